Context: an optimization exercise on an open-source flow, tuned for small area, a short achievable clock period and few clock cycles per item. The choices shown serve that exercise and are no tape-out recipe. At most, simulation tests tie the RTL to the original design; equivalence was not proved. Runs are listed by start time; runs that overlapped did not see each other's results, and the first one shown may already differ from the original design. The series may have gaps, and a smaller design here may also do less where the tests do not look. The RTL of runs 1 and 2 was laid out without a check of its function. Power and IR drop assume default switching activity.

==> flow/design.v <==
package ahbmx_pkg;
  localparam int ADDR_W    = 32;    
  localparam int DATA_W    = 32;    
  localparam int MEM_WORDS = 64;    
  typedef enum logic [1:0] {
    IDLE   = 2'b00,
    BUSY   = 2'b01,
    NONSEQ = 2'b10,
    SEQ    = 2'b11
  } htrans_e;
  typedef enum logic {
    OKAY  = 1'b0,
    ERROR = 1'b1
  } hresp_e;
  typedef enum logic [2:0] {
    BYTE = 3'b000,
    HALF = 3'b001,
    WORD = 3'b010
  } hsize_e;
  typedef struct packed {
    logic              sel;
    logic [ADDR_W-1:0] addr;
    htrans_e           trans;
    logic              write;
    hsize_e            size;
  } ahb_addr_t;
  typedef struct packed {
    logic   readyout;
    hresp_e resp;
  } ahb_resp_t;
  typedef enum logic {
    IDLE_PHASE = 1'b0,
    DATA_PHASE = 1'b1
  } arb_state_e;
endpackage
`timescale 1ns/1ns
module ahbmx_in_stage
(
  input  logic                 HCLK,
  input  logic                 HRESETn,
  input  ahbmx_pkg::ahb_addr_t bus_in,         
  input  logic                 hready,         
  input  logic                 grant_active,   
  input  ahbmx_pkg::ahb_resp_t slv_resp,       
  output ahbmx_pkg::ahb_addr_t fwd,            
  output logic                 req,            
  output ahbmx_pkg::ahb_resp_t master_resp     
);
  logic                 addr_valid;     
  logic                 load_reg;       
  logic                 take;           
  logic                 pend_q;         
  logic                 data_valid_q;   
  ahbmx_pkg::ahb_addr_t held_q;         
  assign addr_valid = bus_in.sel & bus_in.trans[1];
  assign load_reg   = addr_valid & hready;
  assign take = grant_active & slv_resp.readyout;
  always_ff @(posedge HCLK)
  begin
    if (load_reg)
    begin
      held_q <= bus_in;
    end
  end
  always_ff @(posedge HCLK)
  begin
    if (!HRESETn)
    begin
      pend_q <= 1'b0;
    end
    else if (take)
    begin
      pend_q <= 1'b0;     
    end
    else if (load_reg)
    begin
      pend_q <= 1'b1;     
    end
  end
  always_ff @(posedge HCLK)
  begin
    if (!HRESETn)
    begin
      data_valid_q <= 1'b0;
    end
    else if (hready)
    begin
      data_valid_q <= addr_valid;
    end
  end
  always_comb
  begin
    if (pend_q)
    begin
      fwd       = held_q;
      fwd.sel   = 1'b1;
      fwd.trans = ahbmx_pkg::NONSEQ;    
    end
    else
    begin
      fwd = bus_in;                     
    end
  end
  assign req = load_reg | pend_q;
  always_comb
  begin
    if (!data_valid_q)
    begin
      master_resp.readyout = 1'b1;      
      master_resp.resp     = ahbmx_pkg::OKAY;
    end
    else if (pend_q)
    begin
      master_resp.readyout = 1'b0;      
      master_resp.resp     = ahbmx_pkg::OKAY;
    end
    else
    begin
      master_resp = slv_resp;
    end
  end
endmodule
`timescale 1ns/1ns
module ahbmx_out_stage
(
  input  logic                           HCLK,
  input  logic                           HRESETn,
  input  ahbmx_pkg::ahb_addr_t           fwd0,        
  input  ahbmx_pkg::ahb_addr_t           fwd1,        
  input  logic                           req0,
  input  logic                           req1,
  input  logic [ahbmx_pkg::DATA_W-1:0]   wdata0,
  input  logic [ahbmx_pkg::DATA_W-1:0]   wdata1,
  input  ahbmx_pkg::ahb_resp_t           slv_resp,    
  input  logic [ahbmx_pkg::DATA_W-1:0]   slv_rdata,
  output logic                           active0,     
  output logic                           active1,     
  output ahbmx_pkg::ahb_addr_t           slv_addr,
  output logic [ahbmx_pkg::DATA_W-1:0]   slv_wdata,
  output ahbmx_pkg::ahb_resp_t           resp0,
  output ahbmx_pkg::ahb_resp_t           resp1,
  output logic [ahbmx_pkg::DATA_W-1:0]   rdata        
);
  logic                  slv_ready;    
  logic                  pick;         
  logic                  grant;        
  logic                  grant_q;      
  logic                  last_q;       
  logic                  req_g;        
  logic                  accept;       
  ahbmx_pkg::ahb_addr_t  fwd_g;
  ahbmx_pkg::arb_state_e dp_state_q;   
  logic                  dp_owner_q;   
  assign slv_ready = slv_resp.readyout;
  always_comb
  begin
    if (req0 && req1)
      pick = ~last_q;
    else if (req0)
      pick = 1'b0;
    else if (req1)
      pick = 1'b1;
    else
      pick = grant_q;
  end
  assign grant   = slv_ready ? pick : grant_q;
  assign active0 = ~grant;
  assign active1 = grant;
  assign fwd_g = grant ? fwd1 : fwd0;
  assign req_g = grant ? req1 : req0;
  always_comb
  begin
    slv_addr     = fwd_g;
    slv_addr.sel = fwd_g.sel & req_g;
  end
  assign accept = slv_addr.sel & slv_addr.trans[1] & slv_ready;
  always_ff @(posedge HCLK)
  begin
    if (!HRESETn)
    begin
      grant_q    <= 1'b0;
      last_q     <= 1'b1;                    
      dp_state_q <= ahbmx_pkg::IDLE_PHASE;
      dp_owner_q <= 1'b0;
    end
    else if (slv_ready)
    begin
      grant_q <= grant;
      if (accept)
      begin
        last_q     <= grant;
        dp_state_q <= ahbmx_pkg::DATA_PHASE;
        dp_owner_q <= grant;
      end
      else
      begin
        dp_state_q <= ahbmx_pkg::IDLE_PHASE;
      end
    end
  end
  assign slv_wdata = dp_owner_q ? wdata1 : wdata0;    
  assign rdata     = slv_rdata;
  ahbmx_pkg::ahb_resp_t  idle_resp;
  assign idle_resp = {1'b1, ahbmx_pkg::OKAY};
  assign resp0 = (dp_state_q == ahbmx_pkg::DATA_PHASE && !dp_owner_q)
                 ? slv_resp : idle_resp;
  assign resp1 = (dp_state_q == ahbmx_pkg::DATA_PHASE && dp_owner_q)
                 ? slv_resp : idle_resp;
endmodule
`timescale 1ns/1ns
module ahbmx_sram
(
  input  logic                          HCLK,
  input  logic                          HRESETn,
  input  ahbmx_pkg::ahb_addr_t          bus,
  input  logic                          hready,    
  input  logic [ahbmx_pkg::DATA_W-1:0]  wdata,
  output ahbmx_pkg::ahb_resp_t          resp,
  output logic [ahbmx_pkg::DATA_W-1:0]  rdata
);
  logic [ahbmx_pkg::DATA_W-1:0]             mem [ahbmx_pkg::MEM_WORDS];
  logic [$clog2(ahbmx_pkg::MEM_WORDS)-1:0]  word_q;    
  logic [ahbmx_pkg::DATA_W/8-1:0]           be;        
  logic [ahbmx_pkg::DATA_W/8-1:0]           be_q;
  logic                                     write_q;
  logic                                     accept;
  logic                                     in_range;
  logic                                     busy_q;    
  logic                                     done_q;    
  logic                                     err_q;
  assign accept   = hready & bus.sel & bus.trans[1];
  assign in_range = bus.addr[ahbmx_pkg::ADDR_W-1:2] < ahbmx_pkg::MEM_WORDS;
  always_comb
  begin
    case (bus.size)
      ahbmx_pkg::BYTE: be = 4'b0001 << bus.addr[1:0];
      ahbmx_pkg::HALF: be = bus.addr[1] ? 4'b1100 : 4'b0011;
      default:         be = 4'b1111;
    endcase
  end
  always_ff @(posedge HCLK)
  begin
    if (accept)
    begin
      word_q  <= bus.addr[2 +: $clog2(ahbmx_pkg::MEM_WORDS)];
      be_q    <= be;
      write_q <= bus.write;
    end
    if (busy_q)
      rdata <= mem[word_q];               
    if (done_q && write_q && !err_q)
    begin
      for (int b = 0; b < ahbmx_pkg::DATA_W/8; b++)
      begin
        if (be_q[b])
          mem[word_q][b*8 +: 8] <= wdata[b*8 +: 8];
      end
    end
  end
  always_ff @(posedge HCLK)
  begin
    if (!HRESETn)
    begin
      busy_q <= 1'b0;
      done_q <= 1'b0;
      err_q  <= 1'b0;
    end
    else
    begin
      busy_q <= accept;
      done_q <= busy_q;
      if (accept)
        err_q <= ~in_range;
    end
  end
  assign resp.readyout = ~busy_q;
  assign resp.resp     = (err_q && (busy_q || done_q)) ? ahbmx_pkg::ERROR
                                                       : ahbmx_pkg::OKAY;
endmodule
`timescale 1ns/1ns
module ahbmx_top
(
  input  logic                          HCLK,
  input  logic                          HRESETn,
  input  ahbmx_pkg::ahb_addr_t          m0_addr,
  input  logic [ahbmx_pkg::DATA_W-1:0]  m0_wdata,
  input  logic                          m0_hready,
  output ahbmx_pkg::ahb_resp_t          m0_resp,
  output logic [ahbmx_pkg::DATA_W-1:0]  m0_rdata,
  input  ahbmx_pkg::ahb_addr_t          m1_addr,
  input  logic [ahbmx_pkg::DATA_W-1:0]  m1_wdata,
  input  logic                          m1_hready,
  output ahbmx_pkg::ahb_resp_t          m1_resp,
  output logic [ahbmx_pkg::DATA_W-1:0]  m1_rdata
);
  ahbmx_pkg::ahb_addr_t          fwd0;
  ahbmx_pkg::ahb_addr_t          fwd1;
  logic                          req0;
  logic                          req1;
  logic                          active0;
  logic                          active1;
  ahbmx_pkg::ahb_resp_t          resp0;       
  ahbmx_pkg::ahb_resp_t          resp1;       
  ahbmx_pkg::ahb_addr_t          slv_addr;
  logic [ahbmx_pkg::DATA_W-1:0]  slv_wdata;
  ahbmx_pkg::ahb_resp_t          slv_resp;
  logic [ahbmx_pkg::DATA_W-1:0]  slv_rdata;
  logic [ahbmx_pkg::DATA_W-1:0]  rdata;
  ahbmx_in_stage u_in0 (
    .HCLK(HCLK), .HRESETn(HRESETn), .bus_in(m0_addr), .hready(m0_hready),
    .grant_active(active0), .slv_resp(resp0),
    .fwd(fwd0), .req(req0), .master_resp(m0_resp)
  );
  ahbmx_in_stage u_in1 (
    .HCLK(HCLK), .HRESETn(HRESETn), .bus_in(m1_addr), .hready(m1_hready),
    .grant_active(active1), .slv_resp(resp1),
    .fwd(fwd1), .req(req1), .master_resp(m1_resp)
  );
  ahbmx_out_stage u_out (
    .HCLK(HCLK), .HRESETn(HRESETn),
    .fwd0(fwd0), .fwd1(fwd1), .req0(req0), .req1(req1),
    .wdata0(m0_wdata), .wdata1(m1_wdata),
    .slv_resp(slv_resp), .slv_rdata(slv_rdata),
    .active0(active0), .active1(active1),
    .slv_addr(slv_addr), .slv_wdata(slv_wdata),
    .resp0(resp0), .resp1(resp1), .rdata(rdata)
  );
  ahbmx_sram u_sram (
    .HCLK(HCLK), .HRESETn(HRESETn), .bus(slv_addr), .hready(slv_resp.readyout),
    .wdata(slv_wdata), .resp(slv_resp), .rdata(slv_rdata)
  );
  assign m0_rdata = rdata;
  assign m1_rdata = rdata;
endmodule
`timescale 1ns/1ns
module ahbmx
(
  input  logic        HCLK,
  input  logic        HRESETn,
  input  logic        m0_hsel,
  input  logic [31:0] m0_haddr,
  input  logic [1:0]  m0_htrans,
  input  logic        m0_hwrite,
  input  logic [2:0]  m0_hsize,
  input  logic [31:0] m0_hwdata,
  input  logic        m0_hready,
  output logic        m0_hreadyout,
  output logic        m0_hresp,
  output logic [31:0] m0_hrdata,
  input  logic        m1_hsel,
  input  logic [31:0] m1_haddr,
  input  logic [1:0]  m1_htrans,
  input  logic        m1_hwrite,
  input  logic [2:0]  m1_hsize,
  input  logic [31:0] m1_hwdata,
  input  logic        m1_hready,
  output logic        m1_hreadyout,
  output logic        m1_hresp,
  output logic [31:0] m1_hrdata
);
  ahbmx_pkg::ahb_addr_t m0_addr;
  ahbmx_pkg::ahb_addr_t m1_addr;
  ahbmx_pkg::ahb_resp_t m0_resp;
  ahbmx_pkg::ahb_resp_t m1_resp;
  assign m0_addr = {m0_hsel, m0_haddr, m0_htrans, m0_hwrite, m0_hsize};
  assign m1_addr = {m1_hsel, m1_haddr, m1_htrans, m1_hwrite, m1_hsize};
  assign m0_hreadyout = m0_resp.readyout;
  assign m0_hresp     = m0_resp.resp;
  assign m1_hreadyout = m1_resp.readyout;
  assign m1_hresp     = m1_resp.resp;
  ahbmx_top u_top (
    .HCLK(HCLK), .HRESETn(HRESETn),
    .m0_addr(m0_addr), .m0_wdata(m0_hwdata), .m0_hready(m0_hready),
    .m0_resp(m0_resp), .m0_rdata(m0_hrdata),
    .m1_addr(m1_addr), .m1_wdata(m1_hwdata), .m1_hready(m1_hready),
    .m1_resp(m1_resp), .m1_rdata(m1_hrdata)
  );
endmodule
==> flow/run.sh <==
#!/bin/bash
# synth_recipe.tcl (not shown) runs the flow's synth.tcl, then flattens the netlist and writes it again
# the make line also repeats each setting of config.mk as NAME=value (left out here)
make -C /OpenROAD-flow-scripts/flow DESIGN_CONFIG=/design/flow/config.mk WORK_HOME=/design/flow/orfs CLKGATE_MAP_FILE= SYNTH_SCRIPT=/design/flow/synth_recipe.tcl finish
==> flow/config.mk <==
export PLATFORM = sky130hd
export DESIGN_NAME = ahbmx
export DESIGN_NICKNAME = ahbmx
export VERILOG_FILES = /design/flow/design.v
export SDC_FILE = /design/flow/constraint.sdc
export NUM_CORES = 4
export LEC_CHECK = 0
export CAP_MARGIN = 20
export CORE_MARGIN = 2
export CORE_UTILIZATION = 40
export PLACE_DENSITY = 0.6
export SLEW_MARGIN = 20
==> flow/constraint.sdc <==
create_clock -name core_clock -period 5.0 [get_ports {HCLK}]
set_input_delay 1.0000 -clock core_clock [delete_from_list [all_inputs] [get_ports {HCLK}]]
set_output_delay 1.0000 -clock core_clock [all_outputs]
set_load 0.01 [all_outputs]
==> flow_summary_export.csv, run 1 <==
group,metric,value,unit
synthesis,yosysUniqueCellTypes,66,
synthesis,synth-edff-count,2163,
power,vdd_drop_max,0.0003305,V
global_routing,track_usage,24.79,%
timing,max_freq,0.2397,GHz
finish,drive_above_1_share,20.32,%
worst_setup_path,start_kind,"register",
worst_setup_path,crit_type,"register to primary output",
place,place_ws,1107,ps
clock_network,path_clk_slew,60,ps
global_routing,grt_max_degree,79,
worst_setup_path,r2r_slack,930,ps
floorplanning,rows,168,
worst_setup_path,cp_max_fo,45,
clock_network,postCtsResizedCells,0,
route,vias_per_cell,6.101,
clock_network,hold_buffers,0,
worst_setup_path,endpoint_kind,"primary output",
worst_setup_path,cp_cell_sequence,"o211ai_1, nor4b_1, clkdlybuf4s50_1",
finish,utilization,47.15,%
clock_network,numCtsBuffers,214,
route,post-route-drc-count,0,
finish,area_delta_synth_final,16.86,%
synthesis,syn_inst,4731,
synthesis,ys_warn_count,3,
route,num_vias,50360,
worst_setup_path,r2r-start,"u_top.u_sram.word_q[3]",
global_routing,grt-ovfl-total,0,
finish,final_common_cell,"edfxtp_1",
finish,mostFrequentLayoutCells,"edfxtp_1, buf_4, nor2_1, mux2i_1, clkbuf_16",
timing,final.min_clock_period,4172,ps
min_path,holdCritPathClass,"register to register",
global_routing,grt_pass1_vias,48340,
worst_setup_path,cp.arrival,3170,ps
worst_setup_path,critPathBufInv,1,
synthesis,syn_nets,4877,
power,p_leak,31.74,nW
worst_setup_path,max_stage_delay,1010,ps
route,drt_iter0_markers,8356,
clock_network,cts_max_level,4,
min_path,holdCritStartpoint,"u_top.u_in0.data_valid_q",
timing,maxSlewHeadroom,21.26,%
route,ant_nets,0,
synthesis,ys.flop_type,"edfxtp_1",
timing,worst_slack,827.7,ps
route,wl_per_cell,33.14,um
floorplanning,die_x,464.2,um
timing,hold_viol_final,0,
timing,finalSetupViolCount,0,
finish,layout.nets,5405,
worst_setup_path,required,4000,ps
timing,period_share,83.45,%
floorplanning,io_pins,214,
synthesis,syn_area,84720,sq um
clock_network,clk_path_buf_depth,3,
place,dpl.hpwl,171400,um
timing,holdWs,556.1,ps
timing,finalMaxSlewViolations,0,
timing,fin_worst_skew,64.64,ps
global_routing,antenna_found_initial,14,
route,drt-total-wl,273600,um
place,gp_congestion,0.8759,
place,numPortBuffers,211,
timing,grt_setup_unrepaired,"false",
place,dp.cells,7848,
worst_setup_path,slowest_stage,"dfxtp_4",
worst_setup_path,crit_family,"flip-flops",
worst_setup_path,reg2reg_depth,4,
floorplanning,die-area,215500,sq um
clock_network,postCtsSetupRepairBufs,0,
finish,fin_area,99010,sq um
synthesis,synth.avg_cell_area,17.91,sq um
synthesis,ys_seq_area_share,76.93,%
outcome,status,"complete, no violations",
synthesis,ys_seq_elements,2174,
route,dr.pass1.iters,8,
floorplanning,core-area,210000,sq um
timing,setup-tns-final,0,ps
floorplanning,die_height,464.2,um
clock_network,root_buffer,"clkbuf_16",
min_path,whs_path_depth,2,
job,cap_violations,0,
clock_network,cts_tree,"built",
worst_setup_path,timing.rr.end,"u_top.u_sram.mem[27][0]",
min_path,whs_endpoint,"u_top.u_in0.data_valid_q",
power,power,39.87,mW
floorplanning,start_util,40.35,%
synthesis,async_flop_share,0,%
clock_network,clock_sinks,2174,
timing,worst_pin_slew,1178,ps
clock_network,clk_latency,890,ps
finish,final_cells,8254,
global_routing,grt_pass1_wl,377000,um
place,dpl_cell_area,92320,sq um
power,p_per_area,402.7,nW/um^2
[synth_stat cells (23+ instances only)]
cell	number	share of area, %
buf_4	78	0.69
o22ai_1	117	0.86
nand3_1	23	0.14
mux4_2	150	4.0
a31oi_1	26	0.19
a221oi_1	210	2.2
buf_1	25	0.11
a21oi_1	120	0.71
mux2i_1	267	3.2
nor2_1	372	1.6
nand2_1	154	0.68
a221o_1	38	0.45
clkbuf_1	105	0.47
buf_2	126	0.74
o21ai_0	132	0.78
mux2_2	173	2.3
a22oi_1	138	1.2
edfxtp_1	2163	77
a22o_1	31	0.32
[cell families (layout without fill, tap and decap cells)]
| kind of cell | after synthesis | in the layout | synth area share, % |
|---|---|---|---|
| DFF | 2174 | 2174 | 76.93 |
| AOI/OAI and AO/OA | 914 | 914 | 7.748 |
| and+or+nand+nor | 689 | 689 | 3.533 |
| muxes | 593 | 593 | 9.486 |
| buffers and inverters | 361 | 1067 | 2.308 |
| other | 0 | 12 | 0 |
[worst max path at each step]
stage | slack (ps) | from | cells after the start | endpoint
after floorplan | 1490 | m1_hsel | 6 | u_top.u_sram.err_q
after global placement | 1160 | u_top.u_sram.word_q[2] | 9 | u_top.u_sram.rdata[10]
after detailed placement | 1110 | u_top.u_sram.word_q[3] | 4 | u_top.u_sram.mem[27][21]
after CTS | 680 | u_top.u_sram.busy_q | 3 | m0_hresp
after global routing | 620 | u_top.u_sram.busy_q | 3 | m0_hresp
final | 830 | u_top.u_sram.busy_q | 3 | m0_hresp
[worst reg2reg max path, stage by stage (launching register included)]
cell and delay (ps):
edfxtp_1 780, nand2_1 350, nor2_4 860, nand2_1 750, nor2_1 930
[flip-flops by register name, indices dropped and copies added (netlist names), 4 cells and up]
signal	cells
u_top.u_in0.held_q	36
u_top.u_in1.held_q	36
u_top.u_sram.be_q	4
u_top.u_sram.mem	2048
u_top.u_sram.rdata	32
u_top.u_sram.word_q	6
[area by class of cell]
class | count | area, sq um
Timing Repair Buffer | 666 | 5828
Antenna cell | 12 | 30.03
Inverter | 7 | 38.79
Clock buffer | 285 | 5652
Clock inverter | 109 | 994.7
Tap cell | 2805 | 3510
Fill cell | 17550 | 111000
Sequential cell | 2174 | 65180
Multi-Input combinational cell | 2196 | 17770
[power by group]
| group | switching [mW] | total, mW | internal, mW |
|---|---|---|---|
| sequential | 0.0838 | 20.4 | 20.3 |
| clock | 6.98 | 15.5 | 8.49 |
| combinational | 2.73 | 4.01 | 1.28 |
| total | 9.79 | 39.9 | 30.1 |
[routing by layer]
layer  GRT usage [%]  share of wire (%)  vias to the layer above
met5          0.5570              0.089                        -
met2           37.77                 45                     3353
met3           5.795                 12                      560
li1                -                  -                    20360
met4           11.06                4.7                        6
met1           33.84                 38                    26080
==> run 2: changes to the inputs <==
==> flow/design.v (replaced) <==
package ahbmx_pkg;
  localparam int ADDR_W    = 32;    
  localparam int DATA_W    = 32;    
  localparam int MEM_WORDS = 64;    
  typedef enum logic [1:0] {
    IDLE   = 2'b00,
    BUSY   = 2'b01,
    NONSEQ = 2'b10,
    SEQ    = 2'b11
  } htrans_e;
  typedef enum logic {
    OKAY  = 1'b0,
    ERROR = 1'b1
  } hresp_e;
  typedef enum logic [2:0] {
    BYTE = 3'b000,
    HALF = 3'b001,
    WORD = 3'b010
  } hsize_e;
  typedef struct packed {
    logic              sel;
    logic [ADDR_W-1:0] addr;
    htrans_e           trans;
    logic              write;
    hsize_e            size;
  } ahb_addr_t;
  typedef struct packed {
    logic   readyout;
    hresp_e resp;
  } ahb_resp_t;
  typedef enum logic {
    IDLE_PHASE = 1'b0,
    DATA_PHASE = 1'b1
  } arb_state_e;
endpackage
`timescale 1ns/1ns
module ahbmx
(
  input  logic        HCLK,
  input  logic        HRESETn,
  input  logic        m0_hsel,
  input  logic [31:0] m0_haddr,
  input  logic [1:0]  m0_htrans,
  input  logic        m0_hwrite,
  input  logic [2:0]  m0_hsize,
  input  logic [31:0] m0_hwdata,
  input  logic        m0_hready,
  output logic        m0_hreadyout,
  output logic        m0_hresp,
  output logic [31:0] m0_hrdata,
  input  logic        m1_hsel,
  input  logic [31:0] m1_haddr,
  input  logic [1:0]  m1_htrans,
  input  logic        m1_hwrite,
  input  logic [2:0]  m1_hsize,
  input  logic [31:0] m1_hwdata,
  input  logic        m1_hready,
  output logic        m1_hreadyout,
  output logic        m1_hresp,
  output logic [31:0] m1_hrdata
);
  localparam int BB  = 2;           
  localparam int NBK = 1 << BB;     
  localparam int WB  = 6 - BB;      
  localparam int NW  = 1 << WB;     
  logic [1:0]       sel;
  logic [1:0][31:0] addr;
  logic [1:0][1:0]  trans;
  logic [1:0]       write;
  logic [1:0][2:0]  size;
  logic [1:0][31:0] wdata;
  logic [1:0]       ready;
  assign sel   = {m1_hsel,   m0_hsel};
  assign addr  = {m1_haddr,  m0_haddr};
  assign trans = {m1_htrans, m0_htrans};
  assign write = {m1_hwrite, m0_hwrite};
  assign size  = {m1_hsize,  m0_hsize};
  assign wdata = {m1_hwdata, m0_hwdata};
  assign ready = {m1_hready, m0_hready};
  logic [1:0]       ro_q;       
  logic [1:0]       rs_q;       
  logic [1:0]       wait_q;     
  logic [1:0]       err1_q;     
  logic [1:0]       srv_q;      
  logic [1:0][5:0]  word_q;     
  logic [1:0][3:0]  be_q;       
  logic [1:0]       wr_q;       
  logic             prio_q;     
  logic [NBK-1:0][WB-1:0] raddr_q;   
  logic [31:0] mem [64];
  logic [1:0]       acc;        
  logic [1:0]       inr;        
  logic [1:0]       cv;         
  logic [1:0][5:0]  cw;
  logic [1:0][3:0]  cbe;
  logic [1:0]       cwr;
  logic [1:0][3:0]  be_in;
  logic             clash;
  logic             win1;       
  logic [1:0]       go;
  always_comb
  begin
    for (int p = 0; p < 2; p++)
    begin
      acc[p] = sel[p] & trans[p][1] & ready[p];
      inr[p] = ~|addr[p][31:8];
      case (size[p])
        3'd0:    be_in[p] = 4'b0001 << addr[p][1:0];
        3'd1:    be_in[p] = addr[p][1] ? 4'b1100 : 4'b0011;
        default: be_in[p] = 4'b1111;
      endcase
      cv[p]  = wait_q[p] | (acc[p] & inr[p]);
      cw[p]  = wait_q[p] ? word_q[p] : addr[p][7:2];
      cbe[p] = wait_q[p] ? be_q[p]   : be_in[p];
      cwr[p] = wait_q[p] ? wr_q[p]   : write[p];
    end
    clash = cv[0] & cv[1] & (cwr[0] == cwr[1]) & (cw[0][BB-1:0] == cw[1][BB-1:0]);
    win1  = wait_q[1] | (~wait_q[0] & prio_q);
    go[0] = cv[0] & ~(clash & win1);
    go[1] = cv[1] & ~(clash & ~win1);
  end
  always_ff @(posedge HCLK)
  begin
    if (!HRESETn)
    begin
      ro_q   <= 2'b11;
      rs_q   <= 2'b00;
      wait_q <= 2'b00;
      err1_q <= 2'b00;
      srv_q  <= 2'b00;
      prio_q <= 1'b0;
    end
    else
    begin
      for (int p = 0; p < 2; p++)
      begin
        wait_q[p] <= cv[p] & ~go[p];
        srv_q[p]  <= go[p];
        err1_q[p] <= acc[p] & ~inr[p];
        if (acc[p] & ~inr[p])
        begin
          ro_q[p] <= 1'b0;                  
          rs_q[p] <= 1'b1;
        end
        else if (err1_q[p])
        begin
          ro_q[p] <= 1'b1;                  
          rs_q[p] <= 1'b1;
        end
        else
        begin
          ro_q[p] <= ~(cv[p] & ~go[p]);     
          rs_q[p] <= 1'b0;
        end
      end
      if (clash)
        prio_q <= ~win1;
    end
  end
  always_ff @(posedge HCLK)
  begin
    for (int p = 0; p < 2; p++)
    begin
      if (!wait_q[p])
      begin
        word_q[p] <= addr[p][7:2];
        be_q[p]   <= be_in[p];
        wr_q[p]   <= write[p];
      end
    end
  end
  always_ff @(posedge HCLK)
  begin
    for (int b = 0; b < NBK; b++)
    begin
      if (go[1] & ~cwr[1] & (cw[1][BB-1:0] == b))
        raddr_q[b] <= cw[1][5:BB];
      else
        raddr_q[b] <= cw[0][5:BB];
    end
  end
  logic [1:0]             wen;      
  logic [NBK-1:0][31:0]   bwd;      
  assign wen = srv_q & wr_q;
  always_comb
  begin
    for (int b = 0; b < NBK; b++)
      bwd[b] = (wen[1] && word_q[1][BB-1:0] == b) ? wdata[1] : wdata[0];
  end
  always_ff @(posedge HCLK)
  begin
    for (int i = 0; i < 64; i++)
      for (int j = 0; j < 4; j++)
        if ((wen[0] && word_q[0] == i && be_q[0][j]) ||
            (wen[1] && word_q[1] == i && be_q[1][j]))
          mem[i][j*8 +: 8] <= bwd[i % NBK][j*8 +: 8];
  end
  logic [NBK-1:0][31:0] brd;
  always_comb
  begin
    for (int b = 0; b < NBK; b++)
      brd[b] = mem[{raddr_q[b], BB'(b)}];
  end
  assign m0_hrdata = brd[word_q[0][BB-1:0]];
  assign m1_hrdata = brd[word_q[1][BB-1:0]];
  assign m0_hreadyout = ro_q[0];
  assign m0_hresp     = rs_q[0];
  assign m1_hreadyout = ro_q[1];
  assign m1_hresp     = rs_q[1];
endmodule
==> run 2 against run 1 <==
  * The layout now fails its checks (setup timing)
  * Hold slack lost 110 ps
  * Largest power group unchanged
  * Sequential share of layout area shrank 5.6 points
  * Area after synthesis grew 2.8%
  * Utilization grew 0.83 points
  * Die area grew 2.8%
  * Global-route usage grew 8.3 points
  * Count of clock-buffer cells in the layout shrank 7
  * Highest routed layer unchanged
  * Critical path type unchanged
  * Flip-flop and latch count shrank 77
  * Critical path depth grew 8
==> flow_summary_export.csv, run 2 <==
group,metric,value,unit
global_routing,grt_max_degree,65,
finish,mostFrequentLayoutCells,"edfxtp_1, buf_4, a22o_1, nor2_1, a22oi_1",
synthesis,ys_warn_count,2,
finish,final-seq-area,62620,sq um
place,dpl_cell_area,94890,sq um
power,p_per_area,373.8,nW/um^2
finish,regMostFlops,"mem",
global_routing,grtUsageMet3,9.543,%
route,num_vias,62010,
synthesis,synth_most_common_cell,"edfxtp_1",
clock_network,path_clk_slew,60,ps
clock_network,cts_max_level,4,
power,p_leak,34.01,nW
finish,layout.nets,6344,
worst_setup_path,start_kind,"register",
route,ant_nets,0,
timing,max_freq,0.1949,GHz
route,wl_per_cell,40.69,um
clock_network,clock_sinks,2097,
finish,reg_top3,"mem (2048), raddr_q (16), word_q (12)",
outcome,status,"finished with violations",
timing,finalMaxSlewViolations,0,
finish,largest_reg_flops,2048,
worst_setup_path,required,4000,ps
synthesis,synth.avg_cell_area,15.52,sq um
synthesis,yosys.area.top_type_share,70.89,%
timing,finalSetupViolCount,13,
timing,final.min_clock_period,5132,ps
route,post-route-drc-count,0,
timing,maxSlewHeadroom,18.99,%
clock_network,hold_buffers,0,
worst_setup_path,max_stage_delay,640,ps
route,vias_per_cell,6.699,
synthesis,async_flop_share,0,%
clock_network,numCtsBuffers,212,
synthesis,yosysTopAreaCell,"edfxtp_1",
global_routing,globalRouteMet1Util,42.12,%
global_routing,grt_pass1_wl,501300,um
clock_network,root_buffer,"clkbuf_16",
timing,fin_worst_skew,46.70,ps
job,cap_violations,0,
synthesis,ys_seq_elements,2097,
global_routing,grt_pass1_vias,58060,
clock_network,clk_latency,900,ps
synthesis,synth_common_cells,"edfxtp_1, a22o_1, nor2_1, a22oi_1, clkbuf_1",
outcome,violatedChecks,"setup timing",
floorplanning,die_x,470.6,um
timing,period_share,102.6,%
worst_setup_path,cp_max_fo,24,
timing,grt_setup_unrepaired,"true",
place,place_ws,219.4,ps
finish,area_delta_synth_final,19.40,%
clock_network,clk_path_buf_depth,3,
finish,multi_input_comb_area,23730,sq um
route,drt-total-wl,376700,um
synthesis,yosysUniqueCellTypes,79,
synthesis,syn_area,87090,sq um
global_routing,antenna_found_initial,33,
floorplanning,rows,171,
finish,drive_above_1_share,20.97,%
worst_setup_path,cp.arrival,4130,ps
synthesis,ys_seq_area_share,71.83,%
worst_setup_path,slowest_stage,"clkdlybuf4s50_1",
timing,worst_slack,-132.0,ps
floorplanning,die-area,221500,sq um
route,dr.pass1.iters,6,
place,dpl.hpwl,258700,um
floorplanning,io_pins,214,
min_path,holdCritPathClass,"register to register",
timing,worst_pin_slew,1215,ps
worst_setup_path,crit_type,"register to primary output",
synthesis,syn_inst,5610,
finish,fin_area,104000,sq um
synthesis,ys.flop_type,"edfxtp_1",
global_routing,met2_usage,48.73,%
global_routing,grt-ovfl-total,0,
global_routing,track_usage,33.08,%
place,numPortBuffers,211,
worst_setup_path,crit_family,"buffers and inverters",
route,drt_iter0_markers,10500,
power,vdd_drop_max,0.0003936,V
worst_setup_path,cp_cell_sequence,"buf_4, buf_6, nor3b_1, buf_4, a32o_1, o21ai_0, a31oi_1, buf_4, a22oi_2, o211ai_1, clkdlybuf4s50_1",
global_routing,grt-busiest-layer,"met2",
synthesis,syn_nets,5756,
floorplanning,die_height,470.6,um
floorplanning,core-area,216700,sq um
worst_setup_path,endpoint_kind,"primary output",
clock_network,cts_tree,"built",
worst_setup_path,critPathBufInv,5,
timing,hold_viol_final,0,
finish,fillers,18420,
floorplanning,start_util,40.18,%
synthesis,synth_area_leaders,"edfxtp_1, a22o_1, mux2i_1",
finish,final_common_cell,"edfxtp_1",
place,gp_congestion,1.018,
worst_setup_path,cpMostUsedCell,"buf_4",
synthesis,synth-edff-count,2056,
==> run 2: path summary, 6_finish.rpt <==
path              start       endpoint  slack [ps]  depth (start not counted)
max reg2reg   word_q[0]     raddr_q[9]         760                          8
max          raddr_q[9]  m1_hrdata[28]        -130                         11
min reg2reg      prio_q         prio_q         450                          2
min              prio_q         prio_q         450                          2
==> run 2: kinds of logic after synthesis <==
logic type | count (synthesis) | share of synthesized area [%]
AOI/OAI and AO/OA | 1551 | 13.69
xor gates and xnor gates | 2 | 0.02012
buffers and inverters | 450 | 2.083
DFF | 2097 | 71.83
muxes | 506 | 6.688
and+or+nand+nor | 1004 | 5.686
==> run 2: report_power, final <==
part | leakage, nW | internal (mW) | switching (mW)
Clock | 3.24 | 8.59 | 7.11
Sequential | 18.8 | 19.3 | 0.0650
Combinational | 12.0 | 1.24 | 2.57
==> run 2: cell type report <==
type | count | area share [%]
flip-flops and latches | 2097 | 60.22
multi-input cells | 3063 | 22.82
diodes | 27 | 0.06497
repair buffers | 781 | 6.833
clock inverters | 114 | 1.099
inverters | 43 | 0.1660
well taps | 2854 | 3.434
clock buffers | 278 | 5.360
==> run 2: metrics by stage <==
step | setup TNS [ps] | utilization [%] | total power, mW | hold slack [ps] | instances
after floorplan | 0 | - | 21.08 | 425.8 | 5610
after global placement | 0 | 43.77 | 23.10 | 438.3 | 8727
after detailed placement | 0 | 43.78 | 23.12 | 444.9 | 8729
after CTS | -605.4 | 47.64 | 38.59 | 451.6 | 9198
after global routing | -177.3 | 47.96 | 39.45 | 496.1 | 9239
final | -579.2 | 47.98 | 38.87 | 447.8 | 9257
==> run 2: worst min-delay path: stages, from the launching register on <==
cell,delay [ps]
dfxtp_1,300
nand2_1,50
o21bai_1,50
==> run 2: repair_timing <==
action,CTS,global route
setup buffers,77,30
pin swaps,13,7
setup endpoints to repair,64,48
gates resized for setup,202,90
==> run 2: routing by layer <==
layer	part of all wire, %	up-vias
li1	-	24190
met3	13	1065
met1	35	31640
met5	0.050	-
met2	43	5097
met4	8.3	24
==> run 3: changes to the inputs <==
--- a/flow/design.v
+++ b/flow/design.v
@@ -33,6 +33,48 @@
     DATA_PHASE = 1'b1
   } arb_state_e;
 endpackage
+`timescale 1ns/1ns
+module ahbmx_out_stage
+#(
+  parameter int NBK = 4                   
+)
+(
+  input  logic [NBK-1:0][31:0] brd,       
+  input  logic [NBK-1:0]       bsel,      
+  input  logic [3:0]           fwd0,      
+  input  logic [3:0]           fwd1,      
+  input  logic [31:0]          wdata0,
+  input  logic [31:0]          wdata1,
+  output logic [31:0]          rdata
+);
+  logic [31:0] rd;
+  always_comb
+  begin
+    rd = '0;
+    for (int b = 0; b < NBK; b++)
+      rd = rd | (brd[b] & {32{bsel[b]}});
+    for (int j = 0; j < 4; j++)
+      rdata[j*8 +: 8] = fwd0[j] ? wdata0[j*8 +: 8] :
+                        fwd1[j] ? wdata1[j*8 +: 8] : rd[j*8 +: 8];
+  end
+endmodule
+`timescale 1ns/1ns
+module ahbmx_sram
+#(
+  parameter int NW = 16                   
+)
+(
+  input  logic [NW-1:0][31:0] words,
+  input  logic [NW-1:0]       sel,        
+  output logic [31:0]         rdata
+);
+  always_comb
+  begin
+    rdata = '0;
+    for (int i = 0; i < NW; i++)
+      rdata = rdata | (words[i] & {32{sel[i]}});
+  end
+endmodule
 `timescale 1ns/1ns
 module ahbmx
 (
@@ -86,7 +128,6 @@
   logic [1:0][3:0]  be_q;       
   logic [1:0]       wr_q;       
   logic             prio_q;     
-  logic [NBK-1:0][WB-1:0] raddr_q;   
   logic [31:0] mem [64];
   logic [1:0]       acc;        
   logic [1:0]       inr;        
@@ -169,16 +210,6 @@
       end
     end
   end
-  always_ff @(posedge HCLK)
-  begin
-    for (int b = 0; b < NBK; b++)
-    begin
-      if (go[1] & ~cwr[1] & (cw[1][BB-1:0] == b))
-        raddr_q[b] <= cw[1][5:BB];
-      else
-        raddr_q[b] <= cw[0][5:BB];
-    end
-  end
   logic [1:0]             wen;      
   logic [NBK-1:0][31:0]   bwd;      
   assign wen = srv_q & wr_q;
@@ -195,14 +226,53 @@
             (wen[1] && word_q[1] == i && be_q[1][j]))
           mem[i][j*8 +: 8] <= bwd[i % NBK][j*8 +: 8];
   end
-  logic [NBK-1:0][31:0] brd;
-  always_comb
-  begin
+  logic [1:0][NBK-1:0]   rdb;      
+  logic [1:0][NW-1:0]    wdec;     
+  logic [1:0][NBK-1:0]   bdec;     
+  logic [NBK-1:0]        take1;    
+  logic [NBK-1:0][NW-1:0] rsel;    
+  logic [NBK-1:0][NW-1:0][31:0] bwords;
+  logic [NBK-1:0][31:0]  brd;      
+  logic [1:0][1:0][3:0]  fwd;      
+  logic [1:0][31:0]      rdn;
+  logic [1:0][31:0]      rdata_q;
+  always_comb
+  begin
+    for (int p = 0; p < 2; p++)
+    begin
+      for (int b = 0; b < NBK; b++)
+      begin
+        bdec[p][b] = (cw[p][BB-1:0] == b);
+        rdb[p][b]  = cv[p] & ~cwr[p] & bdec[p][b];
+      end
+      for (int i = 0; i < NW; i++)
+        wdec[p][i] = (cw[p][5:BB] == i);
+      for (int x = 0; x < 2; x++)
+        fwd[p][x] = {4{wen[x] & (word_q[x] == cw[p])}} & be_q[x];
+    end
     for (int b = 0; b < NBK; b++)
-      brd[b] = mem[{raddr_q[b], BB'(b)}];
-  end
-  assign m0_hrdata = brd[word_q[0][BB-1:0]];
-  assign m1_hrdata = brd[word_q[1][BB-1:0]];
+    begin
+      take1[b] = rdb[1][b] & (~rdb[0][b] | win1);
+      rsel[b]  = take1[b] ? wdec[1] : wdec[0];
+      for (int i = 0; i < NW; i++)
+        bwords[b][i] = mem[i*NBK + b];
+    end
+  end
+  for (genvar b = 0; b < NBK; b++)
+  begin : g_bank
+    ahbmx_sram #(.NW(NW)) u_rd (.words(bwords[b]), .sel(rsel[b]), .rdata(brd[b]));
+  end
+  for (genvar p = 0; p < 2; p++)
+  begin : g_port
+    ahbmx_out_stage #(.NBK(NBK)) u_rd (
+      .brd(brd), .bsel(bdec[p]), .fwd0(fwd[p][0]), .fwd1(fwd[p][1]),
+      .wdata0(wdata[0]), .wdata1(wdata[1]), .rdata(rdn[p])
+    );
+  end
+  always_ff @(posedge HCLK)
+    rdata_q <= rdn;
+  assign m0_hrdata = rdata_q[0];
+  assign m1_hrdata = rdata_q[1];
   assign m0_hreadyout = ro_q[0];
   assign m0_hresp     = rs_q[0];
   assign m1_hreadyout = ro_q[1];
--- a/flow/config.mk
+++ b/flow/config.mk
@@ -9,4 +9,7 @@
 export CORE_MARGIN = 2
 export CORE_UTILIZATION = 40
 export PLACE_DENSITY = 0.6
+export SETUP_SLACK_MARGIN = 2.0
 export SLEW_MARGIN = 20
+export SYNTH_HIERARCHICAL = 1
+export SYNTH_MINIMUM_KEEP_SIZE = 0
==> run 3 against run 2 <==
  * The run now finishes clean
  * Non-clock buffer count decreased by 6
  * Sequential share of layout area rose by 1.6 points
  * Total power shrank 0.21%
  * Utilization up 1.6 points
  * Synthesized cell count is 15% lower
  * Flip-flop and latch count grew 48
  * Register-to-register slack better by 90 ps
  * Area after synthesis down 3.9%
  * Clock skew fell by 10 ps
  * Critical endpoint is now rdata_q[51]
==> flow_summary_export.csv, run 3 <==
group,metric,value,unit
floorplanning,start_util,40.35,%
worst_setup_path,cp.arrival,4910,ps
timing,finalSetupViolCount,0,
clock_network,hold_buffers,0,
power,p_leak,33.14,nW
worst_setup_path,slowest_stage,"clkdlybuf4s50_1",
clock_network,clock_sinks,2145,
worst_setup_path,cp_cell_sequence,"clkdlybuf4s50_1, mux2i_2, inv_1, nor2_1, buf_4, nand2_1, buf_4, mux2i_4, buf_12, a22o_1, a221oi_4, nand4_1, buf_6, a222oi_1, a31oi_1, buf_4",
timing,finalMaxSlewViolations,0,
synthesis,synth_compound_area_share,15.44,%
min_path,holdCritStartpoint,"err1_q[1]",
synthesis,synthSimpleGateAreaFrac,3.049,%
floorplanning,die_x,461.5,um
synthesis,synthMuxAreaShare,2.697,%
job,cap_violations,0,
finish,final_common_cell,"edfxtp_1",
clock_network,cts_max_level,4,
worst_setup_path,critPathBufInv,7,
min_path,holdCritPathClass,"register to register",
route,post-route-drc-count,0,
synthesis,yosys.area.top_type_share,73.74,%
global_routing,track_usage,27.17,%
finish,area_delta_synth_final,22.83,%
synthesis,synth-xor-area-share,0.2825,%
timing,final.min_clock_period,4169,ps
timing,fin_worst_skew,36.29,ps
synthesis,syn_nets,4905,
min_path,whs_endpoint,"rs_q[1]",
finish,drive_above_1_share,25.84,%
floorplanning,rows,167,
synthesis,ys_seq_elements,2145,
finish,fillers,17020,
place,numPortBuffers,211,
worst_setup_path,crit_type,"input pin to register",
worst_setup_path,timing.rr.end,"rdata_q[51]",
finish,utilization,49.56,%
timing,maxSlewHeadroom,22.66,%
synthesis,async_flop_share,0,%
global_routing,grt-ovfl-total,0,
global_routing,antenna_found_initial,43,
worst_setup_path,r2r-start,"wait_q[1]",
min_path,whs_path_depth,1,
power,p_per_area,377.2,nW/um^2
place,gp_congestion,0.9837,
global_routing,grt_pass1_vias,50530,
route,ant_nets,0,
timing,period_share,83.37,%
worst_setup_path,cp_max_fo,4,
route,drt-total-wl,296600,um
clock_network,numCtsBuffers,209,
floorplanning,die_height,461.5,um
synthesis,synth_most_common_cell,"edfxtp_1",
timing,setup-tns-final,0,ps
synthesis,synth_area_leaders,"edfxtp_1, a22o_1, a221oi_1",
clock_network,cts_tree,"built",
power,vdd_drop_max,0.0003033,V
finish,mostFrequentLayoutCells,"edfxtp_1, a22o_1, buf_4, a221oi_1, clkbuf_16",
worst_setup_path,max_stage_delay,720,ps
floorplanning,die-area,213000,sq um
floorplanning,core-area,207500,sq um
finish,reg_top3,"mem (2048), rdata_q (64), word_q (12)",
power,power,38.79,mW
route,drt_iter0_markers,8493,
clock_network,clk_path_buf_depth,3,
synthesis,ys.flop_type,"edfxtp_1",
floorplanning,io_pins,214,
global_routing,grt_max_degree,65,
worst_setup_path,reg2reg_depth,18,
synthesis,synth_common_cells,"edfxtp_1, a22o_1, a221oi_1, nor2_1, clkbuf_1",
timing,holdWs,477.1,ps
synthesis,ys_seq_area_share,75.87,%
global_routing,grt_pass1_wl,400700,um
synthesis,ys_warn_count,10,
route,num_vias,53340,
synthesis,yosysTopAreaCell,"edfxtp_1",
worst_setup_path,start_kind,"input pin",
clock_network,root_buffer,"clkbuf_16",
route,dr.pass1.iters,7,
worst_setup_path,endpoint_kind,"register",
worst_setup_path,required,5740,ps
clock_network,path_clk_slew,60,ps
place,dpl.hpwl,207300,um
synthesis,synth-edff-count,2056,
route,vias_per_cell,6.328,
timing,worst_pin_slew,1156,ps
worst_setup_path,crit_family,"buffers and inverters",
timing,grt_setup_unrepaired,"true",
worst_setup_path,r2r_slack,850,ps
outcome,status,"complete, no violations",
synthesis,syn_area,83720,sq um
finish,regMostFlops,"mem",
route,wl_per_cell,35.19,um
synthesis,synthAdderAreaFrac,0,%
worst_setup_path,cpMostUsedCell,"buf_4",
finish,largest_reg_flops,2048,
synthesis,yosysUniqueCellTypes,47,
clock_network,clk_latency,880,ps
synthesis,synth_comb_area_leader,"compound AO/OA/AOI/OAI gates",
timing,max_freq,0.2399,GHz
finish,layout.nets,5570,
synthesis,synth.avg_cell_area,17.59,sq um
synthesis,syn_inst,4759,
timing,hold_viol_final,0,
-- run 3: cell types whose count changed after synthesis, sizes merged, moves of 72 or more --
cell / before / now
a21oi: 138 / 2
a221oi: 60 / 512
a22o: 350 / 768
a22oi: 271 / 0
a32oi: 77 / 0
clkbuf: 254 / 162
mux2: 217 / 128
mux2i: 250 / 78
nand2: 218 / 122
nand3: 93 / 21
nand4: 10 / 136
nor2: 346 / 181
o21ai: 94 / 16
o22ai: 130 / 57
-- run 3: final cells by class --
type                            count  area, sq um  area share, %
Clock buffer                      268         5584          5.430
Antenna cell                       37        92.59        0.09004
Tap cell                         2788         3488          3.392
Inverter                           35        131.4         0.1278
Clock inverter                    122         1411          1.372
Timing Repair Buffer              775         7989          7.769
Sequential cell                  2145        63540          61.78
Multi-Input combinational cell   2258        20600          20.03
-- run 3: how the worst max path moves through the flow --
stage / cells past startpoint / from / endpoint
floorplan: 13 / m0_haddr[21] / rdata_q[0]
global placement: 16 / m0_haddr[12] / rdata_q[51]
detailed placement: 16 / m0_haddr[24] / rdata_q[51]
CTS: 17 / wait_q[1] / rdata_q[51]
global route: 18 / wait_q[1] / rdata_q[51]
finish: 16 / m0_haddr[6] / rdata_q[51]
-- run 3: per-layer routing --
metal | part of all wire (%) | track usage [%] | vias to the layer above
li1 | - | - | 21890
met1 | 38 | 35.32 | 27450
met2 | 45 | 41.50 | 3347
met3 | 11 | 7.385 | 635
met4 | 5.8 | 14.58 | 16
met5 | 0.058 | 0 | -
-- run 3: cell families after synthesis --
kind of cell,Yosys count
multiplexers,206
AND/OR/NAND/NOR,527
XOR/XNOR,27
AO/OA/AOI/OAI,1497
buffers and inverters,357
flip-flops,2145
-- run 3: report_power, final --
| part | internal (mW) | switching, mW |
|---|---|---|
| sequential | 19.8 | 0.114 |
| clock | 9.22 | 6.93 |
| combinational | 0.984 | 1.79 |
| total | 30.0 | 8.83 |
-- run 3: metrics by stage --
stage          cells  cell area (sq um)  setup slack, ps
2_1_floorplan   4759              84800             1396
3_3_place_gp    7918              93530           -569.1
3_5_place_dp    7918              93530           -512.8
4_1_cts         8374             101900            961.6
5_1_grt         8403             102800            852.1
6_report        8428             102800            831.4
-- run 3: timing repair --
item | 4_1_cts | 5_1_grt
endpoints found under the setup margin | 1717 | 1119
resized for setup | 235 | 138
pin swaps | 86 | 83
cloned | 7 | 4
setup buffers | 59 | 13
Testbench counts for the RTL of run 3, summed over its fixed seeds: cycles 4,279, items 8,000.
==> run 4: changes to the inputs <==
--- a/flow/design.v
+++ b/flow/design.v
@@ -41,21 +41,13 @@
 (
   input  logic [NBK-1:0][31:0] brd,       
   input  logic [NBK-1:0]       bsel,      
-  input  logic [3:0]           fwd0,      
-  input  logic [3:0]           fwd1,      
-  input  logic [31:0]          wdata0,
-  input  logic [31:0]          wdata1,
   output logic [31:0]          rdata
 );
-  logic [31:0] rd;
-  always_comb
-  begin
-    rd = '0;
+  always_comb
+  begin
+    rdata = '0;
     for (int b = 0; b < NBK; b++)
-      rd = rd | (brd[b] & {32{bsel[b]}});
-    for (int j = 0; j < 4; j++)
-      rdata[j*8 +: 8] = fwd0[j] ? wdata0[j*8 +: 8] :
-                        fwd1[j] ? wdata1[j*8 +: 8] : rd[j*8 +: 8];
+      rdata = rdata | (brd[b] & {32{bsel[b]}});
   end
 endmodule
 `timescale 1ns/1ns
@@ -128,10 +120,13 @@
   logic [1:0][3:0]  be_q;       
   logic [1:0]       wr_q;       
   logic             prio_q;     
+  logic             win1_q;     
+  logic [1:0][3:0]  hrb_q;      
   logic [31:0] mem [64];
   logic [1:0]       acc;        
   logic [1:0]       inr;        
   logic [1:0]       cv;         
+  logic [1:0]       ok;         
   logic [1:0][5:0]  cw;
   logic [1:0][3:0]  cbe;
   logic [1:0]       cwr;
@@ -139,6 +134,9 @@
   logic             clash;
   logic             win1;       
   logic [1:0]       go;
+  logic [1:0]       haz;        
+  logic [1:0]       blk;        
+  logic [1:0]       wen;        
   always_comb
   begin
     for (int p = 0; p < 2; p++)
@@ -150,15 +148,23 @@
         3'd1:    be_in[p] = addr[p][1] ? 4'b1100 : 4'b0011;
         default: be_in[p] = 4'b1111;
       endcase
-      cv[p]  = wait_q[p] | (acc[p] & inr[p]);
+      cv[p]  = wait_q[p] | acc[p];          
       cw[p]  = wait_q[p] ? word_q[p] : addr[p][7:2];
       cbe[p] = wait_q[p] ? be_q[p]   : be_in[p];
       cwr[p] = wait_q[p] ? wr_q[p]   : write[p];
     end
+    for (int p = 0; p < 2; p++)
+    begin
+      ok[p]  = wait_q[p] | inr[p];
+      haz[p] = ~cwr[p] & ((wen[0] & (word_q[0] == cw[p])) |
+                          (wen[1] & (word_q[1] == cw[p])));
+    end
+    for (int p = 0; p < 2; p++)
+      blk[p] = cwr[p] & wait_q[1-p] & ~wr_q[1-p] & haz[1-p] & (word_q[1-p] == cw[p]);
     clash = cv[0] & cv[1] & (cwr[0] == cwr[1]) & (cw[0][BB-1:0] == cw[1][BB-1:0]);
-    win1  = wait_q[1] | (~wait_q[0] & prio_q);
-    go[0] = cv[0] & ~(clash & win1);
-    go[1] = cv[1] & ~(clash & ~win1);
+    win1  = win1_q;
+    go[0] = cv[0] & ~(clash & win1)  & ~haz[0] & ~blk[0];
+    go[1] = cv[1] & ~(clash & ~win1) & ~haz[1] & ~blk[1];
   end
   always_ff @(posedge HCLK)
   begin
@@ -170,13 +176,14 @@
       err1_q <= 2'b00;
       srv_q  <= 2'b00;
       prio_q <= 1'b0;
+      win1_q <= 1'b0;
     end
     else
     begin
       for (int p = 0; p < 2; p++)
       begin
-        wait_q[p] <= cv[p] & ~go[p];
-        srv_q[p]  <= go[p];
+        wait_q[p] <= cv[p] & ~go[p] & ok[p];
+        srv_q[p]  <= go[p] & ok[p];
         err1_q[p] <= acc[p] & ~inr[p];
         if (acc[p] & ~inr[p])
         begin
@@ -196,6 +203,8 @@
       end
       if (clash)
         prio_q <= ~win1;
+      win1_q <= (cv[1] & ~go[1] & ok[1]) |
+                (~(cv[0] & ~go[0] & ok[0]) & (clash ? ~win1 : prio_q));
     end
   end
   always_ff @(posedge HCLK)
@@ -207,10 +216,11 @@
         word_q[p] <= addr[p][7:2];
         be_q[p]   <= be_in[p];
         wr_q[p]   <= write[p];
+        for (int b = 0; b < NBK; b++)
+          hrb_q[p][b] <= ~write[p] & (addr[p][2 +: BB] == b);
       end
     end
   end
-  logic [1:0]             wen;      
   logic [NBK-1:0][31:0]   bwd;      
   assign wen = srv_q & wr_q;
   always_comb
@@ -233,9 +243,6 @@
   logic [NBK-1:0][NW-1:0] rsel;    
   logic [NBK-1:0][NW-1:0][31:0] bwords;
   logic [NBK-1:0][31:0]  brd;      
-  logic [1:0][1:0][3:0]  fwd;      
-  logic [1:0][31:0]      rdn;
-  logic [1:0][31:0]      rdata_q;
   always_comb
   begin
     for (int p = 0; p < 2; p++)
@@ -243,12 +250,11 @@
       for (int b = 0; b < NBK; b++)
       begin
         bdec[p][b] = (cw[p][BB-1:0] == b);
-        rdb[p][b]  = cv[p] & ~cwr[p] & bdec[p][b];
+        rdb[p][b]  = wait_q[p] ? hrb_q[p][b]
+                               : acc[p] & ~write[p] & (addr[p][2 +: BB] == b);
       end
       for (int i = 0; i < NW; i++)
         wdec[p][i] = (cw[p][5:BB] == i);
-      for (int x = 0; x < 2; x++)
-        fwd[p][x] = {4{wen[x] & (word_q[x] == cw[p])}} & be_q[x];
     end
     for (int b = 0; b < NBK; b++)
     begin
@@ -262,17 +268,15 @@
   begin : g_bank
     ahbmx_sram #(.NW(NW)) u_rd (.words(bwords[b]), .sel(rsel[b]), .rdata(brd[b]));
   end
-  for (genvar p = 0; p < 2; p++)
-  begin : g_port
-    ahbmx_out_stage #(.NBK(NBK)) u_rd (
-      .brd(brd), .bsel(bdec[p]), .fwd0(fwd[p][0]), .fwd1(fwd[p][1]),
-      .wdata0(wdata[0]), .wdata1(wdata[1]), .rdata(rdn[p])
-    );
-  end
-  always_ff @(posedge HCLK)
-    rdata_q <= rdn;
-  assign m0_hrdata = rdata_q[0];
-  assign m1_hrdata = rdata_q[1];
+  logic [NBK-1:0][31:0]  brd_q;
+  logic [1:0][NBK-1:0]   bsel_q;
+  always_ff @(posedge HCLK)
+  begin
+    brd_q  <= brd;
+    bsel_q <= bdec;
+  end
+  ahbmx_out_stage #(.NBK(NBK)) u_rd0 (.brd(brd_q), .bsel(bsel_q[0]), .rdata(m0_hrdata));
+  ahbmx_out_stage #(.NBK(NBK)) u_rd1 (.brd(brd_q), .bsel(bsel_q[1]), .rdata(m1_hrdata));
   assign m0_hreadyout = ro_q[0];
   assign m0_hresp     = rs_q[0];
   assign m1_hreadyout = ro_q[1];
==> flow/flow/run.sh (new file) <==
#!/bin/bash
# Standard layout (standard.sh), with two changes:
#  - the port buffers are plain buf cells instead of the delay cells that
#    buffer_ports picks by default; every port still gets a buffer;
#  - clock tree synthesis clusters more sinks per leaf buffer and inserts no
#    dummy loads. The tree stays balanced.
# The whole ORFS output goes to standard_flow.log; each step's log is kept
# under orfs/logs.
set -euo pipefail
export BUFFER_PORTS_ARGS="-buffer_cell sky130_fd_sc_hd__buf_2"
export CTS_ARGS="-sink_clustering_enable -repair_clock_nets -dont_use_dummy_load -sink_clustering_size 24 -sink_clustering_max_diameter 80"
bash standard.sh > standard_flow.log 2>&1
==> flow/standard.sh (new file) <==
#!/bin/bash
# synth_recipe.tcl (not shown) runs the flow's synth.tcl, then flattens the netlist and writes it again
# the make line also repeats each setting of config.mk as NAME=value (left out here)
make -C /OpenROAD-flow-scripts/flow DESIGN_CONFIG=/design/flow/config.mk WORK_HOME=/design/flow/orfs CLKGATE_MAP_FILE= SYNTH_SCRIPT=/design/flow/synth_recipe.tcl "${@:-finish}"
--- a/flow/config.mk
+++ b/flow/config.mk
@@ -7,9 +7,9 @@
 export LEC_CHECK = 0
 export CAP_MARGIN = 20
 export CORE_MARGIN = 2
-export CORE_UTILIZATION = 40
-export PLACE_DENSITY = 0.6
-export SETUP_SLACK_MARGIN = 2.0
+export CORE_UTILIZATION = 60
+export PLACE_DENSITY = 0.75
+export SETUP_SLACK_MARGIN = 2.5
 export SLEW_MARGIN = 20
 export SYNTH_HIERARCHICAL = 1
 export SYNTH_MINIMUM_KEEP_SIZE = 0
removed: flow/run.sh
==> run 4 against run 3 <==
  * Die area down 32%
  * Routed wire length grew 4.3%
  * Fmax is 30% higher
  * Critical path depth down 13
  * Design area down 1.3%
  * Utilization increased by 23 points
  * Worst setup slack better by 970 ps
  * Sequential power up 5%
  * First-iteration DRC count grew 19%
  * Highest routed layer unchanged
==> flow_summary_export.csv, run 4 <==
group,metric,value,unit
outcome,status,"complete, no violations",
synthesis,syn_nets,4905,
floorplanning,die_x,380.0,um
timing,grt_setup_unrepaired,"true",
finish,drive_above_1_share,37.02,%
timing,holdWs,461.4,ps
synthesis,synth-xor-area-share,0.2788,%
power,switchingPower,7.649,mW
place,dpl_cell_area,88580,sq um
route,drt-total-wl,309300,um
worst_setup_path,timing.rr.end,"brd_q[0]",
synthesis,yosysTopAreaCell,"edfxtp_1",
timing,max_freq,0.3125,GHz
power,switching_share,23.36,%
timing,finalSetupViolCount,0,
synthesis,async_flop_share,0,%
timing,final.min_clock_period,3200,ps
floorplanning,die-area,144400,sq um
global_routing,grt_pass1_vias,51370,
finish,mostFrequentLayoutCells,"edfxtp_1, a22o_1, a221oi_2, a22o_2, buf_2",
worst_setup_path,endpoint_kind,"primary output",
place,gp_congestion,1.019,
finish,fin_area,101500,sq um
timing,worst_slack,1800,ps
timing,hold_viol_final,0,
worst_setup_path,crit_start,"brd_q[66]",
synthesis,ys.flop_type,"edfxtp_1",
route,wl_per_cell,43.35,um
clock_network,cts_tree,"built",
synthesis,synth-edff-count,2064,
synthesis,synth_area_leaders,"edfxtp_1, a22o_1, a221oi_1",
floorplanning,io_pins,214,
worst_setup_path,start_kind,"register",
global_routing,antenna_found_initial,32,
synthesis,synthMuxAreaShare,2.665,%
global_routing,grt-ovfl-total,0,
finish,layout.nets,5337,
floorplanning,die_height,380.0,um
synthesis,synthSimpleGateAreaFrac,2.890,%
worst_setup_path,r2r_slack,1950,ps
synthesis,syn_area,84820,sq um
worst_setup_path,endpoint,"m1_hrdata[2]",
worst_setup_path,crit_type,"register to primary output",
synthesis,synth_common_cells,"edfxtp_1, a22o_1, a221oi_1, nor2_1, dfxtp_1",
clock_network,clk_path_buf_depth,3,
floorplanning,rows,137,
worst_setup_path,cp.arrival,2200,ps
finish,largest_reg_flops,2048,
power,p_per_area,322.7,nW/um^2
route,post-route-drc-count,0,
floorplanning,start_util,60.64,%
worst_setup_path,required,4000,ps
place,dpl.hpwl,175500,um
power,power_frac_comb,7.9,%
synthesis,synthAdderAreaFrac,0,%
global_routing,track_usage,40.16,%
worst_setup_path,cp_cell_sequence,"a22oi_2, nand2_1, buf_2",
job,cap_violations,0,
synthesis,synth.avg_cell_area,17.82,sq um
worst_setup_path,cp_max_fo,2,
synthesis,ys_seq_elements,2226,
finish,regMostFlops,"mem",
synthesis,yosys.area.top_type_share,73.07,%
min_path,holdCritPathClass,"register to register",
synthesis,synth_compound_area_share,14.69,%
synthesis,syn_inst,4759,
route,num_vias,55480,
finish,reg_top3,"mem (2048), brd_q (128), word_q (12)",
place,place_ws,734.6,ps
clock_network,clk_latency,800,ps
route,dr.pass1.iters,7,
finish,final_common_cell,"edfxtp_1",
power,p_leak,32.81,nW
timing,setup-tns-final,0,ps
worst_setup_path,slowest_stage,"a22oi_2",
finish,area_delta_synth_final,19.61,%
power,p_int,25.09,mW
timing,finalMaxSlewViolations,0,
synthesis,synth_comb_area_leader,"compound AO/OA/AOI/OAI gates",
synthesis,ys_warn_count,10,
finish,fillers,7841,
timing,period_share,64.01,%
clock_network,root_buffer,"clkbuf_16",
worst_setup_path,max_stage_delay,620,ps
worst_setup_path,r2r-start,"wait_q[0]",
clock_network,cts_max_level,3,
global_routing,grt_pass1_wl,400600,um
place,numPortBuffers,211,
timing,fin_worst_skew,64.20,ps
floorplanning,core-area,139900,sq um
worst_setup_path,reg2reg_depth,9,
synthesis,ys_seq_area_share,76.89,%
route,drt_iter0_markers,10080,
clock_network,numCtsBuffers,105,
power,p_clk_share,28.5,%
power,power,32.74,mW
route,vias_per_cell,7.775,
power,power_frac_seq,63.7,%
clock_network,path_clk_slew,100,ps
timing,worst_pin_slew,1130,ps
power,vdd_drop_max,0.0002892,V
synthesis,yosysUniqueCellTypes,51,
synthesis,synth_most_common_cell,"edfxtp_1",
route,ant_nets,0,
timing,maxSlewHeadroom,24.65,%
clock_network,clock_sinks,2226,
global_routing,grt_max_degree,65,
[run 4: cell types whose count changed in the layout (fill, tap and decap cells not counted), sizes merged, moves of 19 or more]
| cell | delta |
|---|---|
| clkdlybuf4s50 | -158 |
| clkbuf | -149 |
| a22oi | +128 |
| clkinv | -83 |
| dfxtp | +73 |
| a31oi | -66 |
| a222oi | -64 |
| buf | +64 |
| o22ai | -54 |
| dlygate4sd2 | -42 |
| diode | +33 |
| bufinv | -25 |
| inv | -19 |
[run 4: layer usage]
layer  vias up  track usage [%]  part of all wire, %
li1      21120                -                    -
met1     27500            50.07                   32
met2      5436            57.53                   43
met3      1401            17.29                   17
met4        30            25.85                  8.7
met5         -            1.753                 0.18
[run 4: layout make-up]
cell class | count | area, sq um | share of cell area, %
clock buffers | 105 | 2628 | 2.590
well taps | 1876 | 2347 | 2.313
flip-flops and latches | 2226 | 65290 | 64.35
inverters | 23 | 93.84 | 0.09249
multi-input cells | 2193 | 23310 | 22.97
repair buffers | 642 | 7617 | 7.508
diodes | 70 | 175.2 | 0.1726
[run 4: power by group through the flow]
| stage | combinational, mW | clock (mW) | sequential [mW] |
|---|---|---|---|
| 2_1_floorplan | 0.965 | 0 | 20.9 |
| 4_1_cts | 2.20 | 9.09 | 20.8 |
| 3_3_place_gp | 1.76 | 0 | 21.2 |
| 3_5_place_dp | 1.80 | 0 | 21.2 |
| 5_1_grt | 2.57 | 9.72 | 20.8 |
| 6_report | 2.57 | 9.32 | 20.9 |
[run 4: how the worst min path moves through the flow]
stage | from | end | slack, ps | depth (start not counted)
2_1_floorplan | err1_q[0] | rs_q[0] | 420 | 2
3_3_place_gp | err1_q[0] | rs_q[0] | 440 | 2
3_5_place_dp | err1_q[0] | rs_q[0] | 450 | 2
4_1_cts | err1_q[0] | rs_q[0] | 460 | 2
5_1_grt | mem[51][19] | brd_q[115] | 490 | 2
6_report | err1_q[0] | rs_q[0] | 460 | 2
[run 4: stage by stage]
stage	std cells	utilization (%)
CTS	6990	70.34
global route	7087	72.45
floorplan	4759	-
global placement	6671	63.29
finish	7135	72.54
detailed placement	6673	63.32
[run 4: what timing repair did]
| item | in CTS | in global routing |
|---|---|---|
| setup endpoints to repair | 2695 | 1739 |
| hold endpoints to repair | 0 | 0 |
| setup buffers | 175 | 54 |
| pin swaps | 173 | 165 |
| resized for setup | 1037 | 382 |
| gates cloned | 37 | 21 |
| hold buffers | 0 | 0 |
[run 4: cell families after synthesis]
| group | after synthesis |
|---|---|
| AOI/OAI and AO/OA | 1442 |
| xor gates and xnor gates | 27 |
| DFF | 2226 |
| buffers and inverters | 341 |
| muxes | 206 |
| and+or+nand+nor | 517 |
[run 4: worst max-delay path: cells and delay by family (launching register included)]
family          cells  cell delay [ps]
compound gates      1              620
flops               1              460
buf+inv             1              180
simple gates        1              150
Testbench counts for the RTL of run 4, summed over its fixed seeds: cycles 4,338, items 8,000.
==> run 5: changes to the inputs <==
--- a/flow/config.mk
+++ b/flow/config.mk
@@ -7,9 +7,9 @@
 export LEC_CHECK = 0
 export CAP_MARGIN = 20
 export CORE_MARGIN = 2
-export CORE_UTILIZATION = 60
-export PLACE_DENSITY = 0.75
-export SETUP_SLACK_MARGIN = 2.5
+export CORE_UTILIZATION = 50
+export PLACE_DENSITY = 0.7
+export SETUP_SLACK_MARGIN = 2.0
 export SLEW_MARGIN = 20
 export SYNTH_HIERARCHICAL = 1
 export SYNTH_MINIMUM_KEEP_SIZE = 0
==> run 5 against run 4 <==
  * Clock skew increased by 0.59 ps
  * Hold slack improved by 2.3 ps
  * Area after synthesis unchanged
  * Die area increased by 20%
  * Fmax increased by 2.4%
  * Count of clock-buffer cells in the layout unchanged
  * Total power decreased by 3.3%
  * Register-to-register slack got worse by 70 ps
  * Critical endpoint is now mem[20][2]
  * Largest power group unchanged
  * Highest routed layer unchanged
==> flow_summary_export.csv, run 5 <==
group,metric,value,unit
outcome,status,"complete, no violations",
synthesis,yosysUniqueCellTypes,51,
finish,final_cells,7162,
finish,final_common_cell,"edfxtp_1",
power,switchingPower,6.887,mW
timing,final.min_clock_period,3124,ps
worst_setup_path,cp_max_fo,10,
place,numPortBuffers,211,
synthesis,synth-edff-count,2064,
min_path,holdCritPathClass,"register to register",
clock_network,path_clk_slew,100,ps
synthesis,synth_area_leaders,"edfxtp_1, a22o_1, a221oi_1",
finish,layout.nets,5078,
worst_setup_path,cp_cell_sequence,"nor2b_1, nand2_1, nor2_1, a22o_1",
global_routing,grt_pass1_wl,332200,um
place,gp_congestion,0.9509,
power,p_per_area,341.1,nW/um^2
finish,largest_reg_flops,2048,
place,dp.cells,6966,
timing,setup-tns-final,0,ps
timing,maxSlewHeadroom,14.87,%
global_routing,grt-ovfl-total,0,
route,num_vias,47900,
clock_network,clk_path_buf_depth,3,
finish,reg_top3,"mem (2048), brd_q (128), word_q (12)",
worst_setup_path,endpoint_kind,"register",
route,post-route-drc-count,0,
finish,drive_above_1_share,17.20,%
synthesis,synth_common_cells,"edfxtp_1, a22o_1, a221oi_1, nor2_1, dfxtp_1",
route,ant_nets,0,
floorplanning,io_pins,214,
clock_network,cts_max_level,3,
synthesis,syn_nets,4905,
worst_setup_path,crit_type,"register to register",
clock_network,cts_tree,"built",
power,p_clk_share,28.8,%
route,dr.pass1.iters,10,
power,power,31.65,mW
place,dpl.hpwl,167400,um
finish,area_delta_synth_final,9.390,%
synthesis,syn_area,84820,sq um
clock_network,hold_buffers,0,
job,cap_violations,0,
synthesis,synth.avg_cell_area,17.82,sq um
floorplanning,rows,151,
global_routing,grt_pass1_vias,46330,
power,p_int,24.77,mW
floorplanning,die-area,173000,sq um
clock_network,root_buffer,"clkbuf_16",
route,drt-total-wl,236500,um
synthesis,synth_most_common_cell,"edfxtp_1",
power,power_frac_seq,65.4,%
worst_setup_path,crit_family,"simple AND/OR/NAND/NOR gates",
power,p_leak,29.15,nW
synthesis,yosysTopAreaCell,"edfxtp_1",
floorplanning,start_util,50.22,%
floorplanning,core-area,168900,sq um
route,vias_per_cell,6.688,
synthesis,ys_seq_elements,2226,
timing,period_share,62.48,%
worst_setup_path,start_kind,"register",
power,switching_share,21.76,%
global_routing,antenna_found_initial,19,
power,vdd_drop_max,0.0003206,V
worst_setup_path,max_stage_delay,740,ps
synthesis,async_flop_share,0,%
timing,fin_worst_skew,64.79,ps
global_routing,grt_max_degree,65,
timing,grt_setup_unrepaired,"true",
floorplanning,die_height,415.9,um
clock_network,clock_sinks,2226,
finish,fillers,12730,
timing,max_freq,0.3201,GHz
finish,regMostFlops,"mem",
synthesis,yosys.area.top_type_share,73.07,%
worst_setup_path,critPathBufInv,0,
synthesis,ys.flop_type,"edfxtp_1",
synthesis,syn_inst,4759,
synthesis,ys_warn_count,10,
finish,mostFrequentLayoutCells,"edfxtp_1, a22o_1, a221oi_1, buf_2, nor2_1",
route,wl_per_cell,33.02,um
timing,finalMaxSlewViolations,0,
synthesis,ys_seq_area_share,76.89,%
floorplanning,die_x,415.9,um
clock_network,numCtsBuffers,105,
clock_network,clk_latency,740,ps
worst_setup_path,required,5390,ps
timing,hold_viol_final,0,
worst_setup_path,slowest_stage,"nor2b_1",
power,power_frac_comb,5.8,%
worst_setup_path,cp.arrival,3510,ps
timing,worst_pin_slew,1277,ps
timing,holdWs,463.7,ps
route,drt_iter0_markers,5939,
timing,finalSetupViolCount,0,
global_routing,track_usage,26.75,%
==> run 5: what timing repair did <==
| action | 4_1_cts | 5_1_grt |
|---|---|---|
| pin swaps | 5 | 5 |
| cloned | 10 | 0 |
| setup endpoints to repair | 297 | 219 |
| resized for setup | 106 | 58 |
| setup buffers | 41 | 26 |
==> run 5: area by class of cell <==
type	instances	area [sq um]	share of cell area (%)
Multi-Input combinational cell	2202	19150	20.64
Sequential cell	2226	65250	70.32
Timing Repair Buffer	374	2863	3.085
Clock buffer	105	2628	2.832
Inverter	23	86.33	0.09304
Antenna cell	14	35.03	0.03776
Tap cell	2218	2775	2.991
==> run 5: routing by layer <==
metal	global-route usage [%]	vias to the layer above	part of all wire [%]
li1	-	20450	-
met1	32.53	24520	36
met2	45.42	2366	50
met3	4.699	564	7.9
met4	14.59	4	6.5
met5	0.5001	-	0.043
==> run 5: path summary, 6_finish.rpt <==
check | startpoint | slack [ps] | to | cells after the start
worst max-delay path | word_q[2] | 1880 | mem[20][2] | 4
worst min-delay path | err1_q[0] | 460 | rs_q[0] | 2
worst max register to register | word_q[2] | 1880 | mem[20][2] | 4
worst min register to register | err1_q[0] | 460 | rs_q[0] | 2
==> run 5: worst reg2reg max path, cell delays in order (launching register included) <==
cell     delay (ps)
dfxtp_2         660
nor2b_1         750
nand2_1         320
nor2_1          380
a22o_1          670
==> run 5: cell families (layout without fill, tap and decap cells) <==
family,count (synthesis),in the layout,share of synthesized area [%]
xor gates and xnor gates,27,27,0.2788
DFF,2226,2226,76.89
other,0,14,0
muxes,206,216,2.665
AOI/OAI and AO/OA,1442,1442,14.69
buffers and inverters,341,502,2.586
and+or+nand+nor,517,517,2.890
==> run 5: metrics by stage <==
stage          setup slack, ps  utilization, %  instance area (sq um)
5_1_grt                   1980           54.93                  92780
4_1_cts                   1926           54.60                  92220
3_3_place_gp             778.9           52.37                  88450
3_5_place_dp             716.4           52.41                  88520
6_report                  1876           54.94                  92790
2_1_floorplan             1959               -                  85220
==> run 5: power by group through the flow <==
stage,Clock [mW],Sequential (mW),Combinational [mW]
6_report,9.12,20.7,1.83
5_1_grt,9.71,20.7,1.91
4_1_cts,9.12,20.7,1.75
3_5_place_dp,0,21.1,1.67
3_3_place_gp,0,21.1,1.62
2_1_floorplan,0,20.9,0.959
==> run 6: changes to the inputs <==
--- a/flow/config.mk
+++ b/flow/config.mk
@@ -7,8 +7,8 @@
 export LEC_CHECK = 0
 export CAP_MARGIN = 20
 export CORE_MARGIN = 2
-export CORE_UTILIZATION = 50
-export PLACE_DENSITY = 0.7
+export CORE_UTILIZATION = 60
+export PLACE_DENSITY = 0.75
 export SETUP_SLACK_MARGIN = 2.0
 export SLEW_MARGIN = 20
 export SYNTH_HIERARCHICAL = 1
==> run 6 against run 5 <==
  * Still clean
  * Utilization up 12 points
  * Combinational power increased by 13%
  * Clock skew fell by 1.6 ps
  * Clock power rose by 0.5%
  * Area after synthesis unchanged
  * Flip-flop and latch count did not move
  * Register-to-register slack worse by 30 ps
  * Hold slack got worse by 3.6 ps
  * Total power increased by 1.3%
  * Sequential power barely moved
  * Count of clock-buffer cells in the layout unchanged
  * Final cell count shrank 2.9%
  * Largest cell class unchanged
  * Highest routed layer unchanged
==> flow_summary_export.csv, run 6 <==
group,metric,value,unit
outcome,status,"complete, no violations",
worst_setup_path,cp_max_fo,10,
route,ant_nets,0,
timing,setup-tns-final,0,ps
synthesis,ys_seq_elements,2226,
synthesis,yosysUniqueCellTypes,51,
finish,mostFrequentLayoutCells,"edfxtp_1, a22o_1, a221oi_1, buf_2, nor2_1",
finish,area_delta_synth_final,10.71,%
clock_network,clk_latency,770,ps
power,p_per_area,341.3,nW/um^2
finish,final_cells,6955,
route,drt-total-wl,275500,um
timing,fin_worst_skew,63.23,ps
global_routing,grt_max_degree,65,
clock_network,clk_path_buf_depth,3,
clock_network,cts_max_level,3,
finish,regMostFlops,"mem",
min_path,whs_path_depth,2,
synthesis,synth.avg_cell_area,17.82,sq um
timing,period_share,63.11,%
synthesis,ys_seq_area_share,76.89,%
timing,worst_pin_slew,1156,ps
power,vdd_drop_max,0.0003134,V
synthesis,ys.flop_type,"edfxtp_1",
worst_setup_path,cp.arrival,3600,ps
global_routing,grt-ovfl-total,0,
worst_setup_path,r2r_slack,1850,ps
synthesis,yosysTopAreaCell,"edfxtp_1",
synthesis,synth-edff-count,2064,
synthesis,synth_area_leaders,"edfxtp_1, a22o_1, a221oi_1",
synthesis,synthSimpleGateAreaFrac,2.890,%
synthesis,synth_common_cells,"edfxtp_1, a22o_1, a221oi_1, nor2_1, dfxtp_1",
global_routing,grt_pass1_vias,48720,
route,drt_iter0_markers,8815,
synthesis,synth-xor-area-share,0.2788,%
min_path,holdCritStartpoint,"mem[51][10]",
synthesis,async_flop_share,0,%
floorplanning,die_x,380.0,um
clock_network,numCtsBuffers,105,
route,post-route-drc-count,0,
place,gp_congestion,0.9719,
timing,hold_viol_final,0,
clock_network,cts_tree,"built",
global_routing,antenna_found_initial,41,
synthesis,yosys.area.top_type_share,73.07,%
power,power,32.06,mW
floorplanning,io_pins,214,
clock_network,root_buffer,"clkbuf_16",
synthesis,synth_compound_area_share,14.69,%
global_routing,grt_pass1_wl,372000,um
synthesis,synthMuxAreaShare,2.665,%
route,wl_per_cell,39.62,um
route,dr.pass1.iters,6,
synthesis,ys_warn_count,10,
place,numPortBuffers,211,
worst_setup_path,r2r-start,"wait_q[0]",
finish,final_common_cell,"edfxtp_1",
job,cap_violations,0,
finish,largest_reg_flops,2048,
synthesis,syn_area,84820,sq um
synthesis,synth_most_common_cell,"edfxtp_1",
floorplanning,die-area,144400,sq um
floorplanning,rows,137,
floorplanning,start_util,60.64,%
route,num_vias,52280,
worst_setup_path,crit_family,"compound AO/OA/AOI/OAI gates",
finish,reg_top3,"mem (2048), brd_q (128), word_q (12)",
synthesis,synthAdderAreaFrac,0,%
finish,utilization,67.14,%
finish,drive_above_1_share,20.65,%
worst_setup_path,max_stage_delay,480,ps
route,vias_per_cell,7.517,
worst_setup_path,timing.rr.end,"brd_q[59]",
timing,maxSlewHeadroom,22.63,%
timing,final.min_clock_period,3156,ps
synthesis,syn_inst,4759,
finish,layout.nets,5164,
synthesis,syn_nets,4905,
global_routing,track_usage,37.10,%
place,dpl.hpwl,174200,um
worst_setup_path,start_kind,"input pin",
place,dp.cells,6659,
synthesis,synth_comb_area_leader,"compound AO/OA/AOI/OAI gates",
min_path,holdCritPathClass,"register to register",
timing,max_freq,0.3169,GHz
timing,finalMaxSlewViolations,0,
clock_network,path_clk_slew,90,ps
finish,fillers,9074,
worst_setup_path,reg2reg_depth,11,
timing,holdWs,460.1,ps
floorplanning,die_height,380.0,um
power,p_leak,29.73,nW
floorplanning,core-area,139900,sq um
worst_setup_path,critPathBufInv,5,
timing,finalSetupViolCount,0,
timing,grt_setup_unrepaired,"true",
worst_setup_path,endpoint_kind,"register",
worst_setup_path,crit_type,"input pin to register",
worst_setup_path,slowest_stage,"nand4_1",
worst_setup_path,cp_cell_sequence,"buf_2, nand3_4, buf_4, o41ai_4, o21ai_4, buf_12, buf_4, mux2i_4, buf_12, a22o_1, a221oi_1, nand4_1",
clock_network,clock_sinks,2226,
worst_setup_path,required,5440,ps
clock_network,hold_buffers,0,
min_path,whs_endpoint,"brd_q[106]",
[run 6: kinds of logic (layout without fill, tap and decap cells)]
group	Yosys count	in the layout
muxes	206	208
other	0	63
DFF	2226	2226
buffers and inverters	341	596
and+or+nand+nor	517	517
AOI/OAI and AO/OA	1442	1442
xor gates and xnor gates	27	27
[run 6: how the worst max path moves through the flow]
stage | endpoint | slack [ps] | cells past startpoint | from
floorplan | brd_q[21] | 1960 | 10 | m1_haddr[3]
global placement | brd_q[25] | 760 | 12 | m1_hready
detailed placement | brd_q[25] | 740 | 12 | m1_hready
CTS | m0_hrdata[14] | 1900 | 4 | bsel_q[3]
global route | brd_q[58] | 1870 | 12 | m1_hready
finish | brd_q[59] | 1840 | 12 | m1_hready
[run 6: power breakdown]
group | total [mW] | switching (mW) | internal, mW | leakage, nW
Clock | 9.17 | 5.42 | 3.74 | 1.29
Combinational | 2.07 | 1.44 | 0.637 | 8.50
Sequential | 20.8 | 0.366 | 20.4 | 19.9
Total | 32.1 | 7.23 | 24.8 | 29.7
[run 6: worst min-delay path, delay by kind of cell, from the launching register on]
family / cells / cell delay [ps]
DFF: 1 / 330
AOI/OAI and AO/OA: 1 / 70
and+or+nand+nor: 1 / 60
[run 6: area by class of cell]
| class | count | area [sq um] | area share (%) |
|---|---|---|---|
| Sequential cell | 2226 | 65270 | 69.50 |
| Multi-Input combinational cell | 2194 | 19430 | 20.69 |
| Timing Repair Buffer | 468 | 3991 | 4.250 |
| Clock buffer | 105 | 2628 | 2.798 |
| Tap cell | 1876 | 2347 | 2.500 |
| Antenna cell | 63 | 157.7 | 0.1679 |
| Inverter | 23 | 86.33 | 0.09193 |
[run 6: stage by stage]
| step | area [sq um] | setup slack (ps) |
|---|---|---|
| after floorplan | 85220 | 1959 |
| after global placement | 88430 | 763.8 |
| after detailed placement | 88440 | 742.1 |
| after CTS | 93000 | 1897 |
| after global routing | 93780 | 1870 |
| final | 93910 | 1844 |
[run 6: layer usage]
metal | GRT usage (%) | vias up | share of wire, %
met2 | 53.34 | 4278 | 44
met1 | 47.23 | 26430 | 34
met3 | 15.33 | 871 | 15
met5 | 2.017 | - | 0.15
met4 | 22.24 | 36 | 6.9
li1 | - | 20670 | -
[run 6: repair_timing]
action	4_1_cts	5_1_grt
setup buffers	103	19
endpoints found under the setup margin	1572	714
cloned	3	2
pin swaps	13	26
gates resized for setup	155	116
==> run 7: changes to the inputs <==
--- a/flow/config.mk
+++ b/flow/config.mk
@@ -7,9 +7,9 @@
 export LEC_CHECK = 0
 export CAP_MARGIN = 20
 export CORE_MARGIN = 2
-export CORE_UTILIZATION = 60
-export PLACE_DENSITY = 0.75
-export SETUP_SLACK_MARGIN = 2.0
+export CORE_UTILIZATION = 50
+export PLACE_DENSITY = 0.7
+export SETUP_SLACK_MARGIN = 2.2
 export SLEW_MARGIN = 20
 export SYNTH_HIERARCHICAL = 1
 export SYNTH_MINIMUM_KEEP_SIZE = 0
==> run 7 against run 6 <==
  * Flip-flop and latch count unchanged
  * Worst setup slack better by 39 ps
  * Final cell count grew 6.0%
  * Global-route usage down 5.9 points
  * Sequential power barely moved
  * Clock skew up 24 ps
  * Critical path type unchanged
  * Critical endpoint is now brd_q[88]
==> flow_summary_export.csv, run 7 <==
group,metric,value,unit
outcome,status,"complete, no violations",
finish,utilization,58.63,%
worst_setup_path,required,5540,ps
timing,hold_viol_final,0,
route,num_vias,52690,
power,vdd_drop_max,0.0003059,V
timing,finalMaxSlewViolations,0,
synthesis,syn_nets,4905,
clock_network,cts_max_level,3,
power,p_leak,31.65,nW
floorplanning,die_height,415.9,um
synthesis,async_flop_share,0,%
synthesis,synth_area_leaders,"edfxtp_1, a22o_1, a221oi_1",
synthesis,synth_common_cells,"edfxtp_1, a22o_1, a221oi_1, nor2_1, dfxtp_1",
timing,worst_slack,1883,ps
route,post-route-drc-count,0,
floorplanning,die_x,415.9,um
place,dpl.hpwl,181500,um
timing,period_share,62.33,%
floorplanning,io_pins,214,
synthesis,synth_most_common_cell,"edfxtp_1",
floorplanning,start_util,50.22,%
clock_network,root_buffer,"clkbuf_16",
synthesis,ys_seq_elements,2226,
synthesis,yosys.area.top_type_share,73.07,%
floorplanning,core-area,168900,sq um
finish,layout.nets,5295,
clock_network,clock_sinks,2226,
floorplanning,die-area,173000,sq um
global_routing,track_usage,31.21,%
min_path,holdCritPathClass,"register to register",
power,p_per_area,328.4,nW/um^2
timing,setup-tns-final,0,ps
synthesis,ys.flop_type,"edfxtp_1",
synthesis,syn_inst,4759,
worst_setup_path,endpoint_kind,"register",
synthesis,yosysUniqueCellTypes,51,
global_routing,grt_pass1_wl,377300,um
finish,drive_above_1_share,30.17,%
synthesis,syn_area,84820,sq um
job,cap_violations,0,
place,place_ws,798.1,ps
global_routing,grt_pass1_vias,49290,
clock_network,cts_tree,"built",
timing,grt_setup_unrepaired,"true",
finish,fillers,12000,
route,vias_per_cell,7.149,
timing,fin_worst_skew,87.04,ps
synthesis,yosysTopAreaCell,"edfxtp_1",
finish,final_common_cell,"edfxtp_1",
global_routing,grt_max_degree,65,
route,dr.pass1.iters,8,
global_routing,grt-ovfl-total,0,
timing,worst_pin_slew,1079,ps
synthesis,synth-edff-count,2064,
finish,fin_area,99030,sq um
clock_network,numCtsBuffers,105,
finish,regMostFlops,"mem",
clock_network,clk_latency,790,ps
clock_network,clk_path_buf_depth,3,
route,ant_nets,0,
timing,holdWs,452.8,ps
floorplanning,rows,151,
worst_setup_path,crit_type,"input pin to register",
finish,reg_top3,"mem (2048), brd_q (128), word_q (12)",
clock_network,hold_buffers,0,
synthesis,ys_seq_area_share,76.89,%
synthesis,ys_warn_count,10,
route,drt-total-wl,283600,um
finish,largest_reg_flops,2048,
route,wl_per_cell,38.47,um
place,dpl_cell_area,89000,sq um
timing,final.min_clock_period,3117,ps
place,gp_congestion,1.035,
global_routing,antenna_found_initial,14,
place,numPortBuffers,211,
finish,area_delta_synth_final,16.75,%
timing,max_freq,0.3209,GHz
timing,maxSlewHeadroom,28.10,%
synthesis,synth.avg_cell_area,17.82,sq um
worst_setup_path,cp_max_fo,7,
finish,mostFrequentLayoutCells,"edfxtp_1, a22o_1, a221oi_2, a221oi_1, buf_4",
worst_setup_path,cp.arrival,3660,ps
worst_setup_path,start_kind,"input pin",
clock_network,path_clk_slew,90,ps
route,drt_iter0_markers,8789,
timing,finalSetupViolCount,0,
-- run 7: cell counts after synthesis --
No cell type changed its count.
-- run 7: layout make-up --
type | count | area (sq um) | area share, %
inverters | 23 | 86.33 | 0.08718
clock buffers | 105 | 2628 | 2.653
well taps | 2218 | 2775 | 2.802
diodes | 6 | 15.01 | 0.01516
repair buffers | 593 | 6266 | 6.327
flip-flops and latches | 2226 | 65280 | 65.92
multi-input cells | 2200 | 21980 | 22.20
-- run 7: what timing repair did --
action                                   CTS  global route
pin swaps                                 87           143
hold endpoints to repair                   0             0
endpoints found under the setup margin  1214          1196
gates cloned                              22            21
setup buffers                            160            43
gates resized for setup                  463           434
-- run 7: worst paths after layout --
kind	start	end	slack (ps)	depth (start not counted)
min reg2reg	err1_q[0]	rs_q[0]	450	2
min	err1_q[0]	rs_q[0]	450	2
max reg2reg	wait_q[1]	brd_q[88]	1920	11
max	m1_hwrite	brd_q[88]	1880	11
-- run 7: power breakdown --
part	internal (mW)	total (mW)	switching, mW
sequential	20.5	20.8	0.396
combinational	0.845	2.41	1.56
clock	3.74	9.27	5.52
total	25.0	32.5	7.48
-- run 7: routing by layer --
layer | GRT usage [%] | up-vias | share of wire, %
li1 | - | 20910 | -
met5 | 0.1111 | - | 0.018
met2 | 48.49 | 4051 | 45
met1 | 38.17 | 26630 | 33
met3 | 8.918 | 1094 | 13
met4 | 20.77 | 8 | 9.3
-- run 7: stage by stage --
step,power [mW],std cells
2_1_floorplan,21.90,4759
3_3_place_gp,22.93,7011
3_5_place_dp,22.97,7012
4_1_cts,32.06,7299
5_1_grt,33.05,7368
6_report,32.52,7371
-- run 7: critical path, cell delays in order --
cell and delay [ps]:
buf_6 110, nand2b_1 220, o41ai_4 550, o21ai_4 150
buf_12 170, buf_16 150, mux2i_4 290, buf_6 190
a22o_1 230, a221oi_4 240, nand4_1 340
-- run 7: kinds of logic (layout without fill, tap and decap cells) --
kind of cell              count (synthesis)  in the layout  share of synthesized area, %
other                                     0              6                             0
AOI/OAI and AO/OA                      1442           1442                         14.69
DFF                                    2226           2226                         76.89
buffers and inverters                   341            721                         2.586
and+or+nand+nor                         517            517                         2.890
muxes                                   206            214                         2.665
xor gates and xnor gates                 27             27                        0.2788

[port drivers added, routing unchanged]
The flow's constraints put no driver on any port. The routed layouts listed below were extracted and timed again, unchanged, in two steps.
Step 1, drivers: a clkbuf_16 drives HCLK and a buf_2 each remaining input, both assumed.
Step 2 times the ports against the registers' clock, not the clock port: input delays grow and output delays shrink by t, the midpoint of the rising clock arrivals with the driver on.
Three values: no drivers, after step 1, after step 2; two values: the first two.
| run | t (ns) | slack for setup (ns) | clock arrival spread, ns |
|---|---|---|---|
| run 1 | 0.946 | 0.828 / 0.736 / 0.932 | 0.066 / 0.065 |
| run 2 | 0.972 | -0.132 / -0.224 / 0.090 | 0.047 / 0.047 |
| run 3 | 0.941 | 0.831 / 0.845 / -0.061 | 0.042 / 0.042 |
| run 4 | 0.855 | 1.800 / 1.715 / 1.010 | 0.065 / 0.065 |
| run 5 | 0.800 | 1.876 / 1.876 / 1.316 | 0.087 / 0.087 |
| run 6 | 0.829 | 1.844 / 1.844 / 1.073 | 0.085 / 0.086 |
| run 7 | 0.836 | 1.883 / 1.870 / 1.034 | 0.090 / 0.090 |
Met with ideal ports but missed after step 2: setup timing in run 3. For run 3, which loses most, drivers alone change the setup slack by +0.014 ns; drivers and shift together by -0.892 ns.
